Source: an optimization exercise on an open RTL-to-GDS flow (aim: small area, a short achievable clock period and few clock cycles per item). Production flows keep margins and buffers that such runs may drop.
The RTL was checked by simulation tests, not by an equivalence proof against the original design.
The runs stand in the order in which they began. Some may have run side by side, so a run need not build on the results above it, and the first need not be the original design.
The series may have gaps, and a smaller design here may also do less where the tests do not look.
No activity file was given, so power comes from the tool's default toggle rates.

==> flow/design.v <==
`default_nettype none
package mme_pkg;
    localparam int DEF_MAX_DIM   = 8;
    localparam int DEF_ELEM_BITS = 16;
    localparam int IDX_W  = 3;
    localparam int VAL_W  = 16;
    localparam int RES_W  = 36;
    localparam int CFG_W  = 4;
    localparam int CFG_IW = 2;
    localparam logic [1:0] OP_LOAD_A  = 2'd0;
    localparam logic [1:0] OP_LOAD_B  = 2'd1;
    localparam logic [1:0] OP_COMPUTE = 2'd2;
    localparam logic [CFG_IW-1:0] CFG_A_ROWS    = 2'd0;
    localparam logic [CFG_IW-1:0] CFG_INNER_LEN = 2'd1;
    localparam logic [CFG_IW-1:0] CFG_B_COLS    = 2'd2;
    localparam logic [CFG_W-1:0] CFG_DIM_RESET = 4'd8;
    typedef struct packed {
        logic [1:0]              opcode;
        logic [IDX_W-1:0]        elem_row;
        logic [IDX_W-1:0]        elem_col;
        logic signed [VAL_W-1:0] elem_value;
    } t_in_req;
    typedef struct packed {
        logic [IDX_W-1:0]        res_row;
        logic [IDX_W-1:0]        res_col;
        logic signed [RES_W-1:0] res_value;
        logic                    last;
    } t_out_req;
    typedef struct packed {
        logic valid;
        logic first;
        logic last;
    } t_mac_ctl;
    typedef enum logic [1:0] {
        ST_IDLE,
        ST_RUN,
        ST_WAIT,
        ST_PUSH
    } t_state;
endpackage
`default_nettype wire
`default_nettype none
module mme_ram #(
    parameter int WIDTH  = 16,
    parameter int DEPTH  = 64,
    parameter int ADDR_W = (DEPTH > 1) ? $clog2(DEPTH) : 1
) (
    input  wire logic              i_clk,
    input  wire logic              i_we,
    input  wire logic [ADDR_W-1:0] i_waddr,
    input  wire logic [WIDTH-1:0]  i_wdata,
    input  wire logic [ADDR_W-1:0] i_raddr,
    output logic      [WIDTH-1:0]  o_rdata
);
    logic [WIDTH-1:0] r_mem [DEPTH];
    always_ff @(posedge i_clk) begin
        if (i_we) begin
            r_mem[i_waddr] <= i_wdata;
        end
    end
    always_ff @(posedge i_clk) begin
        o_rdata <= r_mem[i_raddr];
    end
endmodule
`default_nettype wire
`default_nettype none
module mme_mac #(
    parameter int ELEM_BITS = mme_pkg::DEF_ELEM_BITS
) (
    input  wire logic                          i_clk,
    input  wire logic                          i_rst_n,
    input  wire mme_pkg::t_mac_ctl             i_ctl,
    input  wire logic signed [ELEM_BITS-1:0]   i_a,
    input  wire logic signed [ELEM_BITS-1:0]   i_b,
    output logic                               o_done,
    output logic signed [mme_pkg::RES_W-1:0]   o_acc
);
    localparam int PROD_W = 2 * ELEM_BITS;
    mme_pkg::t_mac_ctl                  r_ctl1;
    mme_pkg::t_mac_ctl                  r_ctl2;
    logic signed [PROD_W-1:0]  r_prod;
    logic signed [mme_pkg::RES_W-1:0]   w_prod_ext;
    logic signed [mme_pkg::RES_W-1:0]   r_acc;
    logic signed [mme_pkg::RES_W-1:0]   n_acc;
    logic                      r_done;
    generate
        if (PROD_W >= mme_pkg::RES_W) begin : g_trunc
            assign w_prod_ext = r_prod[mme_pkg::RES_W-1:0];
        end else begin : g_sext
            assign w_prod_ext = {{(mme_pkg::RES_W-PROD_W){r_prod[PROD_W-1]}}, r_prod};
        end
    endgenerate
    always_comb begin
        n_acc = r_acc;
        if (r_ctl2.valid) begin
            n_acc = (r_ctl2.first ? '0 : r_acc) + w_prod_ext;
        end
    end
    always_ff @(posedge i_clk) begin
        if (!i_rst_n) begin
            r_ctl1 <= '0;
            r_ctl2 <= '0;
            r_done <= 1'b0;
        end else begin
            r_ctl1 <= i_ctl;
            r_ctl2 <= r_ctl1;
            r_done <= r_ctl2.valid && r_ctl2.last;
        end
    end
    always_ff @(posedge i_clk) begin
        r_prod <= i_a * i_b;
        r_acc  <= n_acc;
    end
    assign o_done = r_done;
    assign o_acc  = r_acc;
endmodule
`default_nettype wire
`default_nettype none
module mme_seq #(
    parameter int MAX_DIM = mme_pkg::DEF_MAX_DIM,
    parameter int DIM_W   = (MAX_DIM > 1) ? $clog2(MAX_DIM) : 1,
    parameter int ADDR_W  = (MAX_DIM > 1) ? $clog2(MAX_DIM * MAX_DIM) : 1
) (
    input  wire logic                          i_clk,
    input  wire logic                          i_rst_n,
    input  wire logic                          i_start,
    input  wire logic [DIM_W-1:0]              i_row_last,
    input  wire logic [DIM_W-1:0]              i_col_last,
    input  wire logic [DIM_W-1:0]              i_k_last,
    output logic                               o_busy,
    output logic [ADDR_W-1:0]                  o_a_addr,
    output logic [ADDR_W-1:0]                  o_b_addr,
    output mme_pkg::t_mac_ctl                  o_ctl,
    input  wire logic                          i_mac_done,
    input  wire logic signed [mme_pkg::RES_W-1:0] i_acc,
    output logic                               o_out_valid,
    output mme_pkg::t_out_req                  o_out_req,
    input  wire logic                          i_out_stall
);
    mme_pkg::t_state           r_state;
    mme_pkg::t_state           n_state;
    logic [DIM_W-1:0] r_row;
    logic [DIM_W-1:0] n_row;
    logic [DIM_W-1:0] r_col;
    logic [DIM_W-1:0] n_col;
    logic [DIM_W-1:0] r_k;
    logic [DIM_W-1:0] n_k;
    logic             r_out_valid;
    logic             n_out_valid;
    mme_pkg::t_out_req         r_out_req;
    mme_pkg::t_out_req         n_out_req;
    logic             w_out_free;
    logic             w_last_elem;
    assign w_out_free  = !r_out_valid || !i_out_stall;
    assign w_last_elem = (r_row == i_row_last) && (r_col == i_col_last);
    always_comb begin
        n_state = r_state;
        case (r_state)
            mme_pkg::ST_IDLE: begin
                if (i_start) begin
                    n_state = mme_pkg::ST_RUN;
                end
            end
            mme_pkg::ST_RUN: begin
                if (r_k == i_k_last) begin
                    n_state = mme_pkg::ST_WAIT;
                end
            end
            mme_pkg::ST_WAIT: begin
                if (i_mac_done) begin
                    n_state = mme_pkg::ST_PUSH;
                end
            end
            mme_pkg::ST_PUSH: begin
                if (w_out_free) begin
                    n_state = w_last_elem ? mme_pkg::ST_IDLE : mme_pkg::ST_RUN;
                end
            end
            default: n_state = mme_pkg::ST_IDLE;
        endcase
    end
    always_comb begin
        n_row       = r_row;
        n_col       = r_col;
        n_k         = r_k;
        n_out_req   = r_out_req;
        n_out_valid = r_out_valid && i_out_stall;
        o_ctl       = '0;
        case (r_state)
            mme_pkg::ST_IDLE: begin
                if (i_start) begin
                    n_row = '0;
                    n_col = '0;
                    n_k   = '0;
                end
            end
            mme_pkg::ST_RUN: begin
                o_ctl.valid = 1'b1;
                o_ctl.first = (r_k == '0);
                o_ctl.last  = (r_k == i_k_last);
                n_k         = (r_k == i_k_last) ? '0 : r_k + 1'b1;
            end
            mme_pkg::ST_WAIT: begin
                n_k = '0;
            end
            mme_pkg::ST_PUSH: begin
                if (w_out_free) begin
                    n_out_valid         = 1'b1;
                    n_out_req.res_row   = mme_pkg::IDX_W'(r_row);
                    n_out_req.res_col   = mme_pkg::IDX_W'(r_col);
                    n_out_req.res_value = i_acc;
                    n_out_req.last      = w_last_elem;
                    if (r_col == i_col_last) begin
                        n_col = '0;
                        n_row = r_row + 1'b1;
                    end else begin
                        n_col = r_col + 1'b1;
                    end
                end
            end
            default: begin
                n_k = '0;
            end
        endcase
    end
    always_ff @(posedge i_clk) begin
        if (!i_rst_n) begin
            r_state     <= mme_pkg::ST_IDLE;
            r_out_valid <= 1'b0;
            r_row       <= '0;
            r_col       <= '0;
            r_k         <= '0;
        end else begin
            r_state     <= n_state;
            r_out_valid <= n_out_valid;
            r_row       <= n_row;
            r_col       <= n_col;
            r_k         <= n_k;
        end
    end
    always_ff @(posedge i_clk) begin
        r_out_req <= n_out_req;
    end
    assign o_a_addr    = ADDR_W'(r_row) * ADDR_W'(MAX_DIM) + ADDR_W'(r_k);
    assign o_b_addr    = ADDR_W'(r_k) * ADDR_W'(MAX_DIM) + ADDR_W'(r_col);
    assign o_busy      = (r_state != mme_pkg::ST_IDLE);
    assign o_out_valid = r_out_valid;
    assign o_out_req   = r_out_req;
endmodule
`default_nettype wire
`default_nettype none
module matrix_multiply_engine #(
    parameter int MAX_DIM   = mme_pkg::DEF_MAX_DIM,
    parameter int ELEM_BITS = mme_pkg::DEF_ELEM_BITS
) (
    input  wire logic                          i_clk,
    input  wire logic                          i_rst_n,
    input  wire logic                          i_in_valid,
    input  wire logic [23:0]                   i_in_req,
    output logic                               o_in_stall,
    output logic                               o_out_valid,
    output logic [42:0]                        o_out_req,
    input  wire logic                          i_out_stall,
    input  wire logic                          i_cfg_we,
    input  wire logic [mme_pkg::CFG_IW-1:0]    i_cfg_index,
    input  wire logic [mme_pkg::CFG_W-1:0]     i_cfg_data
);
    localparam int DIM_W  = (MAX_DIM > 1) ? $clog2(MAX_DIM) : 1;
    localparam int DEPTH  = MAX_DIM * MAX_DIM;
    localparam int ADDR_W = (DEPTH > 1) ? $clog2(DEPTH) : 1;
    logic [mme_pkg::CFG_W-1:0]            r_a_rows;
    logic [mme_pkg::CFG_W-1:0]            r_inner_len;
    logic [mme_pkg::CFG_W-1:0]            r_b_cols;
    logic                        w_accept;
    logic                        w_in_range;
    logic                        w_we_a;
    logic                        w_we_b;
    logic [ADDR_W-1:0]           w_waddr;
    logic signed [ELEM_BITS-1:0] w_elem;
    logic                        w_busy;
    logic [ADDR_W-1:0]           w_a_addr;
    logic [ADDR_W-1:0]           w_b_addr;
    logic signed [ELEM_BITS-1:0] w_a_data;
    logic signed [ELEM_BITS-1:0] w_b_data;
    mme_pkg::t_mac_ctl                    w_ctl;
    logic                        w_mac_done;
    logic signed [mme_pkg::RES_W-1:0]     w_acc;
    mme_pkg::t_in_req                     w_in_req;
    mme_pkg::t_out_req                    w_out_req;
    assign w_in_req  = i_in_req;
    assign o_out_req = w_out_req;
    localparam int CFG_WL = mme_pkg::CFG_W;
    function automatic logic [DIM_W-1:0] f_last_idx(input logic [CFG_WL-1:0] v);
        logic [CFG_WL-1:0] vm1;
        vm1 = v - 1'b1;
        if (v == '0) begin
            f_last_idx = '0;
        end else if (v > CFG_WL'(MAX_DIM)) begin
            f_last_idx = DIM_W'(MAX_DIM - 1);
        end else begin
            f_last_idx = vm1[DIM_W-1:0];
        end
    endfunction
    always_ff @(posedge i_clk) begin
        if (!i_rst_n) begin
            r_a_rows    <= mme_pkg::CFG_DIM_RESET;
            r_inner_len <= mme_pkg::CFG_DIM_RESET;
            r_b_cols    <= mme_pkg::CFG_DIM_RESET;
        end else if (i_cfg_we) begin
            case (i_cfg_index)
                mme_pkg::CFG_A_ROWS:    r_a_rows    <= i_cfg_data;
                mme_pkg::CFG_INNER_LEN: r_inner_len <= i_cfg_data;
                mme_pkg::CFG_B_COLS:    r_b_cols    <= i_cfg_data;
                default: ;
            endcase
        end
    end
    generate
        if (ELEM_BITS <= mme_pkg::VAL_W) begin : g_elem_trunc
            assign w_elem = w_in_req.elem_value[ELEM_BITS-1:0];
        end else begin : g_elem_sext
            assign w_elem = {{(ELEM_BITS-mme_pkg::VAL_W){w_in_req.elem_value[mme_pkg::VAL_W-1]}},
                             w_in_req.elem_value};
        end
    endgenerate
    assign w_accept   = i_in_valid && !w_busy;
    assign w_in_range = ({1'b0, w_in_req.elem_row} < (mme_pkg::IDX_W+1)'(MAX_DIM)) &&
                        ({1'b0, w_in_req.elem_col} < (mme_pkg::IDX_W+1)'(MAX_DIM));
    assign w_waddr    = ADDR_W'(w_in_req.elem_row) * ADDR_W'(MAX_DIM) +
                        ADDR_W'(w_in_req.elem_col);
    assign w_we_a     = w_accept && w_in_range && (w_in_req.opcode == mme_pkg::OP_LOAD_A);
    assign w_we_b     = w_accept && w_in_range && (w_in_req.opcode == mme_pkg::OP_LOAD_B);
    mme_ram #(
        .WIDTH  (ELEM_BITS),
        .DEPTH  (DEPTH),
        .ADDR_W (ADDR_W)
    ) u_left_store (
        .i_clk   (i_clk),
        .i_we    (w_we_a),
        .i_waddr (w_waddr),
        .i_wdata (w_elem),
        .i_raddr (w_a_addr),
        .o_rdata (w_a_data)
    );
    mme_ram #(
        .WIDTH  (ELEM_BITS),
        .DEPTH  (DEPTH),
        .ADDR_W (ADDR_W)
    ) u_right_store (
        .i_clk   (i_clk),
        .i_we    (w_we_b),
        .i_waddr (w_waddr),
        .i_wdata (w_elem),
        .i_raddr (w_b_addr),
        .o_rdata (w_b_data)
    );
    mme_mac #(
        .ELEM_BITS (ELEM_BITS)
    ) u_mac (
        .i_clk   (i_clk),
        .i_rst_n (i_rst_n),
        .i_ctl   (w_ctl),
        .i_a     (w_a_data),
        .i_b     (w_b_data),
        .o_done  (w_mac_done),
        .o_acc   (w_acc)
    );
    mme_seq #(
        .MAX_DIM (MAX_DIM),
        .DIM_W   (DIM_W),
        .ADDR_W  (ADDR_W)
    ) u_seq (
        .i_clk       (i_clk),
        .i_rst_n     (i_rst_n),
        .i_start     (w_accept && (w_in_req.opcode == mme_pkg::OP_COMPUTE)),
        .i_row_last  (f_last_idx(r_a_rows)),
        .i_col_last  (f_last_idx(r_b_cols)),
        .i_k_last    (f_last_idx(r_inner_len)),
        .o_busy      (w_busy),
        .o_a_addr    (w_a_addr),
        .o_b_addr    (w_b_addr),
        .o_ctl       (w_ctl),
        .i_mac_done  (w_mac_done),
        .i_acc       (w_acc),
        .o_out_valid (o_out_valid),
        .o_out_req   (w_out_req),
        .i_out_stall (i_out_stall)
    );
    assign o_in_stall = w_busy;
endmodule
`default_nettype wire
==> flow/run.sh <==
#!/bin/bash
# synth_recipe.tcl (not shown) runs the flow's synth.tcl, then flattens the netlist and writes it again
# the make line also repeats each setting of config.mk as NAME=value (left out here)
make -C /OpenROAD-flow-scripts/flow DESIGN_CONFIG=/design/flow/config.mk WORK_HOME=/design/flow/orfs CLKGATE_MAP_FILE= SYNTH_SCRIPT=/design/flow/synth_recipe.tcl finish
==> flow/config.mk <==
export PLATFORM = sky130hd
export DESIGN_NAME = matrix_multiply_engine
export DESIGN_NICKNAME = matrix_multiply_engine
export VERILOG_FILES = /design/flow/design.v
export SDC_FILE = /design/flow/constraint.sdc
export NUM_CORES = 4
export LEC_CHECK = 0
export CAP_MARGIN = 20
export CORE_MARGIN = 2
export CORE_UTILIZATION = 40
export SLEW_MARGIN = 20
==> flow/constraint.sdc <==
create_clock -name core_clock -period 8.0 [get_ports {i_clk}]
set_input_delay 1.6000 -clock core_clock [delete_from_list [all_inputs] [get_ports {i_clk}]]
set_output_delay 1.6000 -clock core_clock [all_outputs]
set_load 0.01 [all_outputs]
==> results of run 1 <==
## layout make-up
cell class	count	area, um2
Clock inverter	132	1650
Multi-Input combinational cell	1989	27300
Sequential cell	2222	65800
Antenna cell	6	15.0
Inverter	352	1320
Clock buffer	275	5800
Fill cell	19900	129000
Timing Repair Buffer	255	2170
Tap cell	3167	3960
## layer usage
| metal | vias up | part of all wire | routed length, um | GRT usage |
|---|---|---|---|---|
| met5 | - | 0.00046 | 103 | 0 |
| met4 | 16 | 0.018 | 3950 | 0.0412 |
| met3 | 265 | 0.067 | 15100 | 0.0318 |
| met2 | 1498 | 0.47 | 106000 | 0.291 |
| met1 | 24500 | 0.44 | 99100 | 0.272 |
| li1 | 19300 | - | - | - |
## state kept, by name, summed over array words and instances (netlist names)
name	cells
u_mac.r_ctl2	3
u_mac.r_prod	32
u_seq.r_state	2
u_seq.r_out_valid	1
u_mac.r_acc	36
u_seq.r_row	3
u_seq.r_col	3
u_seq.r_out_req	43
u_left_store.o_rdata	16
r_b_cols	4
u_right_store.o_rdata	16
u_left_store.r_mem	1024
u_seq.r_k	3
u_mac.r_ctl1	3
r_a_rows	4
u_right_store.r_mem	1024
u_mac.r_done	1
r_inner_len	4
## per-stage QoR
step	area (um2)	cells	util
4_1_cts	108000	8390	0.455
2_1_floorplan	95200	4765	-
6_report	108000	8398	0.455
3_5_place_dp	101000	7983	0.423
3_3_place_gp	101000	7983	0.423
5_1_grt	108000	8393	0.455
## how the worst max path moves through the flow
stage | end | slack [ps] | cells past startpoint
6_report | u_mac.r_prod[31] | 1420 | 20
3_3_place_gp | u_mac.r_prod[28] | 1400 | 20
4_1_cts | u_mac.r_prod[31] | 1360 | 20
2_1_floorplan | u_mac.r_prod[28] | 1980 | 21
5_1_grt | u_mac.r_prod[31] | 960 | 20
3_5_place_dp | u_mac.r_prod[31] | 1340 | 20
## cells by family (layout without fill, tap and decap cells)
kind of cell | count (synthesis) | count (layout) | share of synthesized area
buffers and inverters | 554 | 1014 | 0.0227
AOI/OAI and AO/OA | 200 | 200 | 0.0144
adders and majority gates | 394 | 394 | 0.0724
other | 0 | 6 | 0
and+or+nand+nor | 633 | 633 | 0.0324
muxes | 685 | 685 | 0.160
xor gates and xnor gates | 77 | 77 | 0.00708
DFF | 2222 | 2222 | 0.691
## cell usage in the layout, fill, tap and decap left out, drive strengths merged, types with 79 or more instances in the layout
cell type,count
ha,128
and2,138
edfxtp,2127
dfxtp,95
fa,263
clkinv,79
nor2,187
nand2,169
inv,363
clkbuf,275
buf,192
mux4,672
## worst max-delay path, stage by stage (launching register included)
cell and delay [ps]:
dfxtp_1 660, nand2_1 190, inv_1 160, fa_1 550
fa_1 830, inv_1 150, fa_1 500, fa_1 570
fa_1 430, fa_1 490, inv_1 40, ha_1 360
nand2_1 70, nor2_1 110, a211oi_1 70, a31oi_1 150
o21a_1 200, o221ai_1 190, a21boi_0 380, mux2i_1 230
nand4_1 80
==> metrics.md, run 1 <==
| Metric | Value |
|---|---|
| RR Endpoint | `u_mac.r_prod[31]` |
| CP startpoint | `u_left_store.o_rdata[15]` |
| Final setup viols | `0` |
| Data arrival, critical path | `7310 ps` |
| Status | `complete, no violations` |
| Hold Path Stages | `0` |
| Worst setup margin | `1420 ps` |
| Clk_skew | `between 60 and 70 ps` |
| CTS buffer count | `216` |
| First-pass GRT wire length | `327000 um` |
| Worst flop-to-flop path startpoint | `u_left_store.o_rdata[15]` |
| Endpoints failing hold | `0` |
| Clock H-tree levels | `4` |
| Clock Tree Buf Depth | `3` |
| Min-delay worst type | `flop to flop` |
| Crit path kind | `flop to flop` |
| CTS Root Cell | `clkbuf_16` |
| Nets | `5462` |
| Initial DRC Count | `4986` |
| Worst R2R Setup Slack | `1420 ps` |
| Placement Rows | `179` |
| Yosys reg bits | `2222` |
| Share of flip-flops with an asynchronous set or reset | `0` |
| Cell taking the most area after synthesis | `edfxtp_1` |
| Syn_nets | `5191` |
| First drt pass iteration count | `7` |
| Vias in the first global route | `roughly 47000` |
| # DRC | `0` |
| Final critical-path required period | `6580 ps` |
| Clk pin slew, worst setup/hold paths | `70 ps` |
| Cell area after synthesis | `95200 um2` |
| Via count | `45500` |
| Die Y | `between 400 and 500 um` |
| RSZ-0062 raised after global routing | `false` |
| Routed wire length | `224000 um` |
| Max Fclk | `0.152 GHz` |
| Clk Latency, worst-skew pair | `~890 ps` |
| Final ANT Viol Nets | `0` |
| Hold endpoint | `u_seq.r_out_req[34]` |
| Hold_sp | `u_mac.r_acc[33]` |
| Layout area overhead | `13.5%` |
| Ratio of cells with drive above 1 in the final layout | `0.235` |
| Post-synthesis cell type count | `70` |
| Post_cts resized | `0` |
| Register area share after synthesis | `0.691` |
| Startpoint types | `flop` |
| Vias/cell | `5.42` |
| WL/cell | `26.7 um` |
| Max Cap Viol | `0` |
| Hpwl dp | `about 140000 um` |
| Worst reg-to-reg path cell count | `20` |
| Antenna violations before repair | `18` |
| Die width | `slightly below 500 um` |
| Core area | `237000 um2` |
| Synth top area share | `0.671` |
| Synth Area per Inst | `between 15 and 20 um2` |
| Warnings, synthesis | `4` |
| GRT overflow | `0` |
| Most instantiated cells after synthesis | `2127 x edfxtp_1, 672 x mux4_2, 350 x inv_1` |
| Primary FF master, synth | `edfxtp_1` |
| Tcrit/Tclk final | `0.822` |
| Placement Setup Slack | `1340 ps` |
| Worst-path fanout max | `16` |
| Final hold slack | `414 ps` |
| Hold-fix buffers, CTS | `0` |
| Crit end category | `flop` |
| Worst slew pin tran | `~1100 ps` |
| Most frequent cell after synthesis | `edfxtp_1` |
| Clock sink count | `approximately 2200` |
| IO Count | `80` |
| Port Buffers | `79` |
| Post-synthesis cell count | `4765` |
| Pin count of the biggest net entering global routing | `102` |
| Slew headroom | `0.258` |
| Final Wtd Congestion | `about 0.8` |
| CP required | `8730 ps` |
| Post-CTS Setup Bufs | `0` |
| Setup TNS Final | `0 ps` |
| Gr usage total | `0.185` |
| DIE AREA | `~240000 um2` |
| CTS tree | `built` |
| Leading cell types by total area after synthesis | `edfxtp_1 67%, mux4_2 16%, fa_1 5.5%` |
| Slew Viols, Final | `0` |
| Number of synthesized flops with an enable pin | `about 2100` |
| Starting Density | `0.401` |
Testbench counts, summed over its fixed seeds: cycles 78,062, jobs 152.
Power of run 1 is not shown: default switching activity piles up to over one toggle a cycle in this logic, so the estimate is an artifact.
==> run 2: too many edits to list; what changed since run 1 <==
flow/design.v: 391 -> 3826 lines; modules unchanged: 0
  mme_ram: edited, 22 -> 17 lines
  mme_mac: edited, 50 -> 3541 lines, shown in part
  matrix_multiply_engine: edited, 139 -> 248 lines
  removed: mme_seq
  code outside the modules changed too, not shown
==> module mme_ram as of run 2 <==
module mme_ram (
    input  wire logic          i_clk,
    input  wire logic          i_we,
    input  wire logic [5:0]    i_waddr,
    input  wire logic [15:0]   i_wdata,
    output logic      [1023:0] o_mem
);
    logic [1023:0] r_mem;
    always_ff @(posedge i_clk) begin
        for (int i = 0; i < 64; i++) begin
            if (i_we && (i_waddr == 6'(i))) begin
                r_mem[16*i +: 16] <= i_wdata;
            end
        end
    end
    assign o_mem = r_mem;
endmodule
==> module mme_mac, changes in run 2, first 47 of 3585 lines <==
@@ -1,42 +1,3531 @@
-module mme_mac #(
-    parameter int ELEM_BITS = mme_pkg::DEF_ELEM_BITS
-) (
-    input  wire logic                          i_clk,
-    input  wire logic                          i_rst_n,
-    input  wire mme_pkg::t_mac_ctl             i_ctl,
-    input  wire logic signed [ELEM_BITS-1:0]   i_a,
-    input  wire logic signed [ELEM_BITS-1:0]   i_b,
-    output logic                               o_done,
-    output logic signed [mme_pkg::RES_W-1:0]   o_acc
+module mme_mac (
+    input  wire logic         i_clk,
+    input  wire logic         i_en,
+    input  wire logic [127:0] i_a,
+    input  wire logic [127:0] i_b,
+    output logic      [35:0]  o_sum
 );
-    localparam int PROD_W = 2 * ELEM_BITS;
-    mme_pkg::t_mac_ctl                  r_ctl1;
-    mme_pkg::t_mac_ctl                  r_ctl2;
-    logic signed [PROD_W-1:0]  r_prod;
-    logic signed [mme_pkg::RES_W-1:0]   w_prod_ext;
-    logic signed [mme_pkg::RES_W-1:0]   r_acc;
-    logic signed [mme_pkg::RES_W-1:0]   n_acc;
-    logic                      r_done;
-    generate
-        if (PROD_W >= mme_pkg::RES_W) begin : g_trunc
-            assign w_prod_ext = r_prod[mme_pkg::RES_W-1:0];
-        end else begin : g_sext
-            assign w_prod_ext = {{(mme_pkg::RES_W-PROD_W){r_prod[PROD_W-1]}}, r_prod};
-        end
-    endgenerate
-    always_comb begin
-        n_acc = r_acc;
-        if (r_ctl2.valid) begin
-            n_acc = (r_ctl2.first ? '0 : r_acc) + w_prod_ext;
-        end
-    end
+    localparam int LATENCY = 2;
+    wire [3513:0] t;
+    logic [254:0] r_s0;
+    logic [96:0] r_s1;
+    logic [35:0] w_row_a;
+    logic [35:0] w_row_b;
+    assign t[0] = i_a[1] & ~(i_a[0] & 1'b0);
+    assign t[1] = i_a[0] ^ 1'b0;
==> module matrix_multiply_engine as of run 2 <==
module matrix_multiply_engine (
    input  wire logic          i_clk,
    input  wire logic          i_rst_n,
    input  wire logic          i_in_valid,
    input  wire logic [23:0]   i_in_req,
    output logic               o_in_stall,
    output logic               o_out_valid,
    output logic [42:0]        o_out_req,
    input  wire logic          i_out_stall,
    input  wire logic          i_cfg_we,
    input  wire logic [1:0]    i_cfg_index,
    input  wire logic [3:0]    i_cfg_data
);
    localparam int MAC_LAT = 2;           
    localparam int NST     = MAC_LAT + 1;  
    logic [2:0] r_rl;
    logic [2:0] r_kl;
    logic [2:0] r_cl;
    logic [2:0] w_cfg_last;
    always_comb begin
        if (i_cfg_data == 4'd0) begin
            w_cfg_last = 3'd0;
        end else if (i_cfg_data > 4'd8) begin
            w_cfg_last = 3'd7;
        end else begin
            w_cfg_last = 3'(i_cfg_data - 4'd1);
        end
    end
    always_ff @(posedge i_clk) begin
        if (!i_rst_n) begin
            r_rl <= 3'd7;
            r_kl <= 3'd7;
            r_cl <= 3'd7;
        end else if (i_cfg_we) begin
            case (i_cfg_index)
                2'd0: r_rl <= w_cfg_last;
                2'd1: r_kl <= w_cfg_last;
                2'd2: r_cl <= w_cfg_last;
                default: ;
            endcase
        end
    end
    logic [23:0] r_q0;
    logic [23:0] r_q1;
    logic        r_v0;
    logic        r_v1;
    logic        r_stall;
    logic        w_take;
    logic        w_pop;
    logic        n_v0;
    logic        n_v1;
    assign w_take     = i_in_valid && !r_stall;
    assign o_in_stall = r_stall;
    always_comb begin
        if (w_pop) begin
            n_v0 = r_v1 || w_take;
            n_v1 = r_v1 && w_take;
        end else begin
            n_v0 = r_v0 || w_take;
            n_v1 = r_v1 || (r_v0 && w_take);
        end
    end
    always_ff @(posedge i_clk) begin
        if (!i_rst_n) begin
            r_v0    <= 1'b0;
            r_v1    <= 1'b0;
            r_stall <= 1'b0;
        end else begin
            r_v0    <= n_v0;
            r_v1    <= n_v1;
            r_stall <= n_v0 && n_v1;
        end
    end
    always_ff @(posedge i_clk) begin
        if (w_pop) begin
            r_q0 <= r_v1 ? r_q1 : i_in_req;
        end else if (!r_v0) begin
            r_q0 <= i_in_req;
        end
        if (w_pop || !r_v1) begin
            r_q1 <= i_in_req;
        end
    end
    logic [1:0]  w_op;
    logic [2:0]  w_row;
    logic [2:0]  w_col;
    logic        r_act;
    logic [2:0]  r_ir;
    logic [2:0]  r_ic;
    logic        w_adv;
    logic        w_iss;
    logic        w_iss_last;
    logic        w_ok;
    logic        w_we_a;
    logic        w_we_b;
    logic        w_start;
    assign w_op  = r_q0[23:22];
    assign w_row = r_q0[21:19];
    assign w_col = r_q0[18:16];
    assign w_iss      = r_act && w_adv;
    assign w_iss_last = w_iss && (r_ir == r_rl) && (r_ic == r_cl);
    always_comb begin
        case (w_op)
            mme_pkg::OP_LOAD_A:
                w_ok = !r_act || (w_row > r_rl) || (w_col > r_kl) || (w_row < r_ir) ||
                       ((w_row == r_ir) && ((r_ic != 3'd0) || w_iss));
            mme_pkg::OP_LOAD_B:
                w_ok = !r_act || (w_row > r_kl) || (w_col > r_cl) || w_iss_last;
            mme_pkg::OP_COMPUTE:
                w_ok = !r_act || w_iss_last;
            default:
                w_ok = 1'b1;
        endcase
    end
    assign w_pop   = r_v0 && w_ok;
    assign w_we_a  = w_pop && (w_op == mme_pkg::OP_LOAD_A);
    assign w_we_b  = w_pop && (w_op == mme_pkg::OP_LOAD_B);
    assign w_start = w_pop && (w_op == mme_pkg::OP_COMPUTE);
    always_ff @(posedge i_clk) begin
        if (!i_rst_n) begin
            r_act <= 1'b0;
            r_ir  <= 3'd0;
            r_ic  <= 3'd0;
        end else if (w_start) begin
            r_act <= 1'b1;
            r_ir  <= 3'd0;
            r_ic  <= 3'd0;
        end else if (w_iss) begin
            if (r_ic == r_cl) begin
                r_ic <= 3'd0;
                r_ir <= r_ir + 3'd1;
            end else begin
                r_ic <= r_ic + 3'd1;
            end
            if (w_iss_last) begin
                r_act <= 1'b0;
            end
        end
    end
    logic [1023:0] w_amem;
    logic [1023:0] w_bmem;
    mme_ram u_left_store (
        .i_clk   (i_clk),
        .i_we    (w_we_a),
        .i_waddr ({w_row, w_col}),
        .i_wdata (r_q0[15:0]),
        .o_mem   (w_amem)
    );
    mme_ram u_right_store (
        .i_clk   (i_clk),
        .i_we    (w_we_b),
        .i_waddr ({w_row, w_col}),
        .i_wdata (r_q0[15:0]),
        .o_mem   (w_bmem)
    );
    logic [127:0] r_arow;
    logic [127:0] r_bcol;
    logic [127:0] w_arow;
    logic [127:0] w_bcol;
    always_comb begin
        w_arow = '0;
        w_bcol = '0;
        for (int i = 0; i < 8; i++) begin
            for (int k = 0; k < 8; k++) begin
                if (r_ir == 3'(i)) begin
                    w_arow[16*k +: 16] = w_arow[16*k +: 16] | w_amem[16*(8*i+k) +: 16];
                end
                if (r_ic == 3'(i)) begin
                    w_bcol[16*k +: 16] = w_bcol[16*k +: 16] | w_bmem[16*(8*k+i) +: 16];
                end
            end
        end
        for (int k = 0; k < 8; k++) begin
            if (3'(k) > r_kl) begin
                w_arow[16*k +: 16] = '0;
            end
        end
    end
    always_ff @(posedge i_clk) begin
        if (w_iss && (r_ic == 3'd0)) begin
            r_arow <= w_arow;
        end
        if (w_adv) begin
            r_bcol <= w_bcol;
        end
    end
    logic [35:0] w_sum;
    mme_mac u_mac (
        .i_clk (i_clk),
        .i_en  (w_adv),
        .i_a   (r_arow),
        .i_b   (r_bcol),
        .o_sum (w_sum)
    );
    logic [NST-1:0] r_tv;
    logic [6:0]     r_tag [NST];
    always_ff @(posedge i_clk) begin
        if (!i_rst_n) begin
            r_tv <= '0;
        end else if (w_adv) begin
            r_tv <= {r_tv[NST-2:0], w_iss};
        end
    end
    always_ff @(posedge i_clk) begin
        if (w_adv) begin
            r_tag[0] <= {r_ir, r_ic, (r_ir == r_rl) && (r_ic == r_cl)};
            for (int s = 1; s < NST; s++) begin
                r_tag[s] <= r_tag[s-1];
            end
        end
    end
    logic        r_ov;
    logic [42:0] r_out;
    logic        r_sv;
    logic [42:0] r_skid;
    logic        w_ofree;
    logic        w_arr;
    logic [42:0] w_res;
    assign w_adv   = !r_sv;
    assign w_ofree = !r_ov || !i_out_stall;
    assign w_arr   = r_tv[NST-1] && w_adv;
    assign w_res   = {r_tag[NST-1][6:1], w_sum, r_tag[NST-1][0]};
    always_ff @(posedge i_clk) begin
        if (!i_rst_n) begin
            r_ov <= 1'b0;
            r_sv <= 1'b0;
        end else if (r_sv) begin
            if (w_ofree) begin
                r_ov <= 1'b1;
                r_sv <= 1'b0;
            end
        end else if (w_ofree) begin
            r_ov <= w_arr;
        end else if (w_arr) begin
            r_sv <= 1'b1;
        end
    end
    always_ff @(posedge i_clk) begin
        if (w_ofree) begin
            r_out <= r_sv ? r_skid : w_res;
        end
        if (!r_sv) begin
            r_skid <= w_res;
        end
    end
    assign o_out_valid = r_ov;
    assign o_out_req   = r_out;
endmodule
--- a/flow/config.mk
+++ b/flow/config.mk
@@ -7,5 +7,7 @@
 export LEC_CHECK = 0
+export ABC_CLOCK_PERIOD_IN_PS = 3500
 export CAP_MARGIN = 20
 export CORE_MARGIN = 2
-export CORE_UTILIZATION = 40
+export CORE_UTILIZATION = 50
+export SETUP_SLACK_MARGIN = 4.5
 export SLEW_MARGIN = 20
==> metrics.md, run 2 <==
| Metric | Value |
|---|---|
| Status | `complete, no violations` |
| Placement Setup Slack | `2770 ps (+1430 ps)` |
| Post-synthesis cell count | `10300 (+120%)` |
| Register area share after synthesis | `0.572 (-0.119)` |
| Cells after DPL | `13800 (+72%)` |
| Multi-input logic area | `62700 um2 (+130%)` |
| Finished Cell Area | `181000 um2 (+67%)` |
| Final ANT Viol Nets | `0 (unchanged)` |
| Leading cell types by total area after synthesis | `edfxtp_1 56%, fa_1 14%, a22oi_1 4.7%` |
| Antenna violations before repair | `33 (+15)` |
| Final Wtd Congestion | `1.07 (+30%)` |
| Setup crit end | `u_mac.r_s0[56]` |
| P_leak | `65.5 nW` |
| Data arrival, critical path | `4790 ps (-2520 ps)` |
| Die Y | `548 um (+11%)` |
| Post-synthesis cell type count | `67 (-4.3%)` |
| Max Fclk | `0.241 GHz (+58%)` |
| Worst setup margin | `3850 ps (+2420 ps)` |
| Tcrit/Tclk final | `0.519 (-0.303)` |
| Final setup viols | `0 (unchanged)` |
| WL/cell | `36.9 um (+39%)` |
| CTS buffer count | `303 (+40%)` |
| Most frequent cells in the layout | `2768 x edfxtp_1, 812 x inv_1, 703 x a22oi_1` |
| Cell area after synthesis | `148000 um2 (+55%)` |
| Die width | `548 um (+11%)` |
| CP startpoint | `r_bcol[20]` |
| Worst slew pin tran | `1320 ps (+210 ps)` |
| Slew headroom | `0.121 (-0.137)` |
| Port Buffers | `79 (unchanged)` |
| Clock sink count | `2835 (+28%)` |
| Pin count of the biggest net entering global routing | `173 (+70%)` |
| Most frequent cell after synthesis | `edfxtp_1` |
| Via count | `99400 (+120%)` |
| Final hold slack | `402 ps (-11.8 ps)` |
| IO Count | `80 (unchanged)` |
| Hpwl dp | `371000 um (+170%)` |
| Filler cell count | `21800 (+9.5%)` |
| Int Pwr | `37.7 mW` |
| PwrDens | `331 nW/um2` |
| Overall power | `59.7 mW` |
| Worst flop-to-flop path startpoint | `r_bcol[20]` |
| Nets | `12300 (+120%)` |
| Clock Tree Buf Depth | `4 (+1)` |
| Syn_nets | `11600 (+120%)` |
| # DRC | `0 (unchanged)` |
| Crit end category | `flop` |
| Starting Density | `0.503 (+0.102)` |
| Share of flip-flops with an asynchronous set or reset | `0 (unchanged)` |
| Synth Area per Inst | `14.3 um2 (-29%)` |
| P_sw | `22.1 mW` |
| Most common cell after layout, fill and taps aside | `edfxtp_1` |
| Post-layout util | `0.615 (+0.160)` |
| Max IR drop VDD | `0.000365 V` |
| CTS Root Cell | `clkbuf_16` |
| Finished Layout Cells | `15200 (+81%)` |
| Clk Latency, worst-skew pair | `960 ps (+70 ps)` |
| Final critical-path required period | `4150 ps (-2420 ps)` |
| Primary FF master, synth | `edfxtp_1` |
| First drt pass iteration count | `14 (+7)` |
| Warnings, synthesis | `4 (unchanged)` |
| Core area | `294000 um2 (+24%)` |
| CP required | `8640 ps (-90 ps)` |
| Clock Power Share | `0.229` |
| Area after DPL | `154000 um2 (+53%)` |
| Number of synthesized flops with an enable pin | `2768 (+30%)` |
| Largest regs | `u_left_store.r_mem x1024, u_right_store.r_mem x1024, u_mac.r_s0 x255` |
| CTS tree | `built` |
| Gate power share | `0.433` |
| Most instantiated cells after synthesis | `2768 x edfxtp_1, 1056 x inv_1, 1039 x fa_1` |
| Routed wire length | `563000 um (+150%)` |
| Gr usage total | `0.365 (+0.180)` |
| GRT overflow | `0 (unchanged)` |
| Min-delay worst type | `flop to flop` |
| First-pass GRT wire length | `762000 um (+130%)` |
| Vias/cell | `6.53 (+20%)` |
| Clock H-tree levels | `5 (+1)` |
| Yosys reg bits | `2835 (+28%)` |
| Initial DRC Count | `16900 (+240%)` |
| Register area | `84500 um2 (+28%)` |
| Max Cap Viol | `0 (unchanged)` |
| Endpoints failing hold | `0 (unchanged)` |
| Placement Rows | `199 (+11%)` |
| Synth top area share | `0.563 (-0.108)` |
| Setup TNS Final | `0 ps (unchanged)` |
| Hold-fix buffers, CTS | `0 (unchanged)` |
| Flop pwr share | `0.338` |
| Clk_skew | `88.6 ps (+28.3 ps)` |
| Vias in the first global route | `96500 (+110%)` |
| Startpoint types | `flop` |
| Slew Viols, Final | `0 (unchanged)` |
| Layout area overhead | `22.3%` |
| Cell taking the most area after synthesis | `edfxtp_1` |
| RR Endpoint | `u_mac.r_s0[56]` |
| Clk pin slew, worst setup/hold paths | `60 ps (about the same)` |
| Crit path kind | `flop to flop` |
| Worst-path fanout max | `16 (unchanged)` |
| Worst R2R Setup Slack | `3850 ps (+2420 ps)` |
| Sw Share | `0.370` |
| DIE AREA | `300000 um2 (+24%)` |
| Ratio of cells with drive above 1 in the final layout | `0.287 (+0.0517)` |
| RSZ-0062 raised after global routing | `true` |
| Worst reg-to-reg path cell count | `8 (-60%)` |
-- run 2: cell count changes after synthesis, sizes merged, moves of 144 or more --
cell,before,now
a22oi,1,925
fa,263,1039
inv,351,1057
mux4,672,0
edfxtp,2127,2768
clkbuf,123,757
xor2,18,611
a222oi,0,512
xnor2,59,415
mux2i,13,223
o21ai,30,204
a221o,0,144
-- run 2: power groups by stage --
stage	sequential, mW	combinational (mW)	clock (mW)
2_1_floorplan	20.4	12.2	0
3_3_place_gp	20.6	20.8	0
3_5_place_dp	20.6	21.3	0
4_1_cts	20.2	23.7	13.8
5_1_grt	20.3	27.8	14.4
6_report	20.2	25.9	13.7
-- run 2: worst min-delay path by stage --
stage                             start  slack [ps]  cells past startpoint       endpoint
final                       r_tag[1][5]         400                      0    r_tag[2][5]
after global routing        r_tag[1][5]         420                      0    r_tag[2][5]
after CTS                   r_tag[1][5]         400                      0    r_tag[2][5]
after detailed placement    r_tag[1][5]         400                      0    r_tag[2][5]
after global placement    u_mac.r_s0[1]         410                      0  u_mac.r_s1[1]
after floorplan             r_tag[0][0]         400                      0    r_tag[1][0]
-- run 2: per-layer routing --
layer	GRT usage	vias to the layer above	routed length [um]
met5	0.000475	-	230
met4	0.179	21	37900
met3	0.130	1767	77800
met2	0.532	7283	241000
met1	0.487	50800	206000
li1	-	39500	-
-- run 2: critical path, stage by stage, from the launching register on --
cell      delay (ps)
edfxtp_1        1030
a22oi_1          270
xnor2_1          330
fa_2             540
fa_2             610
inv_4             70
fa_1             510
inv_1             60
fa_1             430
-- run 2: final cells by class --
class	count	area share
sequential	2835	0.468
multi-input combinational	5573	0.347
timing repair buffer	1289	0.0824
clock buffer	380	0.0444
tap	3919	0.0271
inverter	1061	0.0227
clock inverter	167	0.00849
antenna	9	0.000125
-- run 2: logic make-up after synthesis --
family / synth area share
AO/OA/AOI/OAI: 0.116
XOR/XNOR: 0.0608
adder cells (fa/ha/maj): 0.153
buffers and inverters: 0.0493
flip-flops: 0.572
multiplexers: 0.0190
AND/OR/NAND/NOR: 0.0300
-- run 2: what timing repair did --
action	CTS	global route
pin swaps	371	528
setup buffers	692	186
resized for setup	1069	876
setup endpoints to repair	2661	1825
cloned	24	11
Testbench counts for the RTL of run 2, summed over its fixed seeds: cycles 9,347, jobs 152.
==> run 3: too many edits to list; what changed since run 2 <==
flow/design.v: 3826 -> 3654 lines; modules unchanged: 1
  mme_mac: edited, 3541 -> 3355 lines, shown in part
  matrix_multiply_engine: edited, 248 -> 262 lines
==> module mme_mac, changes in run 3, first 40 of 6875 lines <==
@@ -3,3 +3,3 @@
     input  wire logic         i_en,
-    input  wire logic [127:0] i_a,
+    input  wire logic [191:0] i_a,   
     input  wire logic [127:0] i_b,
@@ -7,3525 +7,3334 @@
 );
-    localparam int LATENCY = 2;
-    wire [3513:0] t;
-    logic [254:0] r_s0;
-    logic [96:0] r_s1;
+    localparam int LATENCY = 3;
+    wire [3321:0] t;
+    logic [365:0] r_s0;
+    logic [131:0] r_s1;
+    logic [63:0] r_s2;
     logic [35:0] w_row_a;
     logic [35:0] w_row_b;
-    assign t[0] = i_a[1] & ~(i_a[0] & 1'b0);
-    assign t[1] = i_a[0] ^ 1'b0;
-    assign t[2] = (i_a[1] & ~i_a[0] & ~1'b0) | (~i_a[1] & i_a[0] & 1'b0);
-    assign t[3] = (t[1] & i_b[0]) ^ t[0];
-    assign t[4] = ((t[1] & i_b[1]) | (t[2] & i_b[0])) ^ t[0];
-    assign t[5] = ((t[1] & i_b[2]) | (t[2] & i_b[1])) ^ t[0];
-    assign t[6] = ((t[1] & i_b[3]) | (t[2] & i_b[2])) ^ t[0];
-    assign t[7] = ((t[1] & i_b[4]) | (t[2] & i_b[3])) ^ t[0];
-    assign t[8] = ((t[1] & i_b[5]) | (t[2] & i_b[4])) ^ t[0];
-    assign t[9] = ((t[1] & i_b[6]) | (t[2] & i_b[5])) ^ t[0];
-    assign t[10] = ((t[1] & i_b[7]) | (t[2] & i_b[6])) ^ t[0];
-    assign t[11] = ((t[1] & i_b[8]) | (t[2] & i_b[7])) ^ t[0];
-    assign t[12] = ((t[1] & i_b[9]) | (t[2] & i_b[8])) ^ t[0];
-    assign t[13] = ((t[1] & i_b[10]) | (t[2] & i_b[9])) ^ t[0];
-    assign t[14] = ((t[1] & i_b[11]) | (t[2] & i_b[10])) ^ t[0];
-    assign t[15] = ((t[1] & i_b[12]) | (t[2] & i_b[11])) ^ t[0];
-    assign t[16] = ((t[1] & i_b[13]) | (t[2] & i_b[12])) ^ t[0];
-    assign t[17] = ((t[1] & i_b[14]) | (t[2] & i_b[13])) ^ t[0];
-    assign t[18] = ((t[1] & i_b[15]) | (t[2] & i_b[14])) ^ t[0];
-    assign t[19] = ~(((t[1] & i_b[15]) | (t[2] & i_b[15])) ^ t[0]);
-    assign t[20] = i_a[3] & ~(i_a[2] & i_a[1]);
-    assign t[21] = i_a[2] ^ i_a[1];
==> module matrix_multiply_engine, changes in run 3 <==
@@ -13,3 +13,3 @@
 );
-    localparam int MAC_LAT = 2;           
+    localparam int MAC_LAT = 3;           
     localparam int NST     = MAC_LAT + 1;  
@@ -155,5 +155,6 @@
     );
-    logic [127:0] r_arow;
+    logic [191:0] r_arow;
     logic [127:0] r_bcol;
     logic [127:0] w_arow;
+    logic [191:0] w_aenc;
     logic [127:0] w_bcol;
@@ -178,5 +179,18 @@
     end
+    always_comb begin
+        for (int k = 0; k < 8; k++) begin
+            for (int j = 0; j < 8; j++) begin
+                logic x, y, z;
+                x = w_arow[16*k + 2*j + 1];
+                y = w_arow[16*k + 2*j];
+                z = (j == 0) ? 1'b0 : w_arow[16*k + 2*j - 1];
+                w_aenc[24*k + 3*j]     = y ^ z;
+                w_aenc[24*k + 3*j + 1] = (x && !y && !z) || (!x && y && z);
+                w_aenc[24*k + 3*j + 2] = x && !(y && z);
+            end
+        end
+    end
     always_ff @(posedge i_clk) begin
         if (w_iss && (r_ic == 3'd0)) begin
-            r_arow <= w_arow;
+            r_arow <= w_aenc;
         end
--- a/flow/config.mk
+++ b/flow/config.mk
@@ -7,3 +7,3 @@
 export LEC_CHECK = 0
-export ABC_CLOCK_PERIOD_IN_PS = 3500
+export ABC_CLOCK_PERIOD_IN_PS = 3000
 export CAP_MARGIN = 20
@@ -11,3 +11,3 @@
 export CORE_UTILIZATION = 50
-export SETUP_SLACK_MARGIN = 4.5
+export SETUP_SLACK_MARGIN = 4.9
 export SLEW_MARGIN = 20
==> metrics.md, run 3 <==
| Metric | Value |
|---|---|
| Status | `complete, no violations` |
| # DRC | `0 (unchanged)` |
| Nets | `12400 (+1.0%)` |
| Max IR drop VDD | `0.000289 V (-21%)` |
| Cell taking the most area after synthesis | `edfxtp_1` |
| Sw Share | `0.327 (-0.0424)` |
| Synth Area per Inst | `14.8 um2 (+3.6%)` |
| Share of flip-flops with an asynchronous set or reset | `0 (unchanged)` |
| Core area | `312000 um2 (+6.2%)` |
| Largest regs | `u_left_store.r_mem x1024, u_right_store.r_mem x1024, u_mac.r_s0 x366` |
| Flop pwr share | `0.406 (+0.068)` |
| Clk Latency, worst-skew pair | `960 ps (about the same)` |
| Placement Rows | `205 (+3.0%)` |
| Met3 wire length | `78100 um (+0.39%)` |
| Post-synthesis cell count | `10600 (+2.6%)` |
| P_leak | `68.1 nW (+4.1%)` |
| Via count | `101000 (+1.7%)` |
| DIE AREA | `318000 um2 (+6.2%)` |
| Clock Power Share | `0.277 (+0.048)` |
| Wl on met1 | `223000 um (+8.3%)` |
| Overall power | `55.1 mW (-7.7%)` |
| Number of synthesized flops with an enable pin | `3049 (+10%)` |
| Worst flop-to-flop path startpoint | `r_q0[20]` |
| Hold-fix buffers, CTS | `0 (unchanged)` |
| Warnings, synthesis | `4 (unchanged)` |
| Endpoints failing hold | `0 (unchanged)` |
| PwrDens | `296 nW/um2 (-11%)` |
| IO Count | `80 (unchanged)` |
| CTS Root Cell | `clkbuf_16` |
| Startpoint types | `flop` |
| Routed wire length | `582000 um (+3.5%)` |
| Leading cell types by total area after synthesis | `edfxtp_1 58%, fa_1 13%, a22oi_1 5.2%` |
| Synth top area share | `0.583 (+0.0207)` |
| Clk pin slew, worst setup/hold paths | `60 ps (about the same)` |
| Cell area after synthesis | `157000 um2 (+6.3%)` |
| Clock sink count | `3117 (+9.9%)` |
| Area after DPL | `163000 um2 (+6.2%)` |
| Crit end category | `flop` |
| Finished Cell Area | `186000 um2 (+3.2%)` |
| Worst-path fanout max | `16 (unchanged)` |
| Ratio of cells with drive above 1 in the final layout | `0.210 (-0.0771)` |
| Most frequent cells in the layout | `3049 x edfxtp_1, 975 x a22oi_1, 921 x fa_1` |
| Final setup viols | `0 (unchanged)` |
| Primary FF master, synth | `edfxtp_1` |
| Hold endpoint | `r_tag[2][5]` |
| Syn_nets | `11800 (+2.3%)` |
| Setup TNS Final | `0 ps (unchanged)` |
| Port Buffers | `79 (unchanged)` |
| Uppermost layer routed | `met5` |
| Most frequent cell after synthesis | `edfxtp_1` |
| Hold Path Stages | `0 (unchanged)` |
| Vias/cell | `6.47 (-0.84%)` |
| Initial DRC Count | `15900 (-6.0%)` |
| Pin count of the biggest net entering global routing | `179 (+3.5%)` |
| Max Fclk | `0.301 GHz (+25%)` |
| Gate power share | `0.317 (-0.116)` |
| Register area share after synthesis | `0.592 (+0.0202)` |
| Data arrival, critical path | `4000 ps (-790 ps)` |
| Post-layout util | `0.597 (-0.0178)` |
| Int Pwr | `37.1 mW (-1.5%)` |
| WL/cell | `37.3 um (+0.95%)` |
| Worst R2R Setup Slack | `4680 ps (+840 ps)` |
| First-pass GRT wire length | `791000 um (+3.9%)` |
| CP required | `8680 ps (+40 ps)` |
| Starting Density | `0.503 (about the same)` |
| CTS buffer count | `330 (+8.9%)` |
| Antenna violations before repair | `42 (+27%)` |
| Yosys reg bits | `3117 (+9.9%)` |
| Clk_skew | `74.9 ps (-13.7 ps)` |
| Crit path kind | `flop to flop` |
| Final Wtd Congestion | `1.03 (-4.2%)` |
| P_sw | `18.0 mW (-18%)` |
| Final critical-path required period | `3320 ps (-836 ps)` |
| Clock Tree Buf Depth | `4 (unchanged)` |
| RR Endpoint | `u_right_store.r_mem[643]` |
| Slew headroom | `0.200 (+0.0789)` |
| Final ANT Viol Nets | `0 (unchanged)` |
| Clock H-tree levels | `5 (unchanged)` |
| Routed length on met2 | `251000 um (+4.2%)` |
| GRT overflow | `0 (unchanged)` |
| Worst reg-to-reg path cell count | `16 (+8)` |
| First drt pass iteration count | `11 (-3)` |
| Most instantiated cells after synthesis | `3049 x edfxtp_1, 1094 x a22oi_1, 1039 x fa_1` |
| Slew Viols, Final | `0 (unchanged)` |
| Hpwl dp | `386000 um (+4.0%)` |
| Tcrit/Tclk final | `0.415 (-0.105)` |
| Min-delay worst type | `flop to flop` |
| Die width | `564 um (+3.1%)` |
| Layout area overhead | `18.8%` |
| RSZ-0062 raised after global routing | `true` |
| Max Cap Viol | `0 (unchanged)` |
| Post-synthesis cell type count | `67 (unchanged)` |
| Gr usage total | `0.359 (-0.00629)` |
| Vias in the first global route | `99300 (+2.9%)` |
| Most common cell after layout, fill and taps aside | `edfxtp_1` |
| Die Y | `564 um (+3.1%)` |
| CTS tree | `built` |
| Worst slew pin tran | `1200 ps (-123 ps)` |
| Hold_sp | `r_tag[1][5]` |
[run 3: cell types whose count changed after synthesis, moves of 41 or more]
| cell | change |
|---|---|
| edfxtp_1 | +281 |
| mux2_2 | +226 |
| a222oi_1 | -188 |
| a22oi_1 | +169 |
| inv_1 | -151 |
| xor2_1 | +119 |
| nand2b_1 | -109 |
| nor2_1 | +91 |
| o21ai_1 | -61 |
| a31oi_1 | -50 |
| nor2b_1 | -47 |
| or2_2 | -46 |
| a21o_1 | -41 |
[run 3: metal layers]
| layer | up-vias | track usage |
|---|---|---|
| met5 | - | 0.00417 |
| met4 | 18 | 0.143 |
| met3 | 1667 | 0.120 |
| met2 | 6984 | 0.527 |
| met1 | 52200 | 0.493 |
| li1 | 40300 | - |
[run 3: cell families (layout without fill, tap and decap cells)]
group,Yosys count,count (layout),share of synthesized area
other cells,0,18,0
xor+xnor,1126,1126,0.0628
compound gates,2009,2009,0.0983
buf+inv,1781,2632,0.0431
fa+ha+maj,1187,1187,0.144
simple gates,894,894,0.0253
mux,494,494,0.0341
flops,3117,3117,0.592
[run 3: cell type report]
cell class	count	area, um2
timing repair buffer	1119	14100
timing repair inverter	1	5.00
multi-input combinational	5710	60000
inverter	908	3450
antenna	18	45.0
clock inverter	197	2010
fill	23500	126000
tap	4140	5180
clock buffer	407	8710
sequential	3117	92900
[run 3: critical path, stage by stage (launching register included)]
cell and delay [ps]:
edfxtp_1 510, buf_6 180, ha_4 210, nand3_2 70
a31o_1 90, nand2_1 60, or4_4 540, a21oi_4 220
a21boi_4 90, buf_6 140, buf_12 120, nand4b_1 160
buf_4 160, buf_12 140, buf_4 130, nor2_4 40
buf_12 190
[run 3: power by group through the flow]
stage                     Sequential (mW)  Combinational, mW  Clock (mW)
after floorplan                      22.7               8.78           0
after global placement               22.9               16.1           0
after detailed placement             22.9               16.4           0
after CTS                            22.4               17.1        15.4
after global routing                 22.5               19.2        16.1
final                                22.4               17.5        15.3
[run 3: what timing repair did]
action | 4_1_cts | 5_1_grt
setup buffers | 446 | 90
hold endpoints to repair | 0 | 0
gates cloned | 64 | 49
pin swaps | 120 | 210
gates resized for setup | 763 | 588
endpoints found under the setup margin | 3232 | 2503
[run 3: worst max path at each step]
| stage | from | end | slack [ps] | depth (start not counted) |
|---|---|---|---|---|
| finish | r_q0[20] | u_right_store.r_mem[643] | 4680 | 16 |
| global route | r_q0[20] | u_left_store.r_mem[860] | 4640 | 16 |
| CTS | r_q0[20] | u_right_store.r_mem[745] | 4730 | 15 |
| detailed placement | r_ir[2] | u_right_store.r_mem[227] | 2650 | 12 |
| global placement | r_ir[2] | u_right_store.r_mem[202] | 2760 | 12 |
| floorplan | r_sv | r_arow[0] | -6980 | 4 |
[run 3: through the flow]
| step | hold slack (ps) | cells | worst slack [ps] |
|---|---|---|---|
| after floorplan | 400 | 10600 | -6980 |
| after global placement | 404 | 14300 | 2760 |
| after detailed placement | 405 | 14300 | 2650 |
| after CTS | 407 | 15500 | 4730 |
| after global routing | 424 | 15600 | 4640 |
| final | 405 | 15600 | 4680 |
Testbench counts for the RTL of run 3, summed over its fixed seeds: cycles 9,379, jobs 152.
==> inputs of run 4 (changes only) <==
--- a/flow/design.v
+++ b/flow/design.v
@@ -3498,3 +3498,3 @@
             mme_pkg::OP_LOAD_B:
-                w_ok = !r_act || (w_row > r_kl) || (w_col > r_cl) || w_iss_last;
+                w_ok = (w_row > r_kl) || (w_col > r_cl) || (!r_act && (w_adv || !r_tv[0]));
             mme_pkg::OP_COMPUTE:
@@ -3508,2 +3508,19 @@
     assign w_we_b  = w_pop && (w_op == mme_pkg::OP_LOAD_B);
+    logic        r_we_a;
+    logic        r_we_b;
+    logic [5:0]  r_waddr;
+    logic [15:0] r_wdata;
+    always_ff @(posedge i_clk) begin
+        if (!i_rst_n) begin
+            r_we_a <= 1'b0;
+            r_we_b <= 1'b0;
+        end else begin
+            r_we_a <= w_we_a;
+            r_we_b <= w_we_b;
+        end
+    end
+    always_ff @(posedge i_clk) begin
+        r_waddr <= {w_row, w_col};
+        r_wdata <= r_q0[15:0];
+    end
     assign w_start = w_pop && (w_op == mme_pkg::OP_COMPUTE);
@@ -3534,5 +3551,5 @@
         .i_clk   (i_clk),
-        .i_we    (w_we_a),
-        .i_waddr ({w_row, w_col}),
-        .i_wdata (r_q0[15:0]),
+        .i_we    (r_we_a),
+        .i_waddr (r_waddr),
+        .i_wdata (r_wdata),
         .o_mem   (w_amem)
@@ -3541,5 +3558,5 @@
         .i_clk   (i_clk),
-        .i_we    (w_we_b),
-        .i_waddr ({w_row, w_col}),
-        .i_wdata (r_q0[15:0]),
+        .i_we    (r_we_b),
+        .i_waddr (r_waddr),
+        .i_wdata (r_wdata),
         .o_mem   (w_bmem)
@@ -3551,2 +3568,6 @@
     logic [127:0] w_bcol;
+    logic [2:0]   w_bsel;
+    logic [NST-1:0] r_tv;        
+    logic [6:0]     r_tag [NST];
+    assign w_bsel = w_adv ? r_ic : r_tag[0][3:1];
     always_comb begin
@@ -3559,3 +3580,3 @@
                 end
-                if (r_ic == 3'(i)) begin
+                if (w_bsel == 3'(i)) begin
                     w_bcol[16*k +: 16] = w_bcol[16*k +: 16] | w_bmem[16*(8*k+i) +: 16];
@@ -3587,5 +3608,5 @@
         end
-        if (w_adv) begin
-            r_bcol <= w_bcol;
-        end
+    end
+    always_ff @(posedge i_clk) begin
+        r_bcol <= w_bcol;
     end
@@ -3599,4 +3620,2 @@
     );
-    logic [NST-1:0] r_tv;
-    logic [6:0]     r_tag [NST];
     always_ff @(posedge i_clk) begin
@@ -3618,11 +3637,5 @@
     logic [42:0] r_out;
-    logic        r_sv;
-    logic [42:0] r_skid;
-    logic        w_ofree;
-    logic        w_arr;
     logic [42:0] w_res;
-    assign w_adv   = !r_sv;
-    assign w_ofree = !r_ov || !i_out_stall;
-    assign w_arr   = r_tv[NST-1] && w_adv;
-    assign w_res   = {r_tag[NST-1][6:1], w_sum, r_tag[NST-1][0]};
+    assign w_adv = !r_ov || !i_out_stall;
+    assign w_res = {r_tag[NST-1][6:1], w_sum, r_tag[NST-1][0]};
     always_ff @(posedge i_clk) begin
@@ -3630,12 +3643,4 @@
             r_ov <= 1'b0;
-            r_sv <= 1'b0;
-        end else if (r_sv) begin
-            if (w_ofree) begin
-                r_ov <= 1'b1;
-                r_sv <= 1'b0;
-            end
-        end else if (w_ofree) begin
-            r_ov <= w_arr;
-        end else if (w_arr) begin
-            r_sv <= 1'b1;
+        end else if (w_adv) begin
+            r_ov <= r_tv[NST-1];
         end
@@ -3643,7 +3648,4 @@
     always_ff @(posedge i_clk) begin
-        if (w_ofree) begin
-            r_out <= r_sv ? r_skid : w_res;
-        end
-        if (!r_sv) begin
-            r_skid <= w_res;
+        if (w_adv) begin
+            r_out <= w_res;
         end
--- a/flow/config.mk
+++ b/flow/config.mk
@@ -11,3 +11,3 @@
 export CORE_UTILIZATION = 50
-export SETUP_SLACK_MARGIN = 4.9
+export SETUP_SLACK_MARGIN = 4.8
 export SLEW_MARGIN = 20
==> metrics.md, run 4 <==
| Metric | Value |
|---|---|
| Setup TNS Final | `0 ps (unchanged)` |
| Port Buffers | `79 (unchanged)` |
| Tcrit/Tclk final | `0.411 (-0.00399)` |
| PwrDens | `262 nW/um2 (-11%)` |
| Area after DPL | `161000 um2 (-1.2%)` |
| Max Fclk | `0.304 GHz (+0.97%)` |
| CTS tree | `built` |
| Clock sink count | `3097 (-0.64%)` |
| Hold_sp | `r_q0[10]` |
| RSZ-0062 raised after global routing | `true` |
| Die width | `561 um (-0.58%)` |
| Hold endpoint | `r_wdata[10]` |
| Final hold slack | `339 ps (-66.0 ps)` |
| Pin count of the biggest net entering global routing | `210 (+17%)` |
| Multi-input logic area | `57900 um2 (-3.5%)` |
| Filler cell count | `23700 (+1.1%)` |
| Proportion of synthesized area in mux cells | `0.0534 (+0.0193)` |
| Number of synthesized flops with an enable pin | `2921 (-4.2%)` |
| DIE AREA | `315000 um2 (-1.2%)` |
| Adder-Cell Fraction of Synth Area | `0.145 (+0.00105)` |
| XOR/XNOR Fraction of Synth Area | `0.0633 (+0.000513)` |
| Vias in the first global route | `94900 (-4.4%)` |
| Die Y | `561 um (-0.58%)` |
| Hold-fix buffers, CTS | `0 (unchanged)` |
| Final critical-path required period | `3290 ps (-31.9 ps)` |
| Most instantiated cells after synthesis | `2921 x edfxtp_1, 1039 x fa_1, 966 x a22oi_1` |
| Worst flop-to-flop path startpoint | `r_bcol[51]` |
| Ratio of cells with drive above 1 in the final layout | `0.176 (-0.0335)` |
| Worst reg-to-reg path cell count | `6 (-10)` |
| Routed wire length | `518000 um (-11%)` |
| Share of flip-flops with an asynchronous set or reset | `0 (unchanged)` |
| Register area share after synthesis | `0.588 (-0.00388)` |
| Min-delay worst type | `flop to flop` |
| Gr usage total | `0.324 (-0.0351)` |
| Clock H-tree levels | `5 (unchanged)` |
| Initial DRC Count | `14800 (-6.8%)` |
| Core area | `309000 um2 (-1.1%)` |
| Status | `complete, no violations` |
| Compound-Gate Fraction of Synth Area | `0.0813 (-0.0170)` |
| Most frequent cells in the layout | `2921 x edfxtp_1, 995 x fa_1, 950 x a22oi_1` |
| CP required | `8600 ps (-80 ps)` |
| Placement Setup Slack | `2780 ps (+131 ps)` |
| CTS Root Cell | `clkbuf_16` |
| Post-synthesis cell count | `10200 (-4.3%)` |
| Startpoint types | `flop` |
| Cell taking the most area after synthesis | `edfxtp_1` |
| Worst slew pin tran | `1180 ps (-11.2 ps)` |
| P_leak | `65.9 nW (-3.3%)` |
| Layout area overhead | `14.6%` |
| Crit end category | `flop` |
| GRT overflow | `0 (unchanged)` |
| Via count | `95200 (-5.8%)` |
| Clk Latency, worst-skew pair | `980 ps (+20 ps)` |
| Final setup viols | `0 (unchanged)` |
| Placement Rows | `204 (-0.49%)` |
| Worst setup margin | `4710 ps (+31.9 ps)` |
| Clk pin slew, worst setup/hold paths | `60 ps (about the same)` |
| Data arrival, critical path | `3890 ps (-110 ps)` |
| Crit path kind | `flop to flop` |
| # DRC | `0 (unchanged)` |
| Vias/cell | `6.39 (-1.2%)` |
| Syn_nets | `11400 (-3.9%)` |
| Most common cell after layout, fill and taps aside | `edfxtp_1` |
| IO Count | `80 (unchanged)` |
| Synth top area share | `0.565 (-0.0179)` |
| First drt pass iteration count | `9 (-2)` |
| Max Cap Viol | `0 (unchanged)` |
| Register area | `91400 um2 (-1.6%)` |
| Warnings, synthesis | `4 (unchanged)` |
| Post-synthesis cell type count | `71 (+6.0%)` |
| Starting Density | `0.502 (-0.000515)` |
| Endpoints failing hold | `0 (unchanged)` |
| Yosys reg bits | `3097 (-0.64%)` |
| Clock Tree Buf Depth | `4 (unchanged)` |
| Leading cell types by total area after synthesis | `edfxtp_1 57%, fa_1 13%, a22oi_1 4.7%` |
| Largest regs | `u_left_store.r_mem x1024, u_right_store.r_mem x1024, u_mac.r_s0 x366` |
| Main combinational cell family by area after synthesis | `adder cells` |
| WL/cell | `34.8 um (-6.6%)` |
| Hold Path Stages | `0 (unchanged)` |
| Clk_skew | `107 ps (+32.4 ps)` |
| CP startpoint | `r_bcol[51]` |
| Nets | `11700 (-5.7%)` |
| Simple-gate share of the synthesized area | `0.0257 (+0.000410)` |
| Final Wtd Congestion | `1.03 (+0.12%)` |
| Antenna violations before repair | `48 (+14%)` |
| Most frequent cell after synthesis | `edfxtp_1` |
| Final ANT Viol Nets | `0 (unchanged)` |
| Primary FF master, synth | `edfxtp_1` |
| Finished Cell Area | `178000 um2 (-4.6%)` |
| Synth Area per Inst | `15.3 um2 (+3.3%)` |
| Worst-path fanout max | `16 (unchanged)` |
| Max IR drop VDD | `0.000196 V (-32%)` |
| Overall power | `46.6 mW (-15%)` |
| CTS buffer count | `329 (-0.30%)` |
| Worst R2R Setup Slack | `4710 ps (+30 ps)` |
| First-pass GRT wire length | `718000 um (-9.3%)` |
| Slew Viols, Final | `0 (unchanged)` |
| RR Endpoint | `u_mac.r_s0[59]` |
| Cell area after synthesis | `155000 um2 (-1.2%)` |
| Slew headroom | `0.210 (+0.0103)` |
| Hpwl dp | `347000 um (-10%)` |
-- run 4: cell count changes in the layout (fill, tap and decap cells not counted), moves of 93 or more --
cell / change
mux4_2: +256
buf_6: -248
mux2i_1: -168
buf_4: +137
edfxtp_1: -128
nor2_4: -114
buf_12: -113
a221o_1: -106
a22oi_2: -103
mux2_2: -98
nand2_1: +93
-- run 4: logic make-up after synthesis --
group,Yosys count
flops,3097
buf+inv,1742
compound gates,1604
fa+ha+maj,1179
xor+xnor,1122
simple gates,922
mux,486
-- run 4: through the flow --
stage / cells / utilization
2_1_floorplan: 10200 / -
3_3_place_gp: 13900 / 0.521
3_5_place_dp: 13900 / 0.522
4_1_cts: 14800 / 0.572
5_1_grt: 14900 / 0.576
6_report: 14900 / 0.576
-- run 4: final cells by class --
type                       count  area share
inverter                     908      0.0193
timing repair inverter         1   0.0000281
clock inverter               182      0.0119
clock buffer                 416      0.0495
multi-input combinational   5315       0.326
antenna                       18    0.000253
timing repair buffer         833      0.0502
tap                         4120      0.0290
sequential                  3097       0.514
-- run 4: worst max path at each step --
stage | endpoint | cells after the start
final | u_mac.r_s0[59] | 6
after global routing | r_arow[115] | 8
after CTS | u_left_store.r_mem[485] | 4
after detailed placement | r_arow[139] | 7
after global placement | r_arow[134] | 7
after floorplan | r_arow[0] | 6
-- run 4: report_power, final --
part	leakage (nW)	switching (mW)	internal [mW]	total, mW
Clock	5.32	6.36	9.03	15.4
Sequential	28.9	0.713	20.2	20.9
Combinational	31.7	6.08	4.22	10.3
-- run 4: metal layers --
layer / share of wire / up-vias / track usage
li1: - / 37900 / -
met1: 0.38 / 49300 / 0.440
met2: 0.44 / 6435 / 0.479
met3: 0.13 / 1474 / 0.113
met4: 0.046 / 34 / 0.129
met5: 0.00044 / - / 0
-- run 4: worst max-delay path, stage by stage, from the launching register on --
cell	delay [ps]
dfxtp_2	760
a22oi_1	190
xor2_1	210
fa_1	500
inv_1	50
fa_1	710
fa_1	490
-- run 4: repair_timing --
item                       4_1_cts  5_1_grt
pin swaps                       33       59
setup buffers                  298       49
cloned                          21        9
setup endpoints to repair     1596      374
gates resized for setup        220      135
hold endpoints to repair         0        0
Testbench counts for the RTL of run 4, summed over its fixed seeds: cycles 9,404, jobs 152.
==> inputs of run 5 (changes only) <==
--- a/flow/design.v
+++ b/flow/design.v
@@ -15,4 +15,4 @@
     input  wire logic          i_clk,
-    input  wire logic          i_we,
-    input  wire logic [5:0]    i_waddr,
+    input  wire logic [7:0]    i_we_row,
+    input  wire logic [7:0]    i_col,
     input  wire logic [15:0]   i_wdata,
@@ -23,3 +23,3 @@
         for (int i = 0; i < 64; i++) begin
-            if (i_we && (i_waddr == 6'(i))) begin
+            if (i_we_row[i / 8] && i_col[i % 8]) begin
                 r_mem[16*i +: 16] <= i_wdata;
@@ -3508,17 +3508,17 @@
     assign w_we_b  = w_pop && (w_op == mme_pkg::OP_LOAD_B);
-    logic        r_we_a;
-    logic        r_we_b;
-    logic [5:0]  r_waddr;
+    logic [7:0]  r_wrow_a;
+    logic [7:0]  r_wrow_b;
+    logic [7:0]  r_wcol;
     logic [15:0] r_wdata;
     always_ff @(posedge i_clk) begin
-        if (!i_rst_n) begin
-            r_we_a <= 1'b0;
-            r_we_b <= 1'b0;
-        end else begin
-            r_we_a <= w_we_a;
-            r_we_b <= w_we_b;
+        for (int i = 0; i < 8; i++) begin
+            if (!i_rst_n) begin
+                r_wrow_a[i] <= 1'b0;
+                r_wrow_b[i] <= 1'b0;
+            end else begin
+                r_wrow_a[i] <= w_we_a && (w_row == 3'(i));
+                r_wrow_b[i] <= w_we_b && (w_row == 3'(i));
+            end
+            r_wcol[i] <= (w_col == 3'(i));
         end
-    end
-    always_ff @(posedge i_clk) begin
-        r_waddr <= {w_row, w_col};
         r_wdata <= r_q0[15:0];
@@ -3550,14 +3550,14 @@
     mme_ram u_left_store (
-        .i_clk   (i_clk),
-        .i_we    (r_we_a),
-        .i_waddr (r_waddr),
-        .i_wdata (r_wdata),
-        .o_mem   (w_amem)
+        .i_clk    (i_clk),
+        .i_we_row (r_wrow_a),
+        .i_col    (r_wcol),
+        .i_wdata  (r_wdata),
+        .o_mem    (w_amem)
     );
     mme_ram u_right_store (
-        .i_clk   (i_clk),
-        .i_we    (r_we_b),
-        .i_waddr (r_waddr),
-        .i_wdata (r_wdata),
-        .o_mem   (w_bmem)
+        .i_clk    (i_clk),
+        .i_we_row (r_wrow_b),
+        .i_col    (r_wcol),
+        .i_wdata  (r_wdata),
+        .o_mem    (w_bmem)
     );
@@ -3570,4 +3570,4 @@
     logic [NST-1:0] r_tv;        
-    logic [6:0]     r_tag [NST];
-    assign w_bsel = w_adv ? r_ic : r_tag[0][3:1];
+    logic [2:0]     r_tcol;      
+    assign w_bsel = w_adv ? r_ic : r_tcol;
     always_comb begin
@@ -3629,5 +3629,22 @@
         if (w_adv) begin
-            r_tag[0] <= {r_ir, r_ic, (r_ir == r_rl) && (r_ic == r_cl)};
-            for (int s = 1; s < NST; s++) begin
-                r_tag[s] <= r_tag[s-1];
+            r_tcol <= r_ic;
+        end
+    end
+    logic [2:0] r_orow;
+    logic [2:0] r_ocol;
+    logic       w_olast;
+    assign w_olast = (r_orow == r_rl) && (r_ocol == r_cl);
+    always_ff @(posedge i_clk) begin
+        if (!i_rst_n) begin
+            r_orow <= 3'd0;
+            r_ocol <= 3'd0;
+        end else if (w_adv && r_tv[NST-1]) begin
+            if (w_olast) begin
+                r_orow <= 3'd0;
+                r_ocol <= 3'd0;
+            end else if (r_ocol == r_cl) begin
+                r_orow <= r_orow + 3'd1;
+                r_ocol <= 3'd0;
+            end else begin
+                r_ocol <= r_ocol + 3'd1;
             end
@@ -3639,3 +3656,3 @@
     assign w_adv = !r_ov || !i_out_stall;
-    assign w_res = {r_tag[NST-1][6:1], w_sum, r_tag[NST-1][0]};
+    assign w_res = {r_orow, r_ocol, w_sum, w_olast};
     always_ff @(posedge i_clk) begin
--- a/flow/config.mk
+++ b/flow/config.mk
@@ -11,2 +11,4 @@
 export CORE_UTILIZATION = 50
+export CTS_CLUSTER_DIAMETER = 80
+export CTS_CLUSTER_SIZE = 24
 export SETUP_SLACK_MARGIN = 4.8
==> metrics.md, run 5 <==
| Metric | Value |
|---|---|
| Antenna violations before repair | `50 (+4.2%)` |
| Overall power | `47.2 mW (+1.2%)` |
| Die Y | `561 um (about the same)` |
| Worst R2R Setup Slack | `4740 ps (+30 ps)` |
| First drt pass iteration count | `14 (+5)` |
| DIE AREA | `315000 um2 (about the same)` |
| Cell area after synthesis | `155000 um2 (about the same)` |
| Most frequent cells in the layout | `2893 x edfxtp_1, 1149 x nand2_1, 1079 x a22oi_1` |
| Max Cap Viol | `0 (unchanged)` |
| Min-delay worst type | `flop to flop` |
| Final ANT Viol Nets | `0 (unchanged)` |
| Slew Viols, Final | `0 (unchanged)` |
| Crit-path most repeated cell | `fa_1` |
| Hpwl dp | `352000 um (+1.7%)` |
| Crit path kind | `flop to flop` |
| Largest regs | `u_left_store.r_mem x1024, u_right_store.r_mem x1024, u_mac.r_s0 x366` |
| Post-synthesis cell count | `11200 (+10%)` |
| GRT overflow | `0 (unchanged)` |
| Port Buffers | `79 (unchanged)` |
| Cells after DPL | `14700 (+6.0%)` |
| Max IR drop VDD | `0.000226 V (+15%)` |
| WL/cell | `35.2 um (+1.0%)` |
| Layout area overhead | `12.1%` |
| Worst-path fanout max | `16 (unchanged)` |
| Worst flop-to-flop path startpoint | `r_bcol[4]` |
| Most frequent cell after synthesis | `edfxtp_1` |
| Sw Share | `0.338 (+0.0555)` |
| Clk Latency, worst-skew pair | `960 ps (-20 ps)` |
| CP startpoint | `r_bcol[4]` |
| Core area | `309000 um2 (unchanged)` |
| Endpoints failing hold | `0 (unchanged)` |
| Synth Area per Inst | `13.9 um2 (-9.2%)` |
| Filler cell count | `24600 (+3.5%)` |
| Vias in the first global route | `98900 (+4.1%)` |
| Clock sink count | `3094 (-0.097%)` |
| Via count | `101000 (+6.0%)` |
| Startpoint types | `flop` |
| Finished Layout Cells | `15600 (+4.6%)` |
| Cell taking the most area after synthesis | `edfxtp_1` |
| Post-layout util | `0.563 (-0.0128)` |
| Final Wtd Congestion | `1.02 (-1.2%)` |
| P_leak | `64.4 nW (-2.3%)` |
| CP required | `8590 ps (about the same)` |
| Most instantiated cells after synthesis | `2893 x edfxtp_1, 1152 x nand2_1, 1092 x a22oi_1` |
| Crit end category | `flop` |
| Hold endpoint | `r_wdata[2]` |
| Ratio of cells with drive above 1 in the final layout | `0.121 (-0.0554)` |
| Clock Tree Buf Depth | `4 (unchanged)` |
| Synth top area share | `0.560 (-0.00545)` |
| CTS buffer count | `169 (-49%)` |
| Starting Density | `0.502 (about the same)` |
| Max Fclk | `0.307 GHz (+0.92%)` |
| Hold_sp | `r_q0[2]` |
| Register area share after synthesis | `0.586 (-0.00223)` |
| Initial DRC Count | `17100 (+16%)` |
| CP max-delay cell | `fa_1` |
| Status | `complete, no violations` |
| Clk_skew | `113 ps (+5.33 ps)` |
| Int Pwr | `31.2 mW (-6.6%)` |
| Crit-path max cell delay | `650 ps (-110 ps)` |
| Worst slew pin tran | `1170 ps (-15.4 ps)` |
| Syn_nets | `12400 (+9.0%)` |
| Share of flip-flops with an asynchronous set or reset | `0 (unchanged)` |
| CTS Root Cell | `clkbuf_16` |
| Placement Rows | `204 (unchanged)` |
| Pin count of the biggest net entering global routing | `113 (-46%)` |
| Clock Power Share | `0.203 (-0.127)` |
| RSZ-0062 raised after global routing | `true` |
| Post-synthesis cell type count | `65 (-8.5%)` |
| Number of synthesized flops with an enable pin | `2893 (-0.96%)` |
| Warnings, synthesis | `3 (-1)` |
| P_sw | `15.9 mW (+21%)` |
| Flop pwr share | `0.467 (+0.019)` |
| Clock H-tree levels | `4 (-1)` |
| Routed wire length | `548000 um (+5.7%)` |
| # DRC | `0 (unchanged)` |
| Clk pin slew, worst setup/hold paths | `90 ps (+30 ps)` |
| Setup TNS Final | `0 ps (unchanged)` |
| Data arrival, critical path | `3840 ps (-50 ps)` |
| Final setup viols | `0 (unchanged)` |
| Most common cell after layout, fill and taps aside | `edfxtp_1` |
| Vias/cell | `6.48 (+1.4%)` |
| RR Endpoint | `u_mac.r_s0[228]` |
| First-pass GRT wire length | `760000 um (+5.9%)` |
| Worst setup margin | `4740 ps (+29.9 ps)` |
| Worst reg-to-reg path cell count | `7 (+1)` |
| Tcrit/Tclk final | `0.407 (-0.00373)` |
| Placement Setup Slack | `2540 ps (-245 ps)` |
| Nets | `12500 (+7.2%)` |
| Final critical-path required period | `3260 ps (-29.9 ps)` |
| Leading cell types by total area after synthesis | `edfxtp_1 56%, fa_1 13%, a22oi_1 5.3%` |
| Slew headroom | `0.219 (+0.00923)` |
| Gr usage total | `0.341 (+0.0172)` |
| CTS tree | `built` |
| IO Count | `80 (unchanged)` |
| PwrDens | `271 nW/um2 (+3.5%)` |
| Worst-path cell chain | `buf_6, a22oi_1, xor2_1, fa_1, inv_1, fa_1, fa_1` |
| Primary FF master, synth | `edfxtp_1` |
| Die width | `561 um (about the same)` |
| Yosys reg bits | `3094 (-0.097%)` |
| Gate power share | `0.330 (+0.109)` |
| Hold Path Stages | `0 (unchanged)` |
## run 5: power by group through the flow
stage / clock [mW] / sequential (mW) / combinational [mW]
after global placement: 0 / 22.5 / 14.4
final: 9.57 / 22.0 / 15.6
after floorplan: 0 / 22.0 / 8.07
after global routing: 10.2 / 22.2 / 17.2
after CTS: 9.68 / 22.0 / 15.1
after detailed placement: 0 / 22.5 / 14.8
## run 5: metal layers
metal,vias to the layer above,share of wire,track usage
li1,40600,-,-
met1,51700,0.38,0.474
met2,7215,0.43,0.495
met3,1361,0.15,0.123
met4,42,0.043,0.123
met5,-,0.00092,0
## run 5: worst max path at each step
stage / to / slack, ps / cells past startpoint
final: u_mac.r_s0[228] / 4740 / 7
after global placement: r_bcol[106] / 2620 / 9
after CTS: r_bcol[109] / 4760 / 12
after global routing: u_mac.r_s0[48] / 4720 / 8
after detailed placement: r_bcol[103] / 2540 / 9
after floorplan: r_arow[0] / -790 / 5
## run 5: repair_timing
item,CTS,global route
hold buffers,0,0
setup buffers,430,69
resized for setup,331,254
setup endpoints to repair,1244,618
pin swaps,50,94
gates cloned,36,19
## run 5: cells by family after synthesis
logic type / synth area share
adder cells (fa/ha/maj): 0.146
buffers and inverters: 0.0452
multiplexers: 0.00674
XOR/XNOR: 0.0637
flip-flops: 0.586
AND/OR/NAND/NOR: 0.0462
AO/OA/AOI/OAI: 0.107
## run 5: stage by stage
step           hold slack [ps]  instance area [um2]
5_1_grt                    357               174000
3_5_place_dp               327               160000
3_3_place_gp               323               160000
6_report                   345               174000
4_1_cts                    348               172000
2_1_floorplan              323               155000
## run 5: final cells by class
type,instances,area (um2),area share
flip-flops and latches,3094,91100,0.524
multi-input cells,6248,58100,0.334
repair buffers,893,10700,0.0615
well taps,4120,5150,0.0296
clock buffers,223,4530,0.0260
inverters,916,3530,0.0203
clock inverters,51,597,0.00343
repair inverters,9,87.6,0.000504
diodes,25,62.6,0.000360
## run 5: worst max-delay path, delay by kind of cell, from the launching register on
kind | cells | cell delay, ps
adder cells (fa/ha/maj) | 3 | 1770
XOR/XNOR | 1 | 190
buffers and inverters | 2 | 340
flip-flops | 1 | 430
AO/OA/AOI/OAI | 1 | 160
Testbench counts for the RTL of run 5, summed over its fixed seeds: cycles 9,404, jobs 152.
==> inputs of run 6 (changes only) <==
--- a/flow/config.mk
+++ b/flow/config.mk
@@ -11,4 +11,4 @@
 export CORE_UTILIZATION = 50
-export CTS_CLUSTER_DIAMETER = 80
-export CTS_CLUSTER_SIZE = 24
+export CTS_CLUSTER_DIAMETER = 60
+export CTS_CLUSTER_SIZE = 30
 export SETUP_SLACK_MARGIN = 4.8
==> metrics.md, run 6 <==
| Metric | Value |
|---|---|
| Slew headroom | `0.194 (-0.0258)` |
| Most frequent cell after synthesis | `edfxtp_1` |
| Post-layout util | `0.572 (+0.00932)` |
| P_leak | `65.8 nW (+2.2%)` |
| Filler cell count | `24300 (-1.0%)` |
| Clock Tree Buf Depth | `4 (unchanged)` |
| Clk pin slew, worst setup/hold paths | `90 ps (about the same)` |
| Slew Viols, Final | `0 (unchanged)` |
| Most instantiated cells after synthesis | `2893 x edfxtp_1, 1152 x nand2_1, 1092 x a22oi_1` |
| Final Wtd Congestion | `1.02 (unchanged)` |
| CTS Root Cell | `clkbuf_16` |
| Number of synthesized flops with an enable pin | `2893 (unchanged)` |
| Syn_nets | `12400 (unchanged)` |
| Die width | `561 um (unchanged)` |
| Register area | `91100 um2 (about the same)` |
| Final critical-path required period | `3310 ps (+51.8 ps)` |
| WL/cell | `35.3 um (+0.48%)` |
| Nets | `12600 (+0.29%)` |
| Layout area overhead | `13.9%` |
| Primary FF master, synth | `edfxtp_1` |
| Max Cap Viol | `0 (unchanged)` |
| Antenna violations before repair | `40 (-20%)` |
| Crit path kind | `input port to flop` |
| Core area | `309000 um2 (unchanged)` |
| Synth top area share | `0.560 (unchanged)` |
| # DRC | `0 (unchanged)` |
| Leading cell types by total area after synthesis | `edfxtp_1 56%, fa_1 13%, a22oi_1 5.3%` |
| Register area share after synthesis | `0.586 (unchanged)` |
| First drt pass iteration count | `11 (-3)` |
| Final setup viols | `0 (unchanged)` |
| Status | `complete, no violations` |
| Hpwl dp | `352000 um (unchanged)` |
| Most frequent cells in the layout | `2893 x edfxtp_1, 1148 x nand2_1, 1086 x a22oi_1` |
| Post-synthesis cell count | `11200 (unchanged)` |
| Cell area after synthesis | `155000 um2 (unchanged)` |
| Crit end category | `flop` |
| IO Count | `80 (unchanged)` |
| Die Y | `561 um (unchanged)` |
| Routed wire length | `555000 um (+1.3%)` |
| Yosys reg bits | `3094 (unchanged)` |
| CTS buffer count | `222 (+31%)` |
| Clock H-tree levels | `4 (unchanged)` |
| Worst-path fanout max | `72 (+56)` |
| Port Buffers | `79 (unchanged)` |
| Max IR drop VDD | `0.000228 V (+1.0%)` |
| Clk Latency, worst-skew pair | `1000 ps (+40 ps)` |
| Endpoints failing hold | `0 (unchanged)` |
| PwrDens | `285 nW/um2 (+4.9%)` |
| GRT overflow | `0 (unchanged)` |
| Initial DRC Count | `17600 (+2.9%)` |
| Vias in the first global route | `99500 (+0.62%)` |
| CTS tree | `built` |
| CP required | `8860 ps (+270 ps)` |
| Tcrit/Tclk final | `0.413 (+0.00647)` |
| Worst R2R Setup Slack | `4760 ps (+20 ps)` |
| Data arrival, critical path | `4160 ps (+320 ps)` |
| Vias/cell | `6.47 (-0.13%)` |
| Most common cell after layout, fill and taps aside | `edfxtp_1` |
| Worst slew pin tran | `1210 ps (+38.6 ps)` |
| Placement Rows | `204 (unchanged)` |
| Warnings, synthesis | `3 (unchanged)` |
| Ratio of cells with drive above 1 in the final layout | `0.134 (+0.0128)` |
| Share of flip-flops with an asynchronous set or reset | `0 (unchanged)` |
| Min-delay worst type | `flop to flop` |
| Post-synthesis cell type count | `65 (unchanged)` |
| Overall power | `50.3 mW (+6.7%)` |
| Cell taking the most area after synthesis | `edfxtp_1` |
| RSZ-0062 raised after global routing | `true` |
| DIE AREA | `315000 um2 (unchanged)` |
| Startpoint types | `input port` |
| Via count | `102000 (+0.67%)` |
| Starting Density | `0.502 (unchanged)` |
| Pin count of the biggest net entering global routing | `113 (unchanged)` |
| Multi-input logic area | `58000 um2 (-0.22%)` |
| Synth Area per Inst | `13.9 um2 (unchanged)` |
| First-pass GRT wire length | `764000 um (+0.49%)` |
| Final ANT Viol Nets | `0 (unchanged)` |
| Clock sink count | `3094 (unchanged)` |
| Gr usage total | `0.343 (+0.00151)` |
| Clk_skew | `106 ps (-6.35 ps)` |
| Max Fclk | `0.302 GHz (-1.6%)` |
| Largest regs | `u_left_store.r_mem x1024, u_right_store.r_mem x1024, u_mac.r_s0 x366` |
-- run 6: final timing paths --
kind,from,to,depth (start not counted)
setup / recovery,i_out_stall,r_bcol[87],11
hold / removal,r_q0[2],r_wdata[2],0
setup reg to reg,r_bcol[84],u_mac.r_s0[219],6
hold reg to reg,r_q0[2],r_wdata[2],0
-- run 6: cells by family after synthesis --
| logic type | Yosys count | synth area share |
|---|---|---|
| multiplexers | 99 | 0.00674 |
| buffers and inverters | 1839 | 0.0452 |
| XOR/XNOR | 1129 | 0.0637 |
| AND/OR/NAND/NOR | 1696 | 0.0462 |
| adder cells (fa/ha/maj) | 1181 | 0.146 |
| AO/OA/AOI/OAI | 2138 | 0.107 |
| flip-flops | 3094 | 0.586 |
-- run 6: stage by stage --
| step | instance area [um2] | std cells | setup TNS (ps) | worst slack, ps | hold slack, ps |
|---|---|---|---|---|---|
| detailed placement | 160000 | 14700 | 0 | 2540 | 327 |
| global route | 177000 | 15700 | 0 | 4690 | 356 |
| global placement | 160000 | 14700 | 0 | 2620 | 323 |
| finish | 177000 | 15700 | 0 | 4690 | 345 |
| CTS | 175000 | 15600 | 0 | 4770 | 342 |
| floorplan | 155000 | 11200 | -150720 | -785 | 323 |
-- run 6: routing by layer --
metal  global-route usage  wire length, um  vias to the layer above
li1                     -                -                    40800
met1                0.477           212000                    51800
met2                0.501           238000                     7513
met3                0.120            81900                     1390
met4                0.116            22500                       24
met5                    0              267                        -
-- run 6: critical path, stage by stage --
cell and delay [ps]:
clkdlybuf4s50_1 450, and2_4 260, buf_12 140, nand2_4 70
a21boi_4 150, buf_4 170, buf_12 150, buf_4 170
bufbuf_16 390, a221oi_1 390, o21ai_0 170
-- run 6: power breakdown --
| part | internal [mW] | switching, mW | leakage, nW |
|---|---|---|---|
| combinational | 6.06 | 9.44 | 33.0 |
| clock | 5.99 | 6.77 | 4.00 |
| sequential | 21.0 | 1.08 | 28.8 |
| total | 33.0 | 17.3 | 65.8 |
-- run 6: layout make-up --
class	instances	area share
clock inverter	183	0.0151
multi-input combinational	6248	0.328
sequential	3094	0.515
timing repair buffer	879	0.0597
inverter	916	0.0198
clock buffer	236	0.0321
tap	4120	0.0292
antenna	22	0.000311
timing repair inverter	6	0.000304
-- run 6: timing repair --
item	4_1_cts	5_1_grt
hold buffers	0	0
hold endpoints to repair	0	0
setup buffers	427	46
setup endpoints to repair	1240	628
gates resized for setup	384	221
gates cloned	38	26
pin swaps	47	54
==> inputs of run 7 (changes only) <==
--- a/flow/config.mk
+++ b/flow/config.mk
@@ -11,5 +11,6 @@
 export CORE_UTILIZATION = 50
-export CTS_CLUSTER_DIAMETER = 60
-export CTS_CLUSTER_SIZE = 30
+export CTS_CLUSTER_DIAMETER = 80
+export CTS_CLUSTER_SIZE = 24
 export SETUP_SLACK_MARGIN = 4.8
 export SLEW_MARGIN = 20
+export TNS_END_PERCENT = 10
==> metrics.md, run 7 <==
| Metric | Value |
|---|---|
| Status | `complete, no violations` |
| Data arrival, critical path | `4220 ps (+60 ps)` |
| Number of synthesized flops with an enable pin | `2893 (unchanged)` |
| Vias in the first global route | `98700 (-0.78%)` |
| Clk pin slew, worst setup/hold paths | `90 ps (about the same)` |
| P_leak | `63.8 nW (-3.0%)` |
| IO Count | `80 (unchanged)` |
| Cell taking the most area after synthesis | `edfxtp_1` |
| Final setup viols | `0 (unchanged)` |
| Post-synthesis cell type count | `65 (unchanged)` |
| CTS buffer count | `174 (-22%)` |
| Synth top area share | `0.560 (unchanged)` |
| Syn_nets | `12400 (unchanged)` |
| Via count | `101000 (-0.23%)` |
| Core area | `309000 um2 (unchanged)` |
| Slew headroom | `0.132 (-0.0619)` |
| Pin count of the biggest net entering global routing | `171 (+51%)` |
| Post-synthesis cell count | `11200 (unchanged)` |
| RR Endpoint | `u_mac.r_s0[48]` |
| Final critical-path required period | `3590 ps (+279 ps)` |
| Worst-path fanout max | `16 (-78%)` |
| Clk_skew | `59.1 ps (-47.1 ps)` |
| Endpoints failing hold | `0 (unchanged)` |
| Overall power | `47.3 mW (-6.0%)` |
| Startpoint types | `flop` |
| Final hold slack | `326 ps (-18.2 ps)` |
| Cells after DPL | `14800 (+0.36%)` |
| Gr usage total | `0.346 (+0.00359)` |
| Vias/cell | `6.53 (+0.91%)` |
| GRT overflow | `0 (unchanged)` |
| Initial DRC Count | `17800 (+1.0%)` |
| Hpwl dp | `364000 um (+3.2%)` |
| Placement Rows | `204 (unchanged)` |
| Largest regs | `u_left_store.r_mem x1024, u_right_store.r_mem x1024, u_mac.r_s0 x366` |
| Setup TNS Final | `0 ps (unchanged)` |
| Most instantiated cells after synthesis | `2893 x edfxtp_1, 1152 x nand2_1, 1092 x a22oi_1` |
| Worst R2R Setup Slack | `4410 ps (-350 ps)` |
| Met3 wire length | `78900 um (-3.6%)` |
| Worst slew pin tran | `1300 ps (+94.6 ps)` |
| Clk Latency, worst-skew pair | `930 ps (-70 ps)` |
| Placement Setup Slack | `2810 ps (+274 ps)` |
| Crit path kind | `flop to flop` |
| RSZ-0062 raised after global routing | `true` |
| Die Y | `561 um (unchanged)` |
| Routed length on met2 | `236000 um (-0.95%)` |
| Uppermost layer routed | `met5` |
| Register area share after synthesis | `0.586 (unchanged)` |
| CTS Root Cell | `clkbuf_16` |
| Wl on met1 | `219000 um (+2.8%)` |
| Primary FF master, synth | `edfxtp_1` |
| Setup crit end | `u_mac.r_s0[48]` |
| Max Cap Viol | `0 (unchanged)` |
| Nets | `12500 (-0.70%)` |
| Cell area after synthesis | `155000 um2 (unchanged)` |
| First drt pass iteration count | `10 (-1)` |
| Warnings, synthesis | `3 (unchanged)` |
| CP required | `8630 ps (-230 ps)` |
| First-pass GRT wire length | `770000 um (+0.76%)` |
| Max Fclk | `0.279 GHz (-7.8%)` |
| Yosys reg bits | `3094 (unchanged)` |
| PwrDens | `274 nW/um2 (-3.6%)` |
| Tcrit/Tclk final | `0.448 (+0.0349)` |
| Worst reg-to-reg path cell count | `7 (+1)` |
| WL/cell | `36.0 um (+1.8%)` |
| Max IR drop VDD | `0.000273 V (+20%)` |
| Synth Area per Inst | `13.9 um2 (unchanged)` |
| Most frequent cells in the layout | `2893 x edfxtp_1, 1150 x nand2_1, 1078 x a22oi_1` |
| Crit end category | `flop` |
| Share of flip-flops with an asynchronous set or reset | `0 (unchanged)` |
| Worst flop-to-flop path startpoint | `r_arow[4]` |
| Clock sink count | `3094 (unchanged)` |
| Starting Density | `0.502 (unchanged)` |
| Die width | `561 um (unchanged)` |
| Most common cell after layout, fill and taps aside | `edfxtp_1` |
| Clock Tree Buf Depth | `4 (unchanged)` |
| Worst setup margin | `4410 ps (-279 ps)` |
| Leading cell types by total area after synthesis | `edfxtp_1 56%, fa_1 13%, a22oi_1 5.3%` |
| Min-delay worst type | `flop to flop` |
| Clock H-tree levels | `4 (unchanged)` |
| Final ANT Viol Nets | `0 (unchanged)` |
| Routed wire length | `559000 um (+0.68%)` |
| Antenna violations before repair | `43 (+7.5%)` |
| CP startpoint | `r_arow[4]` |
| Finished Layout Cells | `15500 (-1.1%)` |
| Layout area overhead | `11.2%` |
| Port Buffers | `79 (unchanged)` |
| DIE AREA | `315000 um2 (unchanged)` |
| # DRC | `0 (unchanged)` |
| Most frequent cell after synthesis | `edfxtp_1` |
| Ratio of cells with drive above 1 in the final layout | `0.105 (-0.0282)` |
| CTS tree | `built` |
| Final Wtd Congestion | `1.01 (-0.75%)` |
| Slew Viols, Final | `0 (unchanged)` |
## run 7: cell counts after synthesis
Identical to the previous run, type by type.
## run 7: timing repair
action                                  4_1_cts  5_1_grt
endpoints found under the setup margin     1066      948
cloned                                       18       17
pin swaps                                    41       75
hold buffers                                  0        0
setup buffers                               261      150
gates resized for setup                     101      183
## run 7: cell families (layout without fill, tap and decap cells)
group,Yosys count,count (layout),synth area share
xor+xnor,1129,1129,0.0637
fa+ha+maj,1181,1181,0.146
buf+inv,1839,2042,0.0452
mux,99,99,0.00674
flops,3094,3094,0.586
other cells,0,25,0
compound gates,2138,2138,0.107
simple gates,1696,1699,0.0462
## run 7: cell type report
| type | instances | area (um2) |
|---|---|---|
| inverter | 916 | 3500 |
| timing repair inverter | 4 | 33.8 |
| antenna | 25 | 62.6 |
| multi-input combinational | 6246 | 57800 |
| fill | 24900 | 136000 |
| clock buffer | 216 | 4540 |
| sequential | 3094 | 91000 |
| timing repair buffer | 843 | 9610 |
| tap | 4120 | 5150 |
| clock inverter | 63 | 836 |
## run 7: routing by layer
metal | track usage | vias up
met2 | 0.492 | 7422
li1 | - | 40500
met4 | 0.129 | 20
met5 | 0.00467 | -
met1 | 0.492 | 52000
met3 | 0.119 | 1450
## run 7: worst max-delay path: stages, from the launching register on
cell	delay [ps]
edfxtp_1	1080
a22oi_1	240
xnor2_1	200
fa_1	530
inv_1	60
fa_1	550
inv_1	90
fa_1	530
## run 7: worst min-delay path by stage
| stage | depth (start not counted) | slack (ps) | to | startpoint |
|---|---|---|---|---|
| global route | 0 | 330 | r_wdata[9] | r_q0[9] |
| detailed placement | 0 | 330 | r_wdata[13] | r_q0[13] |
| floorplan | 0 | 320 | r_wdata[0] | r_q0[0] |
| finish | 0 | 330 | r_wdata[12] | r_q0[12] |
| global placement | 0 | 330 | r_wdata[2] | r_q0[2] |
| CTS | 0 | 330 | r_wdata[12] | r_q0[12] |
## run 7: per-stage QoR
| stage | util | instance area (um2) |
|---|---|---|
| finish | 0.559 | 173000 |
| global route | 0.558 | 172000 |
| CTS | 0.549 | 170000 |
| detailed placement | 0.519 | 160000 |
| global placement | 0.519 | 160000 |
| floorplan | - | 155000 |
## run 7: report_power, final
part           switching, mW  leakage (nW)  internal (mW)
Sequential              1.02          28.8           21.0
Clock                   5.59          2.58           4.26
Combinational           9.47          32.5           6.01
==> inputs of run 8 (changes only) <==
--- a/flow/config.mk
+++ b/flow/config.mk
@@ -10,3 +10,3 @@
 export CORE_MARGIN = 2
-export CORE_UTILIZATION = 50
+export CORE_UTILIZATION = 42
 export CTS_CLUSTER_DIAMETER = 80
@@ -15,2 +15 @@
 export SLEW_MARGIN = 20
-export TNS_END_PERCENT = 10
==> metrics.md, run 8 <==
| Metric | Value |
|---|---|
| Worst flop-to-flop path startpoint | `r_ir[1]` |
| Met3 usage | `0.0856 (-0.0329)` |
| Area after DPL | `161000 um2 (+0.44%)` |
| Most instantiated cells after synthesis | `2893 x edfxtp_1, 1152 x nand2_1, 1092 x a22oi_1` |
| Antenna violations before repair | `59 (+37%)` |
| Worst-path fanout max | `121 (+105)` |
| Synth top area share | `0.560 (unchanged)` |
| Clk pin slew, worst setup/hold paths | `100 ps (about the same)` |
| Clock Power Share | `0.205 (-0.003)` |
| Post-layout util | `0.473 (-0.0852)` |
| Die width | `612 um (+9.0%)` |
| Final critical-path required period | `3280 ps (-310 ps)` |
| Final setup viols | `0 (unchanged)` |
| XOR/XNOR Fraction of Synth Area | `0.0637 (unchanged)` |
| Vias/cell | `6.20 (-5.0%)` |
| Max Fclk | `0.305 GHz (+9.5%)` |
| P_sw | `16.1 mW (-0.16%)` |
| Buf+Inv Stages, Crit Path | `3 (+1)` |
| CTS buffer count | `170 (-2.3%)` |
| WL/cell | `34.5 um (-4.2%)` |
| Worst path depth | `9 (+2)` |
| Finished Layout Cells | `16300 (+4.7%)` |
| Simple-gate share of the synthesized area | `0.0462 (unchanged)` |
| Endpoints failing hold | `0 (unchanged)` |
| Register area | `91100 um2 (about the same)` |
| Vias in the first global route | `99200 (+0.54%)` |
| Met2 Usage GRT | `0.434 (-0.0579)` |
| Final ANT Viol Nets | `0 (unchanged)` |
| Met1 usage | `0.393 (-0.0994)` |
| Yosys reg bits | `3094 (unchanged)` |
| Multi-input logic area | `58000 um2 (+0.37%)` |
| Warnings, synthesis | `3 (unchanged)` |
| Placement Rows | `223 (+9.3%)` |
| CP top delay family | `compound AO/OA/AOI/OAI gates` |
| Gr usage total | `0.290 (-0.0558)` |
| Via count | `101000 (-0.52%)` |
| Clock H-tree levels | `4 (unchanged)` |
| Routed wire length | `561000 um (+0.31%)` |
| Max IR drop VDD | `0.000207 V (-24%)` |
| Layout area overhead | `12.4%` |
| Most frequent cell after synthesis | `edfxtp_1` |
| Clk Latency, worst-skew pair | `940 ps (about the same)` |
| Slew headroom | `0.233 (+0.102)` |
| Share of flip-flops with an asynchronous set or reset | `0 (unchanged)` |
| Tcrit/Tclk final | `0.410 (-0.0387)` |
| CTS tree | `built` |
| Max Cap Viol | `0 (unchanged)` |
| Ratio of cells with drive above 1 in the final layout | `0.114 (+0.00813)` |
| Clk_skew | `75.8 ps (+16.7 ps)` |
| Status | `complete, no violations` |
| Min-delay worst type | `flop to flop` |
| Placement Setup Slack | `2200 ps (-613 ps)` |
| Setup TNS Final | `0 ps (unchanged)` |
| Initial DRC Count | `16700 (-6.2%)` |
| Slew Viols, Final | `0 (unchanged)` |
| First drt pass iteration count | `13 (+3)` |
| Cells after DPL | `15500 (+4.7%)` |
| IO Count | `80 (unchanged)` |
| First-pass GRT wire length | `769000 um (about the same)` |
| Proportion of synthesized area in mux cells | `0.00674 (unchanged)` |
| Pin count of the biggest net entering global routing | `187 (+9.4%)` |
| Final hold slack | `343 ps (+16.4 ps)` |
| Post-synthesis cell type count | `65 (unchanged)` |
| Flop pwr share | `0.465 (about the same)` |
| Cell area after synthesis | `155000 um2 (unchanged)` |
| Primary FF master, synth | `edfxtp_1` |
| Crit end category | `flop` |
| GRT overflow | `0 (unchanged)` |
| GRT Max-Usage Layer | `met2` |
| Main combinational cell family by area after synthesis | `adder cells` |
| Leading cell types by total area after synthesis | `edfxtp_1 56%, fa_1 13%, a22oi_1 5.3%` |
| Hpwl dp | `357000 um (-1.7%)` |
| Hold endpoint | `r_wdata[14]` |
| Worst reg-to-reg path cell count | `9 (+2)` |
| Final Wtd Congestion | `0.992 (-1.6%)` |
| Syn_nets | `12400 (unchanged)` |
| CTS Root Cell | `clkbuf_16` |
| Largest regs | `u_left_store.r_mem x1024, u_right_store.r_mem x1024, u_mac.r_s0 x366` |
| Startpoint types | `flop` |
| Gate power share | `0.331 (+0.004)` |
| RSZ-0062 raised after global routing | `true` |
| Finished Cell Area | `174000 um2 (+1.1%)` |
| RR Endpoint | `r_arow[89]` |
| Nets | `12500 (+0.032%)` |
| Synth Area per Inst | `13.9 um2 (unchanged)` |
| Compound-Gate Fraction of Synth Area | `0.107 (unchanged)` |
| CP required | `8740 ps (+110 ps)` |
| Hold_sp | `r_q0[14]` |
| Data arrival, critical path | `4010 ps (-210 ps)` |
| Number of synthesized flops with an enable pin | `2893 (unchanged)` |
| Worst R2R Setup Slack | `4720 ps (+310 ps)` |
| Starting Density | `0.421 (-0.0811)` |
| PwrDens | `272 nW/um2 (-0.74%)` |
| Worst slew pin tran | `1150 ps (-153 ps)` |
| Filler cell count | `31600 (+27%)` |
| Crit path kind | `flop to flop` |
| Register area share after synthesis | `0.586 (unchanged)` |
| Post-synthesis cell count | `11200 (unchanged)` |
| Clock sink count | `3094 (unchanged)` |
| Hold Path Stages | `0 (unchanged)` |
| Clock Tree Buf Depth | `4 (unchanged)` |
| Cell taking the most area after synthesis | `edfxtp_1` |
| Adder-Cell Fraction of Synth Area | `0.146 (unchanged)` |
| Port Buffers | `79 (unchanged)` |
| DIE AREA | `374000 um2 (+19%)` |
| Sw Share | `0.338 (-0.00155)` |
| Most frequent cells in the layout | `2893 x edfxtp_1, 1146 x nand2_1, 1071 x a22oi_1` |
| CP max-delay cell | `a222oi_1` |
| Core area | `368000 um2 (+19%)` |
| P_leak | `64.2 nW (+0.63%)` |
| Crit-path max cell delay | `850 ps (-230 ps)` |
| Worst setup margin | `4720 ps (+310 ps)` |
| Int Pwr | `31.4 mW (+0.54%)` |
| Worst-path cell chain | `buf_12, ha_1, ha_4, buf_12, a222oi_1, buf_4, nor2_1, ha_1, nor3_2` |
| # DRC | `0 (unchanged)` |
| Overall power | `47.4 mW (+0.30%)` |
| Die Y | `612 um (+9.0%)` |
| Most common cell after layout, fill and taps aside | `edfxtp_1` |
[run 8: changes by cell type in the layout (fill, tap and decap cells not counted), moves of 13 or more]
cell,before,now
a221oi_1,263,248
a221oi_2,1,14
buf_12,153,167
buf_4,500,476
clkdlybuf4s15_1,0,20
clkdlybuf4s50_1,58,32
dfxtp_1,160,140
dfxtp_4,28,48
dlygate4sd2_1,21,8
fa_1,1014,985
fa_2,25,54
[run 8: worst max path at each step]
| stage | start | to |
|---|---|---|
| CTS | i_out_stall | r_bcol[116] |
| global route | r_arow[103] | u_mac.r_s0[150] |
| finish | r_ir[1] | r_arow[89] |
| global placement | i_out_stall | u_mac.r_s0[302] |
| detailed placement | i_out_stall | u_mac.r_s0[354] |
| floorplan | i_out_stall | r_arow[0] |
[run 8: repair_timing]
action                      CTS  global route
setup buffers               359            67
pin swaps                    37           110
resized for setup           323           165
cloned                       35            18
setup endpoints to repair  1087           420
hold buffers                  0             0
[run 8: cell type report]
class	count	share of cell area
clock inverters	57	0.00387
repair inverters	6	0.000309
diodes	25	0.000359
flip-flops and latches	3094	0.523
well taps	4837	0.0347
inverters	916	0.0203
multi-input cells	6244	0.333
repair buffers	851	0.0592
clock buffers	227	0.0262
[run 8: layer usage]
layer | vias to the layer above | part of all wire
met5 | - | 0.00050
li1 | 40500 | -
met3 | 1413 | 0.13
met4 | 40 | 0.052
met2 | 7095 | 0.44
met1 | 51800 | 0.38
[run 8: logic make-up after synthesis]
logic type,after synthesis
AO/OA/AOI/OAI,2138
XOR/XNOR,1129
adder cells (fa/ha/maj),1181
multiplexers,99
buffers and inverters,1839
flip-flops,3094
AND/OR/NAND/NOR,1696
[run 8: worst register-to-register path: cells and delay by family, from the launching register on]
kind	cells	cell delay, ps
fa+ha+maj	3	710
buf+inv	3	600
compound gates	1	1120
flops	1	370
simple gates	2	290
[run 8: power by group through the flow]
stage | Clock, mW | Combinational (mW) | Sequential [mW]
finish | 9.70 | 15.7 | 22.0
global route | 10.3 | 17.2 | 22.2
CTS | 9.81 | 15.4 | 22.0
detailed placement | 0 | 15.1 | 22.5
global placement | 0 | 14.8 | 22.5
floorplan | 0 | 8.07 | 22.0
==> inputs of run 9 (changes only) <==
--- a/flow/config.mk
+++ b/flow/config.mk
@@ -10,6 +10,6 @@
 export CORE_MARGIN = 2
-export CORE_UTILIZATION = 42
+export CORE_UTILIZATION = 50
 export CTS_CLUSTER_DIAMETER = 80
 export CTS_CLUSTER_SIZE = 24
-export SETUP_SLACK_MARGIN = 4.8
+export SETUP_SLACK_MARGIN = 4.9
 export SLEW_MARGIN = 20
==> metrics.md, run 9 <==
| Metric | Value |
|---|---|
| Overall power | `47.4 mW (-0.16%)` |
| Hold-fix buffers, CTS | `0 (unchanged)` |
| Pin count of the biggest net entering global routing | `110 (-41%)` |
| Slew Viols, Final | `0 (unchanged)` |
| Synth Area per Inst | `13.9 um2 (unchanged)` |
| Compound-Gate Fraction of Synth Area | `0.107 (unchanged)` |
| Die width | `561 um (-8.3%)` |
| Most frequent cells in the layout | `2893 x edfxtp_1, 1148 x nand2_1, 922 x a22oi_1` |
| Cell taking the most area after synthesis | `edfxtp_1` |
| Endpoints failing hold | `0 (unchanged)` |
| CTS buffer count | `169 (-0.59%)` |
| First-pass GRT wire length | `764000 um (-0.75%)` |
| DIE AREA | `315000 um2 (-16%)` |
| Port Buffers | `79 (unchanged)` |
| Largest regs | `u_left_store.r_mem x1024, u_right_store.r_mem x1024, u_mac.r_s0 x366` |
| Main combinational cell family by area after synthesis | `adder cells` |
| Hold endpoint | `r_wdata[2]` |
| Post-layout util | `0.573 (+0.0996)` |
| Hold Path Stages | `0 (unchanged)` |
| Core area | `309000 um2 (-16%)` |
| Share of flip-flops with an asynchronous set or reset | `0 (unchanged)` |
| Via count | `102000 (+1.4%)` |
| Status | `complete, no violations` |
| Yosys reg bits | `3094 (unchanged)` |
| Ratio of cells with drive above 1 in the final layout | `0.161 (+0.0473)` |
| GRT overflow | `0 (unchanged)` |
| Post-synthesis cell type count | `65 (unchanged)` |
| Hold_sp | `r_q0[2]` |
| CTS tree | `built` |
| WL/cell | `35.8 um (+3.9%)` |
| Most frequent cell after synthesis | `edfxtp_1` |
| Clk Latency, worst-skew pair | `950 ps (about the same)` |
| Synth top area share | `0.560 (unchanged)` |
| Antenna violations before repair | `48 (-19%)` |
| # DRC | `0 (unchanged)` |
| RSZ-0062 raised after global routing | `true` |
| Leading cell types by total area after synthesis | `edfxtp_1 56%, fa_1 13%, a22oi_1 5.3%` |
| P_sw | `16.0 mW (-0.16%)` |
| Worst slew pin tran | `1190 ps (+38.4 ps)` |
| Most common cell after layout, fill and taps aside | `edfxtp_1` |
| Final Wtd Congestion | `1.02 (+2.4%)` |
| Clk_skew | `99.7 ps (+23.9 ps)` |
| Worst reg-to-reg path cell count | `8 (-1)` |
| Vias in the first global route | `99100 (-0.17%)` |
| IO Count | `80 (unchanged)` |
| Register area share after synthesis | `0.586 (unchanged)` |
| Syn_nets | `12400 (unchanged)` |
| Cells after DPL | `14700 (-4.8%)` |
| Final setup viols | `0 (unchanged)` |
| Crit end category | `flop` |
| Worst flop-to-flop path startpoint | `r_arow[85]` |
| Clock Power Share | `0.202 (-0.003)` |
| CP required | `8570 ps (-170 ps)` |
| Warnings, synthesis | `3 (unchanged)` |
| Slew headroom | `0.207 (-0.0267)` |
| XOR/XNOR Fraction of Synth Area | `0.0637 (unchanged)` |
| Simple-gate share of the synthesized area | `0.0462 (unchanged)` |
| Clock sink count | `3094 (unchanged)` |
| P_leak | `65.4 nW (+1.8%)` |
| Vias/cell | `6.51 (+5.0%)` |
| Die Y | `561 um (-8.3%)` |
| Placement Rows | `204 (-8.5%)` |
| Clk pin slew, worst setup/hold paths | `90 ps (about the same)` |
| Most instantiated cells after synthesis | `2893 x edfxtp_1, 1152 x nand2_1, 1092 x a22oi_1` |
| Hpwl dp | `352000 um (-1.4%)` |
| Data arrival, critical path | `3820 ps (-190 ps)` |
| Nets | `12700 (+1.5%)` |
| Adder-Cell Fraction of Synth Area | `0.146 (unchanged)` |
| Post-synthesis cell count | `11200 (unchanged)` |
| Clock H-tree levels | `4 (unchanged)` |
| Worst-path fanout max | `4 (-97%)` |
| CTS Root Cell | `clkbuf_16` |
| Clock Tree Buf Depth | `4 (unchanged)` |
| First drt pass iteration count | `10 (-3)` |
| Gr usage total | `0.343 (+0.0523)` |
| Layout area overhead | `14.1%` |
| Final critical-path required period | `3240 ps (-35.2 ps)` |
| Initial DRC Count | `16900 (+1.3%)` |
| Max IR drop VDD | `0.000228 V (+10%)` |
| Startpoint types | `flop` |
| Primary FF master, synth | `edfxtp_1` |
| RR Endpoint | `u_mac.r_s0[247]` |
| Min-delay worst type | `flop to flop` |
| Crit path kind | `flop to flop` |
| Starting Density | `0.502 (+0.0811)` |
| Sw Share | `0.338 (about the same)` |
| Max Cap Viol | `0 (unchanged)` |
| Number of synthesized flops with an enable pin | `2893 (unchanged)` |
| Cell area after synthesis | `155000 um2 (unchanged)` |
| Int Pwr | `31.3 mW (-0.16%)` |
| Flop pwr share | `0.465 (about the same)` |
| Worst R2R Setup Slack | `4760 ps (+40 ps)` |
| Gate power share | `0.333 (+0.002)` |
| Final hold slack | `346 ps (+3.28 ps)` |
| Finished Layout Cells | `15700 (-3.4%)` |
| Tcrit/Tclk final | `0.405 (-0.00440)` |
| Max Fclk | `0.309 GHz (+1.1%)` |
| Proportion of synthesized area in mux cells | `0.00674 (unchanged)` |
| Final ANT Viol Nets | `0 (unchanged)` |
| PwrDens | `268 nW/um2 (-1.6%)` |
| Routed wire length | `563000 um (+0.39%)` |
==> run 9: power groups by stage <==
stage	Sequential [mW]	Clock (mW)	Combinational, mW
floorplan	22.0	0	8.07
global placement	22.5	0	14.4
detailed placement	22.5	0	14.8
CTS	22.0	9.68	15.1
global route	22.2	10.2	17.4
finish	22.0	9.59	15.8
==> run 9: area by class of cell <==
cell class / count / area (um2)
clock inverter: 51 / 597
tap: 4120 / 5150
timing repair buffer: 1028 / 12400
clock buffer: 223 / 4530
timing repair inverter: 9 / 87.6
multi-input combinational: 6248 / 59500
inverter: 916 / 3530
antenna: 16 / 40.0
sequential: 3094 / 91100
fill: 24300 / 132000
==> run 9: per-layer routing <==
layer	share of wire	GRT usage
met1	0.38	0.476
met2	0.43	0.499
met3	0.15	0.123
met4	0.043	0.120
met5	0.00055	0
==> run 9: how the worst max path moves through the flow <==
stage | from | cells past startpoint | end | slack (ps)
after CTS | i_out_stall | 13 | r_bcol[8] | 4840
after global placement | i_out_stall | 9 | r_bcol[106] | 2620
after detailed placement | i_out_stall | 9 | r_bcol[103] | 2540
after floorplan | i_out_stall | 5 | r_arow[0] | -790
after global routing | r_arow[99] | 7 | u_mac.r_s0[229] | 4710
final | r_arow[85] | 8 | u_mac.r_s0[247] | 4760
==> run 9: metrics by stage <==
stage          setup slack (ps)  cell area [um2]  TNS (ps)
2_1_floorplan              -785           155000   -150720
3_3_place_gp               2620           160000         0
3_5_place_dp               2540           160000         0
4_1_cts                    4840           172000         0
5_1_grt                    4710           177000         0
6_report                   4760           177000         0
==> run 9: what timing repair did <==
action	in CTS	in global routing
gates cloned	35	49
setup buffers	457	150
gates resized for setup	535	556
pin swaps	75	271
setup endpoints to repair	1381	755
==> run 9: worst max-delay path, cell delays in order, from the launching register on <==
cell,delay (ps)
edfxtp_1,500
buf_6,170
buf_6,120
a22oi_2,150
xor2_1,230
fa_1,480
fa_2,660
inv_2,50
fa_2,540
==> run 9: cell families (layout without fill, tap and decap cells) <==
logic type      after synthesis  in the layout
compound gates             2138           2139
xor+xnor                   1129           1129
fa+ha+maj                  1181           1181
buf+inv                    1839           2227
flops                      3094           3094
mux                          99             99
other cells                   0             16
simple gates               1696           1700
==> inputs of run 10 (changes only) <==
--- a/flow/config.mk
+++ b/flow/config.mk
@@ -13,3 +13,4 @@
 export CTS_CLUSTER_SIZE = 24
-export SETUP_SLACK_MARGIN = 4.9
+export PLACE_DENSITY = 0.75
+export SETUP_SLACK_MARGIN = 4.8
 export SLEW_MARGIN = 20
==> metrics.md, run 10 <==
| Metric | Value |
|---|---|
| Status | `complete, no violations` |
| Synth Area per Inst | `13.9 um2 (unchanged)` |
| Final critical-path required period | `3320 ps (+80.7 ps)` |
| Compound-Gate Fraction of Synth Area | `0.107 (unchanged)` |
| Worst-path cell chain | `a22oi_1, xor2_1, fa_1, inv_1, fa_1, fa_1` |
| CP max-delay cell | `fa_1` |
| P_leak | `64.3 nW (-1.6%)` |
| Clock H-tree levels | `4 (unchanged)` |
| Multi-input logic area | `58200 um2 (-2.1%)` |
| Port Buffers | `79 (unchanged)` |
| Slew headroom | `0.162 (-0.0451)` |
| Most frequent cells in the layout | `2893 x edfxtp_1, 1149 x nand2_1, 1065 x a22oi_1` |
| Register area share after synthesis | `0.586 (unchanged)` |
| Data arrival, critical path | `3930 ps (+110 ps)` |
| Worst path depth | `6 (-2)` |
| Vias in the first global route | `101000 (+1.7%)` |
| Startpoint types | `flop` |
| Setup crit end | `u_mac.r_s0[164]` |
| Tcrit/Tclk final | `0.415 (+0.0101)` |
| Starting Density | `0.502 (unchanged)` |
| GRT overflow | `0 (unchanged)` |
| Die width | `561 um (unchanged)` |
| Slew Viols, Final | `0 (unchanged)` |
| IO Count | `80 (unchanged)` |
| Placement Rows | `204 (unchanged)` |
| Clk pin slew, worst setup/hold paths | `100 ps (about the same)` |
| Syn_nets | `12400 (unchanged)` |
| Hpwl dp | `337000 um (-4.4%)` |
| Clk_skew | `89.2 ps (-10.5 ps)` |
| WL/cell | `34.8 um (-3.0%)` |
| Most instantiated cells after synthesis | `2893 x edfxtp_1, 1152 x nand2_1, 1092 x a22oi_1` |
| Post-layout util | `0.563 (-0.00947)` |
| CP startpoint | `r_bcol[38]` |
| Hold-fix buffers, CTS | `0 (unchanged)` |
| XOR/XNOR Fraction of Synth Area | `0.0637 (unchanged)` |
| Simple-gate share of the synthesized area | `0.0462 (unchanged)` |
| Routed wire length | `541000 um (-3.9%)` |
| Setup TNS Final | `0 ps (unchanged)` |
| Register area | `91100 um2 (unchanged)` |
| Adder-Cell Fraction of Synth Area | `0.146 (unchanged)` |
| Final ANT Viol Nets | `0 (unchanged)` |
| RR Endpoint | `u_mac.r_s0[164]` |
| Worst slew pin tran | `1260 ps (+67.6 ps)` |
| Post-synthesis cell type count | `65 (unchanged)` |
| Worst-path fanout max | `16 (+12)` |
| CTS buffer count | `170 (+0.59%)` |
| Crit end category | `flop` |
| First-pass GRT wire length | `742000 um (-2.8%)` |
| Crit path kind | `flop to flop` |
| Max Cap Viol | `0 (unchanged)` |
| Synth top area share | `0.560 (unchanged)` |
| Layout area overhead | `12.2%` |
| CP required | `8610 ps (+40 ps)` |
| Via count | `103000 (+0.75%)` |
| Min-delay worst type | `flop to flop` |
| # DRC | `0 (unchanged)` |
| Antenna violations before repair | `37 (-23%)` |
| Nets | `12500 (-1.1%)` |
| PwrDens | `271 nW/um2 (+1.3%)` |
| Cell taking the most area after synthesis | `edfxtp_1` |
| Final setup viols | `0 (unchanged)` |
| Initial DRC Count | `19400 (+15%)` |
| Cells after DPL | `14700 (-0.35%)` |
| RSZ-0062 raised after global routing | `true` |
| Crit-path most repeated cell | `fa_1` |
| Leading cell types by total area after synthesis | `edfxtp_1 56%, fa_1 13%, a22oi_1 5.3%` |
| Post-synthesis cell count | `11200 (unchanged)` |
| Worst setup margin | `4680 ps (-80.7 ps)` |
| Clk Latency, worst-skew pair | `910 ps (-40 ps)` |
| Worst reg-to-reg path cell count | `6 (-2)` |
| CP top delay family | `adder cells` |
| Proportion of synthesized area in mux cells | `0.00674 (unchanged)` |
| Max IR drop VDD | `0.000271 V (+19%)` |
| First drt pass iteration count | `15 (+5)` |
| Crit-path max cell delay | `880 ps (+220 ps)` |
| Ratio of cells with drive above 1 in the final layout | `0.118 (-0.0428)` |
| Most frequent cell after synthesis | `edfxtp_1` |
| Yosys reg bits | `3094 (unchanged)` |
| Worst flop-to-flop path startpoint | `r_bcol[38]` |
| Main combinational cell family by area after synthesis | `adder cells` |
| Primary FF master, synth | `edfxtp_1` |
| DIE AREA | `315000 um2 (unchanged)` |
| Number of synthesized flops with an enable pin | `2893 (unchanged)` |
| Filler cell count | `23600 (-3.1%)` |
| CTS Root Cell | `clkbuf_16` |
| Clock sink count | `3094 (unchanged)` |
| Warnings, synthesis | `3 (unchanged)` |
| Share of flip-flops with an asynchronous set or reset | `0 (unchanged)` |
| Finished Layout Cells | `15600 (-0.93%)` |
| Gr usage total | `0.330 (-0.0122)` |
| Worst R2R Setup Slack | `4680 ps (-80 ps)` |
| Buf+Inv Stages, Crit Path | `1 (-2)` |
| Pin count of the biggest net entering global routing | `140 (+27%)` |
| Endpoints failing hold | `0 (unchanged)` |
| Vias/cell | `6.62 (+1.7%)` |
| Most common cell after layout, fill and taps aside | `edfxtp_1` |
| Largest regs | `u_left_store.r_mem x1024, u_right_store.r_mem x1024, u_mac.r_s0 x366` |
| Cell area after synthesis | `155000 um2 (unchanged)` |
| Clock Tree Buf Depth | `4 (unchanged)` |
| Placement Setup Slack | `2670 ps (+130 ps)` |
| Core area | `309000 um2 (unchanged)` |
| Die Y | `561 um (unchanged)` |
| Overall power | `47.2 mW (-0.37%)` |
| CTS tree | `built` |
| Max Fclk | `0.301 GHz (-2.4%)` |
| Final Wtd Congestion | `1.04 (+2.5%)` |
[run 10: timing repair]
action | in CTS | in global routing
gates cloned | 29 | 30
pin swaps | 55 | 76
gates resized for setup | 292 | 231
setup buffers | 473 | 63
setup endpoints to repair | 1080 | 543
[run 10: logic make-up (layout without fill, tap and decap cells)]
group                      count (synthesis)  after routing
and+or+nand+nor                         1696           1699
AOI/OAI and AO/OA                       2138           2138
muxes                                     99             99
buffers and inverters                   1839           2082
other                                      0             17
DFF                                     3094           3094
adders and majority gates               1181           1181
xor gates and xnor gates                1129           1129
[run 10: power breakdown]
group / switching (mW) / internal, mW
sequential: 1.11 / 21.0
clock: 5.33 / 4.21
combinational: 9.42 / 6.17
total: 15.9 / 31.3
[run 10: worst min-delay path by stage]
stage | start | end | cells past startpoint
finish | r_q0[4] | r_wdata[4] | 0
global route | r_q0[13] | r_wdata[13] | 0
CTS | r_q0[4] | r_wdata[4] | 0
detailed placement | r_q0[13] | r_wdata[13] | 0
global placement | r_q0[10] | r_wdata[10] | 0
floorplan | r_q0[0] | r_wdata[0] | 0
[run 10: metrics by stage]
step | area (um2) | hold WS [ps]
floorplan | 155000 | 323
global placement | 160000 | 326
detailed placement | 160000 | 326
CTS | 172000 | 346
global route | 174000 | 352
finish | 174000 | 346
[run 10: cell type report]
| cell class | count | area share |
|---|---|---|
| clock inverters | 42 | 0.00346 |
| flip-flops and latches | 3094 | 0.524 |
| clock buffers | 230 | 0.0260 |
| repair inverters | 6 | 0.000324 |
| multi-input cells | 6246 | 0.335 |
| well taps | 4120 | 0.0296 |
| repair buffers | 888 | 0.0618 |
| diodes | 17 | 0.000244 |
| inverters | 916 | 0.0202 |
[run 10: routing by layer]
| layer | vias to the layer above | routed length (um) | track usage |
|---|---|---|---|
| met2 | 9130 | 230000 | 0.479 |
| met5 | - | 391 | 0.00889 |
| met3 | 1936 | 88500 | 0.128 |
| met1 | 51400 | 184000 | 0.426 |
| li1 | 40600 | - | - |
| met4 | 30 | 37100 | 0.183 |
[run 10: worst reg2reg max path: cells and delay by family (launching register included)]
family,cells,cell delay (ps)
flip-flops,1,710
XOR/XNOR,1,190
adder cells (fa/ha/maj),3,1820
AO/OA/AOI/OAI,1,230
buffers and inverters,1,70
==> inputs of run 11 (changes only) <==
--- a/flow/config.mk
+++ b/flow/config.mk
@@ -10,3 +10,3 @@
 export CORE_MARGIN = 2
-export CORE_UTILIZATION = 50
+export CORE_UTILIZATION = 55
 export CTS_CLUSTER_DIAMETER = 80
==> metrics.md, run 11 <==
| Metric | Value |
|---|---|
| Most frequent cell after synthesis | `edfxtp_1` |
| Clock sink count | `3094 (unchanged)` |
| IO Count | `80 (unchanged)` |
| CP top delay family | `compound AO/OA/AOI/OAI gates` |
| Leading cell types by total area after synthesis | `edfxtp_1 56%, fa_1 13%, a22oi_1 5.3%` |
| Most frequent cells in the layout | `2893 x edfxtp_1, 1148 x nand2_1, 1065 x a22oi_1` |
| Endpoints failing hold | `0 (unchanged)` |
| Setup TNS Final | `0 ps (unchanged)` |
| CTS Root Cell | `clkbuf_16` |
| Hold_sp | `r_q0[8]` |
| Starting Density | `0.554 (+0.0520)` |
| Final critical-path required period | `3340 ps (+19.1 ps)` |
| Via count | `105000 (+1.7%)` |
| Crit end category | `flop` |
| Overall power | `47.0 mW (-0.50%)` |
| Nets | `12600 (+0.38%)` |
| Met3 wire length | `93200 um (+5.3%)` |
| P_leak | `64.8 nW (+0.66%)` |
| Cell area after synthesis | `155000 um2 (unchanged)` |
| First-pass GRT wire length | `738000 um (-0.60%)` |
| Ratio of cells with drive above 1 in the final layout | `0.122 (+0.00412)` |
| Primary FF master, synth | `edfxtp_1` |
| Syn_nets | `12400 (unchanged)` |
| Uppermost layer routed | `met5` |
| Core area | `280000 um2 (-9.4%)` |
| Routed length on met2 | `230000 um (-0.22%)` |
| Status | `complete, no violations` |
| DIE AREA | `286000 um2 (-9.0%)` |
| Max IR drop VDD | `0.000282 V (+4.2%)` |
| Post-layout util | `0.622 (+0.0590)` |
| Share of flip-flops with an asynchronous set or reset | `0 (unchanged)` |
| CTS buffer count | `170 (unchanged)` |
| Final Wtd Congestion | `1.07 (+2.8%)` |
| Antenna violations before repair | `32 (-14%)` |
| Port Buffers | `79 (unchanged)` |
| RSZ-0062 raised after global routing | `true` |
| Clock H-tree levels | `4 (unchanged)` |
| Final ANT Viol Nets | `0 (unchanged)` |
| WL/cell | `35.5 um (+2.2%)` |
| Most common cell after layout, fill and taps aside | `edfxtp_1` |
| Tcrit/Tclk final | `0.418 (+0.00239)` |
| CP required | `8700 ps (+90 ps)` |
| Number of synthesized flops with an enable pin | `2893 (unchanged)` |
| Synth top area share | `0.560 (unchanged)` |
| Cells after DPL | `14300 (-2.3%)` |
| Slew Viols, Final | `0 (unchanged)` |
| Synth Area per Inst | `13.9 um2 (unchanged)` |
| Finished Layout Cells | `15200 (-2.0%)` |
| Pin count of the biggest net entering global routing | `132 (-5.7%)` |
| Vias/cell | `6.87 (+3.8%)` |
| Post-synthesis cell count | `11200 (unchanged)` |
| Most instantiated cells after synthesis | `2893 x edfxtp_1, 1152 x nand2_1, 1092 x a22oi_1` |
| Max Cap Viol | `0 (unchanged)` |
| Die Y | `535 um (-4.6%)` |
| Clk_skew | `117 ps (+28.2 ps)` |
| Post-synthesis cell type count | `65 (unchanged)` |
| Worst-path fanout max | `50 (+34)` |
| Wl on met1 | `184000 um (-0.19%)` |
| Placement Rows | `194 (-4.9%)` |
| Initial DRC Count | `20600 (+6.0%)` |
| GRT overflow | `0 (unchanged)` |
| First drt pass iteration count | `13 (-2)` |
| Min-delay worst type | `flop to flop` |
| Worst-path cell chain | `buf_4, ha_4, buf_12, buf_16, a222oi_1, nand2_1, a222oi_1, buf_4, nor2_1, ha_2, nor3_2` |
| Clk Latency, worst-skew pair | `950 ps (+40 ps)` |
| Gr usage total | `0.362 (+0.0312)` |
| Cell taking the most area after synthesis | `edfxtp_1` |
| CTS tree | `built` |
| Clk pin slew, worst setup/hold paths | `100 ps (about the same)` |
| Final setup viols | `0 (unchanged)` |
| Data arrival, critical path | `4040 ps (+110 ps)` |
| Largest regs | `u_left_store.r_mem x1024, u_right_store.r_mem x1024, u_mac.r_s0 x366` |
| CP startpoint | `r_ir[1]` |
| Filler cell count | `19800 (-16%)` |
| Vias in the first global route | `101000 (+0.11%)` |
| Clock Tree Buf Depth | `4 (unchanged)` |
| Yosys reg bits | `3094 (unchanged)` |
| Layout area overhead | `12.3%` |
| Hpwl dp | `335000 um (-0.60%)` |
| Warnings, synthesis | `3 (unchanged)` |
| Die width | `535 um (-4.6%)` |
| Register area share after synthesis | `0.586 (unchanged)` |
| PwrDens | `270 nW/um2 (-0.60%)` |
| # DRC | `0 (unchanged)` |
| Startpoint types | `flop` |
| Slew headroom | `0.155 (-0.00705)` |
| Worst flop-to-flop path startpoint | `r_ir[1]` |
| CP max-delay cell | `a222oi_1` |
| Routed wire length | `541000 um (+0.11%)` |
| Buf+Inv Stages, Crit Path | `4 (+3)` |
| Worst slew pin tran | `1270 ps (+12.3 ps)` |
| Crit-path max cell delay | `680 ps (-200 ps)` |
| Crit path kind | `flop to flop` |
| Max Fclk | `0.299 GHz (-0.57%)` |
run 11: per-layer routing:
| layer | vias to the layer above | track usage |
|---|---|---|
| li1 | 40700 | - |
| met3 | 1971 | 0.149 |
| met5 | - | 0.0140 |
| met1 | 52300 | 0.476 |
| met2 | 9741 | 0.519 |
| met4 | 33 | 0.177 |
run 11: where the power goes:
part           internal (mW)  switching [mW]
Clock                   4.22            5.36
Sequential              21.0            1.05
Combinational           6.10            9.28
Total                   31.3            15.7
run 11: cell families after synthesis:
logic type | count (synthesis) | share of synthesized area
buffers and inverters | 1839 | 0.0452
AO/OA/AOI/OAI | 2138 | 0.107
AND/OR/NAND/NOR | 1696 | 0.0462
multiplexers | 99 | 0.00674
adder cells (fa/ha/maj) | 1181 | 0.146
flip-flops | 3094 | 0.586
XOR/XNOR | 1129 | 0.0637
run 11: layout make-up:
cell class	count	area, um2	share of cell area
Antenna cell	58	145	0.000833
Clock buffer	224	4550	0.0261
Clock inverter	40	597	0.00343
Inverter	916	3530	0.0203
Multi-Input combinational cell	6245	58200	0.334
Sequential cell	3094	91100	0.523
Tap cell	3724	4660	0.0267
Timing Repair Buffer	936	11300	0.0651
Timing Repair inverter	7	67.6	0.000388
run 11: repair_timing:
item	4_1_cts	5_1_grt
hold endpoints to repair	0	0
resized for setup	276	281
setup buffers	416	99
gates cloned	33	37
endpoints found under the setup margin	1155	502
hold buffers	0	0
pin swaps	60	106
run 11: path summary, 6_finish.rpt:
check           endpoint  slack [ps]  cells after the start
min           r_wdata[8]         330                      0
max          r_arow[173]        4660                     11
min reg2reg   r_wdata[8]         330                      0
max reg2reg  r_arow[173]        4660                     11
run 11: stage by stage:
| step | hold slack [ps] | worst slack, ps | cell area (um2) |
|---|---|---|---|
| final | 333 | 4660 | 174000 |
| after global routing | 356 | 4700 | 174000 |
| after CTS | 334 | 4770 | 171000 |
| after detailed placement | 326 | 2480 | 160000 |
| after global placement | 325 | 2610 | 159000 |
| after floorplan | 323 | -785 | 155000 |
==> inputs of run 12 (changes only) <==
--- a/flow/design.v
+++ b/flow/design.v
@@ -3498,3 +3498,5 @@
             mme_pkg::OP_LOAD_B:
-                w_ok = (w_row > r_kl) || (w_col > r_cl) || (!r_act && (w_adv || !r_tv[0]));
+                w_ok = (w_row > r_kl) || (w_col > r_cl) ||
+                       (!r_act && (w_adv || !r_tv[0] || (w_col != r_tcol))) ||
+                       (w_iss_last && (w_col != r_ic));
             mme_pkg::OP_COMPUTE:
--- a/flow/config.mk
+++ b/flow/config.mk
@@ -10,6 +10,5 @@
 export CORE_MARGIN = 2
-export CORE_UTILIZATION = 55
+export CORE_UTILIZATION = 50
 export CTS_CLUSTER_DIAMETER = 80
 export CTS_CLUSTER_SIZE = 24
-export PLACE_DENSITY = 0.75
 export SETUP_SLACK_MARGIN = 4.8
==> metrics.md, run 12 <==
| Metric | Value |
|---|---|
| Synth Area per Inst | `13.8 um2 (-0.24%)` |
| Most frequent cells in the layout | `2893 x edfxtp_1, 1076 x a22oi_1, 990 x fa_1` |
| Worst slew pin tran | `1150 ps (-114 ps)` |
| Worst-path cell chain | `clkinvlp_4, ha_4, buf_12, buf_16, a222oi_1, nand2_1, a222oi_1, buf_4, buf_4, nor2_1, nand2_1, a21oi_1` |
| CP required | `8600 ps (-100 ps)` |
| Worst setup margin | `4660 ps (-1.71 ps)` |
| Die width | `560 um (+4.7%)` |
| Worst R2R Setup Slack | `4660 ps (about the same)` |
| Leading cell types by total area after synthesis | `edfxtp_1 56%, fa_1 13%, a22oi_1 5.3%` |
| Primary FF master, synth | `edfxtp_1` |
| Max IR drop VDD | `0.000194 V (-31%)` |
| Most common cell after layout, fill and taps aside | `edfxtp_1` |
| Routed wire length | `535000 um (-1.2%)` |
| Register area share after synthesis | `0.588 (+0.00193)` |
| Hpwl dp | `345000 um (+3.1%)` |
| Die Y | `560 um (+4.7%)` |
| Tcrit/Tclk final | `0.418 (about the same)` |
| Largest regs | `u_left_store.r_mem x1024, u_right_store.r_mem x1024, u_mac.r_s0 x366` |
| Crit end category | `flop` |
| Endpoints failing hold | `0 (unchanged)` |
| Slew Viols, Final | `0 (unchanged)` |
| GRT overflow | `0 (unchanged)` |
| RSZ-0062 raised after global routing | `true` |
| First-pass GRT wire length | `743000 um (+0.71%)` |
| Final ANT Viol Nets | `0 (unchanged)` |
| Status | `complete, no violations` |
| Clk pin slew, worst setup/hold paths | `100 ps (about the same)` |
| Core area | `308000 um2 (+10%)` |
| Post-synthesis cell type count | `74 (+14%)` |
| Clk Latency, worst-skew pair | `950 ps (about the same)` |
| Crit-path max cell delay | `650 ps (-30 ps)` |
| Final critical-path required period | `3340 ps (+1.71 ps)` |
| Antenna violations before repair | `43 (+34%)` |
| Via count | `100000 (-4.3%)` |
| Synth top area share | `0.562 (+0.00185)` |
| Clock Tree Buf Depth | `4 (unchanged)` |
| Clock sink count | `3094 (unchanged)` |
| Clk_skew | `95.0 ps (-22.5 ps)` |
| Layout area overhead | `12.7%` |
| Max Fclk | `0.299 GHz (about the same)` |
| Port Buffers | `79 (unchanged)` |
| Hold-fix buffers, CTS | `0 (unchanged)` |
| Nets | `12600 (+0.16%)` |
| Pin count of the biggest net entering global routing | `132 (unchanged)` |
| Data arrival, critical path | `3950 ps (-90 ps)` |
| CP max-delay cell | `a222oi_1` |
| Placement Rows | `204 (+5.2%)` |
| Clock H-tree levels | `4 (unchanged)` |
| Initial DRC Count | `16900 (-18%)` |
| Startpoint types | `flop` |
| Cell area after synthesis | `155000 um2 (-0.33%)` |
| Vias/cell | `6.41 (-6.7%)` |
| IO Count | `80 (unchanged)` |
| Vias in the first global route | `97700 (-3.1%)` |
| Min-delay worst type | `flop to flop` |
| DIE AREA | `314000 um2 (+9.6%)` |
| Final setup viols | `0 (unchanged)` |
| WL/cell | `34.2 um (-3.7%)` |
| CTS Root Cell | `clkbuf_16` |
| P_leak | `64.4 nW (-0.56%)` |
| Placement Setup Slack | `2270 ps (-217 ps)` |
| Warnings, synthesis | `3 (unchanged)` |
| First drt pass iteration count | `10 (-3)` |
| CTS buffer count | `169 (-0.59%)` |
| Cell taking the most area after synthesis | `edfxtp_1` |
| Most instantiated cells after synthesis | `2893 x edfxtp_1, 1094 x a22oi_1, 1039 x fa_1` |
| Number of synthesized flops with an enable pin | `2893 (unchanged)` |
| # DRC | `0 (unchanged)` |
| Most frequent cell after synthesis | `edfxtp_1` |
| Crit path kind | `flop to flop` |
| Post-synthesis cell count | `11200 (-0.089%)` |
| CTS tree | `built` |
| Syn_nets | `12400 (-0.081%)` |
| Slew headroom | `0.230 (+0.0757)` |
| Final Wtd Congestion | `1.00 (-6.4%)` |
| Ratio of cells with drive above 1 in the final layout | `0.125 (+0.00257)` |
| Setup TNS Final | `0 ps (unchanged)` |
| Yosys reg bits | `3094 (unchanged)` |
| PwrDens | `241 nW/um2 (-10%)` |
| Starting Density | `0.501 (-0.0528)` |
| Max Cap Viol | `0 (unchanged)` |
| Overall power | `42.1 mW (-10%)` |
| Worst-path fanout max | `6 (-88%)` |
| Share of flip-flops with an asynchronous set or reset | `0 (unchanged)` |
| Gr usage total | `0.333 (-0.0286)` |
## run 12: changes by cell type after synthesis, moves of 9 or more
| cell | delta |
|---|---|
| a21oi_1 | +511 |
| nand2_1 | -268 |
| a221oi_1 | -255 |
| nand3_1 | +129 |
| o21ai_0 | -95 |
| buf_2 | -37 |
| o21ai_1 | -37 |
| clkbuf_1 | +27 |
| mux2_2 | -20 |
| mux2_4 | +20 |
| buf_1 | -10 |
| nor2_1 | -10 |
| xnor2_1 | +9 |
## run 12: per-layer routing
metal / part of all wire / wire [um] / track usage / vias to the layer above
met5: 0.00039 / 210 / 0.000301 / -
met4: 0.051 / 27300 / 0.148 / 26
met3: 0.13 / 69800 / 0.103 / 1496
met2: 0.43 / 233000 / 0.490 / 6949
met1: 0.38 / 205000 / 0.457 / 51300
li1: - / - / - / 40500
## run 12: critical path: cells and delay by family (launching register included)
family,cells,cell delay (ps)
compound gates,3,1280
buf+inv,5,900
flops,1,390
simple gates,3,240
fa+ha+maj,1,190
## run 12: worst paths after layout
| check | from | to | cells past startpoint |
|---|---|---|---|
| worst min-delay path | r_q0[5] | r_wdata[5] | 0 |
| worst min register to register | r_q0[5] | r_wdata[5] | 0 |
| worst max-delay path | r_ir[1] | r_arow[178] | 12 |
| worst max register to register | r_ir[1] | r_arow[178] | 12 |
## run 12: cell type report
type | count | area [um2]
fillers | 24600 | 134000
flip-flops and latches | 3094 | 91200
multi-input cells | 6256 | 57700
repair buffers | 947 | 11400
well taps | 4120 | 5150
clock buffers | 232 | 4600
inverters | 920 | 3530
clock inverters | 47 | 692
diodes | 21 | 52.6
repair inverters | 2 | 17.5
## run 12: cell families (layout without fill, tap and decap cells)
family          after synthesis  after routing  synth area share
xor+xnor                   1137           1137            0.0645
other cells                   0             21                 0
compound gates             2271           2272             0.105
fa+ha+maj                  1181           1181             0.146
simple gates               1561           1568            0.0444
flops                      3094           3094             0.588
mux                          98             98           0.00719
buf+inv                    1824           2148            0.0447
## run 12: report_power, final
group	leakage [nW]	internal, mW	total, mW	switching [mW]
Clock	2.55	4.29	9.74	5.45
Sequential	28.8	20.3	21.1	0.832
Combinational	33.1	4.58	11.3	6.69
Total	64.4	29.1	42.1	13.0
## run 12: metrics by stage
step                      utilization  instance area, um2  std cells  hold WS (ps)
after global routing            0.565              174000      15600           354
after global placement          0.517              159000      14700           323
after CTS                       0.558              172000      15500           351
final                           0.565              174000      15600           347
after detailed placement        0.518              160000      14700           327
after floorplan                     -              155000      11200           323
## run 12: what timing repair did
action,4_1_cts,5_1_grt
setup buffers,421,140
resized for setup,339,193
pin swaps,49,143
setup endpoints to repair,1189,373
cloned,43,11
Testbench counts for the RTL of run 12, summed over its fixed seeds: cycles 9,383, jobs 152.

[static timing again, ports no longer ideal]
The flow's constraints put no driver on any port. The routed layouts listed below were extracted and timed again, unchanged, in two steps. Step 1: set_driving_cell puts a clkbuf_16 on i_clk and a buf_2 on each other input, an assumption about the parent block. Step 2 adds t to the input delays and takes it off the output delays; t is the mean of the earliest and latest rising clock arrival at the registers after step 1. Input paths then give back, and output paths get back, about the clock's delay inside the block. Slacks: ideal / step 1 / step 2; pairs: ideal / step 1.
run	shift t [ns]	slack for setup (ns)	latest minus earliest clock arrival (ns)	cell pins on the clock port's net
run 1	0.951	1.423 / 1.423 / 1.423	0.074 / 0.074	1
run 2	1.022	3.847 / 3.847 / 3.847	0.088 / 0.089	1
run 3	1.015	4.683 / 4.683 / 4.310	0.077 / 0.076	1
run 4	1.031	4.715 / 4.715 / 3.786	0.107 / 0.107	1
run 5	1.000	4.745 / 4.745 / 3.858	0.114 / 0.114	1
run 6	1.042	4.693 / 4.751 / 3.721	0.110 / 0.110	1
run 7	0.994	4.414 / 4.414 / 3.608	0.060 / 0.060	1
run 8	0.994	4.724 / 4.724 / 4.065	0.082 / 0.081	1
run 9	0.996	4.759 / 4.759 / 4.222	0.101 / 0.101	1
run 10	0.958	4.678 / 4.678 / 4.031	0.093 / 0.094	1
run 11	1.010	4.659 / 4.659 / 4.080	0.118 / 0.117	1
run 12	0.997	4.657 / 4.657 / 3.896	0.096 / 0.095	1
After both steps every run listed still meets setup and hold. For run 6, which loses most, drivers alone change the setup slack by +0.058 ns; drivers and shift together by -0.972 ns.
